This design comes from an exercise in tuning for small area on the open sky130 flow, not from production work. In this exercise RTL edits were held to simulation tests only and were not proved equivalent to the original. Order is by start time. A run may have started before the one above it ended, and the first run may already hold edits. The series may have gaps, and a smaller design here may also do less where the tests do not look. Power is estimated from default activity; no workload was simulated.

File: run.sh
#!/bin/bash
# synth_recipe.tcl (not shown) runs the flow's synth.tcl, then flattens the netlist and writes it again
# the make line also repeats each setting of config.mk as NAME=value (left out here)
make -C /OpenROAD-flow-scripts/flow DESIGN_CONFIG=/design/flow/config.mk WORK_HOME=/design/flow/orfs CLKGATE_MAP_FILE= SYNTH_SCRIPT=/design/flow/synth_recipe.tcl finish
File: config.mk
export PLATFORM = sky130hd
export DESIGN_NAME = mem_dados_ctx
export DESIGN_NICKNAME = mem_dados_ctx
export VERILOG_FILES = /design/flow/design.v
export SDC_FILE = /design/flow/constraint.sdc
export NUM_CORES = 4
export LEC_CHECK = 0
export CAP_MARGIN = 20
export CORE_MARGIN = 2
export CORE_UTILIZATION = 40
export SLEW_MARGIN = 20
File: constraint.sdc
create_clock -name core_clock -period 5.0 [get_ports {clk}]
set_input_delay 1.0000 -clock core_clock [delete_from_list [all_inputs] [get_ports {clk}]]
set_output_delay 1.0000 -clock core_clock [all_outputs]
set_load 0.01 [all_outputs]
File: design.v
`default_nettype none
package mem_dados_pkg;
  typedef enum logic [1:0] {
    IDLE   = 2'd0,
    SALVA  = 2'd1,
    PRONTO = 2'd2
  } ctx_state_e;
  localparam int unsigned OS_LIMIT_DEF = 687;
endpackage
`default_nettype wire
`default_nettype none
module mem_dados_ram #(
  parameter int DATA_W = 32,
  parameter int ADDR_W = 6
) (
  input  logic              clk,
  input  logic              we,
  input  logic              re,
  input  logic [ADDR_W-1:0] addr,
  input  logic [DATA_W-1:0] wdata,
  output logic [DATA_W-1:0] rdata
);
  logic [DATA_W-1:0] mem [2**ADDR_W];
  logic [DATA_W-1:0] rdata_q;
  always_ff @(posedge clk) begin
    if (we) mem[addr] <= wdata;
    if (re) rdata_q <= we ? wdata : mem[addr];
  end
  assign rdata = rdata_q;
endmodule
`default_nettype wire
`default_nettype none
module mem_dados_ctx
#(
  parameter int DATA_W   = 32,
  parameter int ADDR_W   = 6,
  parameter int NUM_PROC = 4,
  parameter int OS_LIMIT = mem_dados_pkg::OS_LIMIT_DEF
) (
  input  logic                        clk,
  input  logic                        rst_n,
  input  logic                        mem_write,
  input  logic                        mem_read,
  input  logic [31:0]                 posicao,
  input  logic [DATA_W-1:0]           dados,
  output logic [DATA_W-1:0]           rd_data,
  output logic                        rd_valid,
  output logic                        addr_err,
  input  logic [DATA_W-1:0]           pos_atual,
  input  logic [DATA_W-1:0]           end_atual,
  input  logic [$clog2(NUM_PROC)-1:0] proc_id,
  input  logic                        troca,
  input  logic                        fim,
  input  logic [$clog2(NUM_PROC)-1:0] proc_sel,
  output logic [DATA_W-1:0]           saida_pc,
  output logic [NUM_PROC-1:0]         slot_valido,
  output logic [NUM_PROC-1:0]         proc_fim,
  output logic                        ctx_ocupado,
  output logic                        ctx_pronto
);
  localparam int PW = $clog2(NUM_PROC);
  logic              acc_ok, ram_we, ram_re;
  logic              rd_valid_d, rd_valid_q;
  logic              addr_err_d, addr_err_q;
  logic              has_rd_d, has_rd_q;
  logic [DATA_W-1:0] ram_rdata;
  always_comb begin
    acc_ok     = (posicao >> ADDR_W) == 32'd0;
    ram_we     = mem_write & acc_ok;
    ram_re     = mem_read & acc_ok;
    rd_valid_d = ram_re;
    addr_err_d = (mem_read | mem_write) & ~acc_ok;
    has_rd_d   = has_rd_q | ram_re;
  end
  always_ff @(posedge clk or negedge rst_n) begin
    if (!rst_n) begin
      rd_valid_q <= 1'b0;
      addr_err_q <= 1'b0;
      has_rd_q   <= 1'b0;
    end else begin
      rd_valid_q <= rd_valid_d;
      addr_err_q <= addr_err_d;
      has_rd_q   <= has_rd_d;
    end
  end
  mem_dados_ram #(
    .DATA_W (DATA_W),
    .ADDR_W (ADDR_W)
  ) u_ram (
    .clk   (clk),
    .we    (ram_we),
    .re    (ram_re),
    .addr  (posicao[ADDR_W-1:0]),
    .wdata (dados),
    .rdata (ram_rdata)
  );
  assign rd_data  = has_rd_q ? ram_rdata : '0;
  assign rd_valid = rd_valid_q;
  assign addr_err = addr_err_q;
  mem_dados_pkg::ctx_state_e state_q;
  logic [DATA_W-1:0] pc_q;
  logic [PW-1:0]     id_q;
  logic              fim_q;
  logic [DATA_W-1:0] slot_q [NUM_PROC];
  logic [NUM_PROC-1:0] slot_valido_q, proc_fim_q;
  logic              ctx_pronto_q, ctx_ocupado_q;
  logic              save_req, accept;
  always_comb begin
    save_req = fim | (troca & (pos_atual > DATA_W'(OS_LIMIT)));
    accept   = (state_q == mem_dados_pkg::IDLE) & save_req & (32'(proc_id) < NUM_PROC);
  end
  always_ff @(posedge clk or negedge rst_n) begin
    if (!rst_n) begin
      state_q       <= mem_dados_pkg::IDLE;
      pc_q          <= '0;
      id_q          <= '0;
      fim_q         <= 1'b0;
      for (int i = 0; i < NUM_PROC; i++) slot_q[i] <= '0;
      slot_valido_q <= '0;
      proc_fim_q    <= '0;
      ctx_pronto_q  <= 1'b0;
      ctx_ocupado_q <= 1'b0;
    end else begin
      case (state_q)
        mem_dados_pkg::IDLE: begin
          ctx_pronto_q <= 1'b0;
          if (accept) begin
            pc_q          <= end_atual;
            id_q          <= proc_id;
            fim_q         <= fim;
            state_q       <= mem_dados_pkg::SALVA;
            ctx_ocupado_q <= 1'b1;
          end
        end
        mem_dados_pkg::SALVA: begin
          slot_q[id_q]        <= pc_q;
          slot_valido_q[id_q] <= 1'b1;
          if (fim_q) proc_fim_q[id_q] <= 1'b1;
          ctx_pronto_q        <= 1'b1;
          state_q             <= mem_dados_pkg::PRONTO;
        end
        mem_dados_pkg::PRONTO: begin
          ctx_pronto_q  <= 1'b0;
          ctx_ocupado_q <= 1'b0;
          state_q       <= mem_dados_pkg::IDLE;
        end
        default: begin
          ctx_pronto_q  <= 1'b0;
          ctx_ocupado_q <= 1'b0;
          state_q       <= mem_dados_pkg::IDLE;
        end
      endcase
    end
  end
  assign saida_pc    = (32'(proc_sel) < NUM_PROC) ? slot_q[proc_sel] : '0;
  assign slot_valido = slot_valido_q;
  assign proc_fim    = proc_fim_q;
  assign ctx_pronto  = ctx_pronto_q;
  assign ctx_ocupado = ctx_ocupado_q;
endmodule
`default_nettype wire
==> results of run 1 <==
[stage by stage]
step / hold WS (ns) / util (%) / power, mW / area (um^2) / instances
finish: 0.172 / 47.5 / 42.7 / 103000 / 8212
global route: 0.219 / 47.5 / 44.0 / 103000 / 8208
CTS: 0.150 / 47.4 / 42.9 / 103000 / 8200
detailed placement: 0.463 / 44.1 / 26.3 / 95900 / 7781
global placement: 0.452 / 44.1 / 26.2 / 95900 / 7781
floorplan: 0.474 / - / 24.4 / 87800 / 4653
[cells in the mapped netlist (all sizes together) (88+ instances only)]
library cell	instances
mux2	337
a221oi	190
buf	223
nand2	100
nor2	155
o22ai	95
mux4	187
a21oi	88
o21ai	92
clkbuf	91
mux2i	197
edfxtp	2080
dfrtp	178
a22oi	164
[where the power goes]
part	internal [mW]	switching, mW
sequential	21.4	0.452
combinational	1.96	2.17
clock	9.52	7.26
[worst reg2reg max path, stage by stage, from the launching register on]
cell and delay, ns:
edfxtp_1 0.35, mux4_2 0.58, nand3_1 0.22, o21ai_0 0.25
nor4b_1 1.08, a31oi_1 0.19
[sequential cells by signal (all words and copies together), names as in the netlist]
signal and flops:
u_ram.mem 2048, slot_q 128, pc_q 32, u_ram.rdata_q 32, proc_fim_q 4, slot_valido_q 4
id_q 2, state_q 2, addr_err_q 1, ctx_ocupado_q 1, ctx_pronto_q 1, fim_q 1
has_rd_q 1, rd_valid_q 1
[routing by layer]
layer,vias to the layer above,GRT usage (%)
li1,20400,-
met5,-,0
met1,26500,33.6
met4,6,9.62
met3,591,5.48
met2,3216,38.3
[final cells by class]
cell class	instances	area [um^2]	share of cell area (%)
timing repair buffer	588	5650	5.47
clock inverter	141	1350	1.31
inverter	10	46.3	0.0448
tap	2854	3570	3.46
antenna	12	30.0	0.0291
clock buffer	278	5970	5.79
sequential	2258	66900	64.8
multi-input combinational	2071	19700	19.1
[final timing paths]
path	startpoint	endpoint	slack, ns	depth (start not counted)
min	rst_n	pc_q[5]$_DFFE_PN0P_	0.17	1
max	posicao[5]	u_ram.rdata_q[27]$_DFFE_PP_	1.03	7
min reg2reg	proc_fim_q[0]$_DFFE_PN0P_	proc_fim_q[0]$_DFFE_PN0P_	0.47	2
max reg2reg	u_ram.mem[55][27]$_DFFE_PP_	u_ram.rdata_q[27]$_DFFE_PP_	2.05	5
max in group asynchronous	rst_n	slot_q[3][25]$_DFFE_PN0P_	3.81	2
min in group core_clock	proc_fim_q[0]$_DFFE_PN0P_	proc_fim_q[0]$_DFFE_PN0P_	0.47	2
[kinds of logic after synthesis]
family,synth area share [%]
buffers and inverters,1.99
muxes,11.4
DFF,76.2
and+or+nand+nor,2.35
AOI/OAI and AO/OA,8.04
==> impl_metrics.json, run 1 <==
{
  "htree_levels": 4,
  "p_per_area_nw_per_um2": 414,
  "initial_core_util_pct": 40.3,
  "synth-main-ff-cell": "edfxtp_1",
  "tightest_slew_ns": 1.26,
  "layout-drive-gt1-share_pct": 25.4,
  "area_growth_pct": 17.7,
  "min_period_ns": 3.97,
  "fmax_mhz": 252,
  "path_delay_family": "simple AND/OR/NAND/NOR gates",
  "setup_slack_ns": 1.03,
  "place_congestion": 0.871,
  "rsz0062_at_grt": "false",
  "synth_top_cell_by_area": "edfxtp_1",
  "synth_warnings": 3,
  "grt_use_total_pct": 24.6,
  "crit_fanout": 18,
  "dp_slack_ns": 0.328,
  "core_um2": 218000,
  "cts_tree": "done",
  "cts_resized": 0,
  "worstSetupPathType": "in2reg",
  "syn_area_um2": 87800,
  "avgRoutedWirePerCell_um": 34.0,
  "clk_path_buf_depth": 3,
  "maxCapViolations": 0,
  "io_pins": 214,
  "final_common_cell": "edfxtp_1",
  "die_w_um": 472,
  "port_buffers": 209,
  "worstPathRequired_ns": 5.58,
  "hp-class": "in2async",
  "drc": 0,
  "yosys_register_bits": 2258,
  "post-route-period-util_pct": 79.3,
  "synth.area.top_cells": "edfxtp_1 (71%), dfrtp_1 (5.1%), mux4_2 (4.8%)",
  "ant_nets": 0,
  "met3_length_um": 29900,
  "avgViaCountPerCell": 6.17,
  "dp_hpwl_um": 168000,
  "post_cts_buffers": 0,
  "synthArstFlopShare_pct": 7.88,
  "power.leakage_nw": 33.6,
  "seq_area_frac_synth_pct": 76.2,
  "rows": 171,
  "drt-total-wl_um": 279000,
  "antenna_found_initial": 18,
  "clk_pin_slew_ns": 0.06,
  "cts_buffers": 226,
  "gr-total-overflow": 0,
  "nets": 5293,
  "relSlewSlack_pct": 14.6,
  "cts-root-buf": "clkbuf_16",
  "crit_path_start_kind": "input port",
  "drv_slew": 0,
  "status": "timing/DRC/antenna clean",
  "met2_length_um": 129000,
  "cp-end-kind": "flip-flop",
  "grt_pass1_vias": 48800,
  "synth_edf_count": 2080,
  "grt_max_degree": 102,
  "highest-signal-layer": "met5",
  "cp_slowest_cell": "nor4b_1",
  "ys_types": 81,
  "synth_nets": 4791,
  "fin_setup_tns_ns": 0,
  "fillers": 18000,
  "firstDrtPassIters": 7,
  "die_h_um": 472,
  "grt_pass1_wl_um": 387000,
  "drt_first_iter_violations": 7083,
  "fin_skew_ns": 0.0476,
  "final_hold_viol_count": 0,
  "dieArea_um2": 223000,
  "netlist_instances": 4653,
  "arrival_ns": 4.54,
  "drt-met1-wl_um": 108000,
  "final_cell_mix": "edfxtp_1 (2080), mux2_2 (316), buf_4 (315)",
  "finalSetupViolations": 0,
  "synth_top_area_share_pct": 71.2,
  "avgSynthCellArea_um2": 18.9,
  "peakVddDrop_mv": 0.316,
  "clock_sinks": 2258,
  "critPathMaxStageDelay_ns": 1.08,
  "path_buf_inv": 2,
  "clock_latency_ns": 0.87,
  "cts_hold_buf": 0,
  "dr_total_vias": 50700,
  "path_cells": "clkdlybuf4s50_1 -> buf_4 -> and3b_2 -> nand3_1 -> o21ai_0 -> nor4b_1 -> a31oi_1"
}
==> run 2, diff against run 1 <==
==> design.v (replaced) <==
`default_nettype none
package mem_dados_pkg;
  typedef enum logic [1:0] {
    IDLE   = 2'd0,
    SALVA  = 2'd1,
    PRONTO = 2'd2
  } ctx_state_e;
  localparam int unsigned OS_LIMIT_DEF = 687;
endpackage
`default_nettype wire
`default_nettype none
module mem_dados_ram #(
  parameter int DATA_W = 32,
  parameter int ADDR_W = 6
) (
  input  logic              clk,
  input  logic              we,
  input  logic [ADDR_W-1:0] addr,
  input  logic [DATA_W-1:0] wdata,
  input  logic [ADDR_W-1:0] raddr,
  output logic [DATA_W-1:0] rdata
);
  logic [DATA_W-1:0] mem [2**ADDR_W];
  always_ff @(posedge clk) begin
    if (we) mem[addr] <= wdata;
  end
  logic [2**ADDR_W-1:0] rsel;
  always_comb begin
    rsel  = '0;
    rsel[raddr] = 1'b1;
    rdata = '0;
    for (int i = 0; i < 2**ADDR_W; i++) rdata = rdata | ({DATA_W{rsel[i]}} & mem[i]);
  end
endmodule
`default_nettype wire
`default_nettype none
module mem_dados_ctx
#(
  parameter int DATA_W   = 32,
  parameter int ADDR_W   = 6,
  parameter int NUM_PROC = 4,
  parameter int OS_LIMIT = mem_dados_pkg::OS_LIMIT_DEF
) (
  input  logic                        clk,
  input  logic                        rst_n,
  input  logic                        mem_write,
  input  logic                        mem_read,
  input  logic [31:0]                 posicao,
  input  logic [DATA_W-1:0]           dados,
  output logic [DATA_W-1:0]           rd_data,
  output logic                        rd_valid,
  output logic                        addr_err,
  input  logic [DATA_W-1:0]           pos_atual,
  input  logic [DATA_W-1:0]           end_atual,
  input  logic [$clog2(NUM_PROC)-1:0] proc_id,
  input  logic                        troca,
  input  logic                        fim,
  input  logic [$clog2(NUM_PROC)-1:0] proc_sel,
  output logic [DATA_W-1:0]           saida_pc,
  output logic [NUM_PROC-1:0]         slot_valido,
  output logic [NUM_PROC-1:0]         proc_fim,
  output logic                        ctx_ocupado,
  output logic                        ctx_pronto
);
  localparam int PW = $clog2(NUM_PROC);
  logic              acc_ok;
  logic              rd_valid_q, addr_err_q;
  logic [ADDR_W-1:0] raddr_q;
  assign acc_ok = (posicao >> ADDR_W) == 32'd0;
  always_ff @(posedge clk or negedge rst_n) begin
    if (!rst_n) begin
      rd_valid_q <= 1'b0;
      addr_err_q <= 1'b0;
    end else begin
      rd_valid_q <= mem_read & acc_ok;
      addr_err_q <= (mem_read | mem_write) & ~acc_ok;
    end
  end
  always_ff @(posedge clk) raddr_q <= posicao[ADDR_W-1:0];
  mem_dados_ram #(
    .DATA_W (DATA_W),
    .ADDR_W (ADDR_W)
  ) u_ram (
    .clk   (clk),
    .we    (mem_write & acc_ok),
    .addr  (posicao[ADDR_W-1:0]),
    .wdata (dados),
    .raddr (raddr_q),
    .rdata (rd_data)
  );
  assign rd_valid = rd_valid_q;
  assign addr_err = addr_err_q;
  logic              ocup_q, pronto_q;
  logic [DATA_W-1:0] pc_q;
  logic [PW-1:0]     id_q;
  logic              fim_q;
  logic [DATA_W-1:0] slot_q [NUM_PROC];
  logic [NUM_PROC-1:0] slot_valido_q, proc_fim_q;
  logic              save_req, saving;
  assign save_req = fim | (troca & (pos_atual > DATA_W'(OS_LIMIT)));
  assign saving   = ocup_q & ~pronto_q;
  always_ff @(posedge clk or negedge rst_n) begin
    if (!rst_n) begin
      ocup_q        <= 1'b0;
      pronto_q      <= 1'b0;
      slot_valido_q <= '0;
      proc_fim_q    <= '0;
    end else begin
      ocup_q   <= ocup_q ? ~pronto_q : save_req;
      pronto_q <= saving;
      if (saving) begin
        slot_valido_q[id_q] <= 1'b1;
        if (fim_q) proc_fim_q[id_q] <= 1'b1;
      end
    end
  end
  always_ff @(posedge clk) begin
    pc_q  <= end_atual;
    id_q  <= proc_id;
    fim_q <= fim;
  end
  always_ff @(posedge clk) begin
    if (saving) slot_q[id_q] <= pc_q;
  end
  assign saida_pc    = slot_q[proc_sel];
  assign slot_valido = slot_valido_q;
  assign proc_fim    = proc_fim_q;
  assign ctx_pronto  = pronto_q;
  assign ctx_ocupado = ocup_q;
endmodule
`default_nettype wire
==> impl_metrics.json, run 2 <==
{
  "dp_slack_ns": -0.590,
  "syn_area_um2": 81900,
  "fin_skew_ns": 0.0282,
  "gr-total-overflow": 0,
  "cts_buffers": 218,
  "avgRoutedWirePerCell_um": 37.1,
  "rrSetupSlack_ns": 2.87,
  "clk_path_buf_depth": 3,
  "min_period_ns": 5.52,
  "post-route-period-util_pct": 110,
  "dp_hpwl_um": 194000,
  "die_w_um": 456,
  "die_h_um": 456,
  "synthArstFlopShare_pct": 0.538,
  "dieArea_um2": 208000,
  "clk_pin_slew_ns": 0.07,
  "netlist_instances": 4528,
  "place_congestion": 0.955,
  "yosys_register_bits": 2229,
  "drt_first_iter_violations": 9565,
  "placed_area_um2": 94100,
  "tightest_slew_ns": 0.973,
  "maxCapViolations": 0,
  "fin_setup_tns_ns": -10.45,
  "grt_pass1_wl_um": 420000,
  "synth_warnings": 2,
  "power.leakage_nw": 34.0,
  "area_growth_pct": 27.4,
  "setup_slack_ns": -0.524,
  "failed_checks": "negative setup slack",
  "io_pins": 214,
  "layout.area.seq_um2": 66500,
  "antenna_found_initial": 8,
  "drc": 0,
  "synth-main-ff-cell": "edfxtp_1",
  "peakVddDrop_mv": 0.352,
  "synth_top_cell_by_area": "edfxtp_1",
  "fin_cells": 8419,
  "htree_levels": 4,
  "clock_latency_ns": 0.83,
  "synth_nets": 4670,
  "final_cell_mix": "edfxtp_1 (2176), buf_4 (594), a22oi_1 (420)",
  "grt_pass1_vias": 50700,
  "ant_nets": 0,
  "synth_most_common_cell": "edfxtp_1",
  "top_regs": "u_ram.mem (2048), slot_q (128), pc_q (32)",
  "relSlewSlack_pct": 35.1,
  "cts-root-buf": "clkbuf_16",
  "regMostFlops": "u_ram.mem",
  "final_area_um2": 104000,
  "layout-drive-gt1-share_pct": 28.6,
  "final_common_cell": "edfxtp_1",
  "p_per_area_nw_per_um2": 379,
  "dp.cells": 7909,
  "clock_sinks": 2229,
  "cts_hold_buf": 0,
  "crit_fanout": 9,
  "rows": 166,
  "cp-end-kind": "output port",
  "finalSetupViolations": 32,
  "arrival_ns": 4.52,
  "seq_area_frac_synth_pct": 81.2,
  "status": "failed layout checks",
  "hp-class": "in2reg",
  "avgSynthCellArea_um2": 18.1,
  "fmax_mhz": 181,
  "drv_slew": 0,
  "firstDrtPassIters": 8,
  "drt-total-wl_um": 312000,
  "cts_tree": "done",
  "dr_total_vias": 53300,
  "fillers": 16500,
  "synth_edf_count": 2176,
  "grt_use_total_pct": 29.2,
  "initial_core_util_pct": 40.1,
  "ys_types": 86,
  "synth_common_cells": "edfxtp_1 (2176), a22oi_1 (446), nand2_1 (215)",
  "port_buffers": 209,
  "core_um2": 204000,
  "synth_top_area_share_pct": 79.8,
  "multi_input_area_um2": 16900,
  "grt_max_degree": 65,
  "avgViaCountPerCell": 6.33,
  "rsz0062_at_grt": "true",
  "worstSetupPathType": "reg2out",
  "final_hold_viol_count": 0,
  "synth.area.top_cells": "edfxtp_1 (80%), a22oi_1 (4.1%), a22o_1 (1.4%)",
  "crit_path_start_kind": "flip-flop",
  "worstPathRequired_ns": 4.00,
  "largest_register_ff_count": 2048,
  "nets": 5685
}
[run 2: cell count changes after synthesis, moves of 86 or more]
| cell | previous run | this run |
|---|---|---|
| mux2i_1 | 197 | 86 |
| clkbuf_1 | 91 | 177 |
| nand4_1 | 7 | 111 |
| mux4_2 | 187 | 32 |
| mux2_2 | 316 | 7 |
| dfrtp_1 | 178 | 12 |
| buf_2 | 123 | 33 |
| a22oi_1 | 164 | 446 |
| edfxtp_1 | 2080 | 2176 |
| nand2_1 | 98 | 215 |
[run 2: stage by stage]
stage                     utilization, %  hold WS (ns)  power [mW]
after floorplan                        -         0.438        21.9
after detailed placement            46.1         0.456        23.5
final                               51.2         0.407        39.6
after global placement              46.1         0.447        23.4
after CTS                           50.8         0.354        39.6
after global routing                51.2         0.381        40.4
[run 2: kinds of logic (layout without fill, tap and decap cells)]
family	count (synthesis)	count (layout)	synth area share [%]
flops	2229	2229	81.2
compound gates	1142	1142	10.8
simple gates	771	771	4.67
buf+inv	254	1455	1.25
mux	125	125	2.03
fa+ha+maj	4	4	0.0611
xor+xnor	3	3	0.0321
other cells	0	2	0
[run 2: power breakdown]
part           switching, mW  internal (mW)  leakage (nW)
Sequential            0.0545           20.7          20.0
Clock                   7.25           8.98          3.41
Combinational           1.60           1.03          10.5
Total                   8.90           30.7          34.0
[run 2: worst paths after layout]
| path | from | to | depth (start not counted) |
|---|---|---|---|
| worst max register to register | ocup_q$_DFF_PN0_ | slot_q[1][25]$_DFFE_PP_ | 4 |
| worst max-delay path | raddr_q[0]$_DFF_P_ | rd_data[4] | 15 |
| worst min-delay path | dados[11] | u_ram.mem[29][11]$_DFFE_PP_ | 1 |
| max in group asynchronous | rst_n | slot_valido_q[0]$_DFFE_PN0P_ | 1 |
| min in group asynchronous | rst_n | slot_valido_q[2]$_DFFE_PN0P_ | 1 |
| worst min register to register | pc_q[18]$_DFF_P_ | slot_q[3][18]$_DFFE_PP_ | 0 |
[run 2: timing repair]
item                       in CTS  in global routing
cloned                          1                  2
pin swaps                     162                 83
resized for setup             533                102
setup buffers                  76                 27
setup endpoints to repair      32                 32
[run 2: final cells by class]
cell class,instances,area share (%)
Clock buffer,269,5.43
Inverter,6,0.0216
Clock inverter,137,1.34
Timing Repair Buffer,1043,10.0
Sequential cell,2229,63.7
Antenna cell,2,0.00480
Tap cell,2688,3.22
Multi-Input combinational cell,2045,16.2
[run 2: metal layers]
metal  GRT usage [%]  vias up  routed length [um]
li1                -    21000                   -
met1            38.4    27200              112000
met2            44.6     4228              139000
met3            7.33      877               39800
met4            16.3        2               21100
met5               0        -                  10
[run 2: worst max-delay path, stage by stage, from the launching register on]
cell and delay (ns):
dfxtp_2 0.34, buf_6 0.14, or4_4 0.50, or3_4 0.39, nand2_8 0.12, buf_12 0.16
buf_16 0.19, buf_12 0.18, mux2i_1 0.21, nor3_1 0.08, a2111o_1 0.43, nor4_4 0.27
buf_4 0.18, nand4_1 0.14, buf_6 0.20, buf_6 0.11
==> run 3, diff against run 2 <==
--- a/design.v
+++ b/design.v
@@ -15,22 +15,29 @@
 ) (
   input  logic              clk,
   input  logic              we,
+  input  logic              wr,
   input  logic [ADDR_W-1:0] addr,
   input  logic [DATA_W-1:0] wdata,
-  input  logic [ADDR_W-1:0] raddr,
   output logic [DATA_W-1:0] rdata
 );
-  logic [DATA_W-1:0] mem [2**ADDR_W];
+  localparam int NW = 2**ADDR_W;
+  logic [DATA_W-1:0] mem [NW];
+  logic [DATA_W-1:0] rdata_q;
+  logic [NW-1:0]     dec;
+  always_comb begin
+    dec = '0;
+    dec[addr] = 1'b1;
+  end
   always_ff @(posedge clk) begin
     if (we) mem[addr] <= wdata;
   end
-  logic [2**ADDR_W-1:0] rsel;
+  logic [DATA_W-1:0] rd_d;
   always_comb begin
-    rsel  = '0;
-    rsel[raddr] = 1'b1;
-    rdata = '0;
-    for (int i = 0; i < 2**ADDR_W; i++) rdata = rdata | ({DATA_W{rsel[i]}} & mem[i]);
+    rd_d = {DATA_W{wr}} & wdata;
+    for (int i = 0; i < NW; i++) rd_d = rd_d | ({DATA_W{dec[i] & ~wr}} & mem[i]);
   end
+  always_ff @(posedge clk) rdata_q <= rd_d;
+  assign rdata = rdata_q;
 endmodule
 `default_nettype wire
 `default_nettype none
@@ -65,7 +72,6 @@
   localparam int PW = $clog2(NUM_PROC);
   logic              acc_ok;
   logic              rd_valid_q, addr_err_q;
-  logic [ADDR_W-1:0] raddr_q;
   assign acc_ok = (posicao >> ADDR_W) == 32'd0;
   always_ff @(posedge clk or negedge rst_n) begin
     if (!rst_n) begin
@@ -76,16 +82,15 @@
       addr_err_q <= (mem_read | mem_write) & ~acc_ok;
     end
   end
-  always_ff @(posedge clk) raddr_q <= posicao[ADDR_W-1:0];
   mem_dados_ram #(
     .DATA_W (DATA_W),
     .ADDR_W (ADDR_W)
   ) u_ram (
     .clk   (clk),
     .we    (mem_write & acc_ok),
+    .wr    (mem_write),
     .addr  (posicao[ADDR_W-1:0]),
     .wdata (dados),
-    .raddr (raddr_q),
     .rdata (rd_data)
   );
   assign rd_valid = rd_valid_q;
==> impl_metrics.json, run 3 <==
{
  "status": "timing/DRC/antenna clean",
  "dp.cells": 8118,
  "dr_total_vias": 59700,
  "fillers": 17000,
  "clock_latency_ns": 0.87,
  "rows": 167,
  "rr_worst_depth": 8,
  "antenna_found_initial": 36,
  "firstDrtPassIters": 8,
  "syn_area_um2": 83000,
  "rsz0062_at_grt": "false",
  "yosys_register_bits": 2255,
  "holdPathStages": 1,
  "clock_sinks": 2255,
  "regMostFlops": "u_ram.mem",
  "cts_buffers": 215,
  "whs_ns": 0.401,
  "synth_top_cell_by_area": "edfxtp_1",
  "grt_use_total_pct": 36.6,
  "ys_types": 78,
  "worst_hold_path.endpoint": "u_ram.mem[9][2]$_DFFE_PP_",
  "gr-total-overflow": 0,
  "relSlewSlack_pct": 15.0,
  "area_growth_pct": 23.8,
  "fin_skew_ns": 0.0317,
  "cp-end-kind": "flip-flop",
  "maxCapViolations": 0,
  "arrival_ns": 5.53,
  "rrSetupSlack_ns": 2.19,
  "fin_cells": 8545,
  "synth.area.top_cells": "edfxtp_1 (79%), a22oi_1 (4.1%), dfxtp_1 (1.6%)",
  "core_um2": 207000,
  "synth_comb_area_leader": "compound AO/OA/AOI/OAI gates",
  "netlist_instances": 4747,
  "peakVddDrop_mv": 0.355,
  "drv_slew": 0,
  "drt-total-wl_um": 395000,
  "ant_nets": 0,
  "worstPathRequired_ns": 5.73,
  "synthXorXnorAreaFrac_pct": 0.0301,
  "cts-root-buf": "clkbuf_16",
  "reg2reg_to": "u_ram.rdata_q[21]$_DFF_P_",
  "synth_edf_count": 2176,
  "timing.rr.start": "u_ram.mem[26][21]$_DFFE_PP_",
  "synth_most_common_cell": "edfxtp_1",
  "crit_fanout": 15,
  "initial_core_util_pct": 40.2,
  "drt_first_iter_violations": 14100,
  "largest_register_ff_count": 2048,
  "drc": 0,
  "grt_pass1_wl_um": 509000,
  "synth_warnings": 2,
  "min_from": "dados[2]",
  "nets": 5773,
  "die_w_um": 460,
  "avgSynthCellArea_um2": 17.5,
  "synth_top_area_share_pct": 78.7,
  "avgRoutedWirePerCell_um": 46.2,
  "synthAdderAreaFrac_pct": 0.0603,
  "htree_levels": 4,
  "power.leakage_nw": 32.8,
  "cp_slowest_cell": "a211oi_1",
  "min_period_ns": 4.80,
  "io_pins": 214,
  "port_buffers": 209,
  "clk_pin_slew_ns": 0.06,
  "cts_resized": 0,
  "grt_max_degree": 66,
  "clk_path_buf_depth": 3,
  "die_h_um": 460,
  "hp-class": "in2reg",
  "finalCoreUtilization_pct": 49.7,
  "seq_area_frac_synth_pct": 80.7,
  "layout-drive-gt1-share_pct": 22.0,
  "synth_nets": 4889,
  "synth_compound_area_share_pct": 10.9,
  "top_regs": "u_ram.mem (2048), slot_q (128)",
  "critPathMaxStageDelay_ns": 0.93,
  "grt_pass1_vias": 54000,
  "cts_hold_buf": 0,
  "dp_hpwl_um": 248000,
  "synth_common_cells": "edfxtp_1 (2176), a22oi_1 (450), nand2_1 (258)",
  "cts_tree": "done",
  "fmax_mhz": 208,
  "avgViaCountPerCell": 6.99,
  "crit_path_start_kind": "input port",
  "post-route-period-util_pct": 96.0,
  "synth-simple-area-share_pct": 5.39,
  "final_cell_mix": "edfxtp_1 (2176), buf_4 (569), a22oi_1 (450)",
  "synth-main-ff-cell": "edfxtp_1",
  "place_congestion": 0.980,
  "synth.mux.area_fraction_pct": 1.64,
  "dieArea_um2": 211000,
  "synthArstFlopShare_pct": 0.532,
  "finalSetupViolations": 0,
  "path_cells": "clkdlybuf4s50_1 -> buf_4 -> or3_1 -> buf_12 -> o21ai_4 -> buf_12 -> a22o_2 -> nor2_2 -> buf_4 -> a22o_1 -> a211oi_1 -> nand4_1 -> or4_1",
  "tightest_slew_ns": 1.24,
  "post_cts_buffers": 0,
  "worstSetupPathType": "in2reg",
  "p_per_area_nw_per_um2": 384,
  "final_hold_viol_count": 0,
  "final_common_cell": "edfxtp_1"
}
-- run 3: cell count changes after synthesis, moves of 32 or more --
cell	before	now
a22o_1	129	88
nand2_1	215	258
nand3_1	58	131
o21ai_0	39	75
a21oi_1	118	150
and3_1	26	63
-- run 3: per-layer routing --
| layer | vias to the layer above | GRT usage, % | wire length [um] |
|---|---|---|---|
| met2 | 6770 | 51.4 | 162000 |
| met1 | 29700 | 45.8 | 130000 |
| met4 | 36 | 24.2 | 32600 |
| met5 | - | 0.184 | 474 |
| met3 | 1598 | 15.8 | 70000 |
| li1 | 21600 | - | - |
-- run 3: metrics by stage --
step / total power, mW / area, um^2 / setup slack [ns] / setup TNS, ns
global placement: 23.7 / 95900 / -0.406 / -3.80
global route: 40.2 / 103000 / 0.332 / 0
finish: 39.5 / 103000 / 0.199 / 0
floorplan: 22.1 / 83000 / 0.685 / 0
detailed placement: 23.7 / 95900 / -0.408 / -3.42
CTS: 39.4 / 103000 / 0.491 / 0
-- run 3: cells by family (layout without fill, tap and decap cells) --
logic type      count (synthesis)  count (layout)
other cells                     0              25
buf+inv                       279            1348
compound gates               1199            1199
flops                        2255            2255
xor+xnor                        2               2
fa+ha+maj                       4               4
simple gates                  913             913
mux                            95              95
-- run 3: area by class of cell --
cell class	count	area (um^2)	area share [%]
inverter	6	22.5	0.0219
clock inverter	105	938	0.913
antenna	25	62.6	0.0609
tap	2704	3380	3.29
sequential	2255	67000	65.2
clock buffer	297	5870	5.71
timing repair buffer	940	9440	9.18
multi-input combinational	2213	16000	15.6
-- run 3: report_power, final --
part           internal [mW]  switching [mW]
combinational          0.775            1.62
sequential              20.9          0.0946
clock                   8.79            7.30
total                   30.5            9.02
-- run 3: critical path: cells and delay by family --
kind | cells | cell delay (ns)
buffers and inverters | 5 | 1.38
and+or+nand+nor | 4 | 1.47
AOI/OAI and AO/OA | 4 | 1.62
-- run 3: worst max path at each step --
stage	from	endpoint	slack, ns	depth (start not counted)
6_report	posicao[0]	u_ram.rdata_q[24]$_DFF_P_	0.20	13
4_1_cts	posicao[0]	u_ram.rdata_q[2]$_DFF_P_	0.49	14
2_1_floorplan	mem_write	u_ram.mem[55][0]$_DFFE_PP_	0.68	8
5_1_grt	posicao[2]	u_ram.rdata_q[31]$_DFF_P_	0.33	14
3_5_place_dp	posicao[0]	u_ram.rdata_q[2]$_DFF_P_	-0.41	14
3_3_place_gp	posicao[0]	u_ram.rdata_q[2]$_DFF_P_	-0.41	14
==> run 4, diff against run 3 <==
--- a/design.v
+++ b/design.v
@@ -9,6 +9,18 @@
 endpackage
 `default_nettype wire
 `default_nettype none
+module mem_dados_sel8 #(
+  parameter int W = 32
+) (
+  input  logic [7:0]     sel,
+  input  logic [8*W-1:0] d,
+  output logic [W-1:0]   y
+);
+  always_comb begin
+    y = '0;
+    for (int i = 0; i < 8; i++) y = y | ({W{sel[i]}} & d[i*W +: W]);
+  end
+endmodule
 module mem_dados_ram #(
   parameter int DATA_W = 32,
   parameter int ADDR_W = 6
@@ -23,20 +35,25 @@
   localparam int NW = 2**ADDR_W;
   logic [DATA_W-1:0] mem [NW];
   logic [DATA_W-1:0] rdata_q;
-  logic [NW-1:0]     dec;
-  always_comb begin
-    dec = '0;
-    dec[addr] = 1'b1;
-  end
   always_ff @(posedge clk) begin
     if (we) mem[addr] <= wdata;
   end
-  logic [DATA_W-1:0] rd_d;
+  logic [7:0] lsel, hsel;
   always_comb begin
-    rd_d = {DATA_W{wr}} & wdata;
-    for (int i = 0; i < NW; i++) rd_d = rd_d | ({DATA_W{dec[i] & ~wr}} & mem[i]);
+    lsel = '0; lsel[addr[2:0]] = 1'b1;
+    hsel = '0; hsel[addr[5:3]] = ~wr;
   end
-  always_ff @(posedge clk) rdata_q <= rd_d;
+  logic [8*DATA_W-1:0] grp;
+  for (genvar g = 0; g < 8; g++) begin : g_grp
+    logic [8*DATA_W-1:0] words;
+    for (genvar i = 0; i < 8; i++) begin : g_w
+      assign words[i*DATA_W +: DATA_W] = mem[8*g+i];
+    end
+    mem_dados_sel8 #(.W(DATA_W)) u_sel (.sel(lsel), .d(words), .y(grp[g*DATA_W +: DATA_W]));
+  end
+  logic [DATA_W-1:0] rd_grp;
+  mem_dados_sel8 #(.W(DATA_W)) u_sel_hi (.sel(hsel), .d(grp), .y(rd_grp));
+  always_ff @(posedge clk) rdata_q <= rd_grp | ({DATA_W{wr}} & wdata);
   assign rdata = rdata_q;
 endmodule
 `default_nettype wire
==> flow/run.sh (new file) <==
#!/bin/bash
# Standard ORFS layout with three changes: ports buffered with buf_2 instead of
# the default delay-cell buffer, and CTS with larger sink clusters and
# no dummy loads.
set -euo pipefail
bash standard.sh \
  "BUFFER_PORTS_ARGS=-buffer_cell sky130_fd_sc_hd__buf_2" \
  "CTS_ARGS=-sink_clustering_enable -repair_clock_nets -dont_use_dummy_load -sink_clustering_size 25 -sink_clustering_max_diameter 60" \
  finish > standard_flow.log 2>&1
==> standard.sh (new file) <==
#!/bin/bash
# synth_recipe.tcl (not shown) runs the flow's synth.tcl, then flattens the netlist and writes it again
# the make line also repeats each setting of config.mk as NAME=value (left out here)
make -C /OpenROAD-flow-scripts/flow DESIGN_CONFIG=/design/flow/config.mk WORK_HOME=/design/flow/orfs CLKGATE_MAP_FILE= SYNTH_SCRIPT=/design/flow/synth_recipe.tcl "${@:-finish}"
--- a/config.mk
+++ b/config.mk
@@ -5,7 +5,9 @@
 export SDC_FILE = /design/flow/constraint.sdc
 export NUM_CORES = 4
 export LEC_CHECK = 0
-export CAP_MARGIN = 20
+export CAP_MARGIN = 0
 export CORE_MARGIN = 2
 export CORE_UTILIZATION = 40
-export SLEW_MARGIN = 20
+export SLEW_MARGIN = 0
+export SYNTH_HIERARCHICAL = 1
+export SYNTH_MINIMUM_KEEP_SIZE = 0
removed: run.sh
==> impl_metrics.json, run 4 <==
{
  "cts-root-buf": "clkbuf_16",
  "drv_slew": 0,
  "antenna_found_initial": 8,
  "clock_sinks": 2255,
  "netlist_instances": 4165,
  "synth_most_common_cell": "edfxtp_1",
  "grt_max_degree": 66,
  "rr_worst_depth": 5,
  "yosys_register_bits": 2255,
  "clock_latency_ns": 0.77,
  "drt-total-wl_um": 217000,
  "nets": 4638,
  "area_growth_pct": 11.2,
  "io_pins": 214,
  "cts_tree": "done",
  "clk_pin_slew_ns": 0.09,
  "avgViaCountPerCell": 6.07,
  "synth_common_cells": "edfxtp_1 (2176), a22oi_1 (1143), nand4_1 (291)",
  "synthArstFlopShare_pct": 0.532,
  "dieArea_um2": 207000,
  "crit_path_start_kind": "input port",
  "critPathMaxStageDelay_ns": 0.55,
  "cts_resized": 0,
  "final_common_cell": "edfxtp_1",
  "synth_warnings": 9,
  "synth_edf_count": 2176,
  "crit_fanout": 55,
  "cp_num_cells": 11,
  "setup_slack_ns": 1.45,
  "fin_skew_ns": 0.0783,
  "ant_nets": 0,
  "status": "timing/DRC/antenna clean",
  "path_cells": "buf_2 -> inv_1 -> ha_1 -> xor2_1 -> and2_4 -> buf_12 -> a22oi_1 -> nand4_1 -> a22oi_1 -> nand4_1 -> a21o_1",
  "worstPathRequired_ns": 5.71,
  "ys_types": 42,
  "reg2reg_to": "u_ram.rdata_q[25]$_DFF_P_",
  "top_regs": "u_ram.mem (2048), slot_q (128)",
  "fmax_mhz": 281,
  "arrival_ns": 4.26,
  "core_um2": 202000,
  "finalSetupViolations": 0,
  "rsz0062_at_grt": "false",
  "syn_area_um2": 81200,
  "timing.rr.start": "u_ram.mem[20][25]$_DFFE_PP_",
  "avgSynthCellArea_um2": 19.5,
  "cts_hold_buf": 0,
  "path_buf_inv": 3,
  "dp_hpwl_um": 122000,
  "p_per_area_nw_per_um2": 367,
  "layout-drive-gt1-share_pct": 15.7,
  "synth_nets": 4308,
  "grt_use_total_pct": 20.6,
  "final_cell_mix": "edfxtp_1 (2176), a22oi_1 (1143), nand4_1 (291)",
  "drt_first_iter_violations": 5278,
  "post_cts_buffers": 0,
  "port_buffers": 209,
  "grt_pass1_wl_um": 308000,
  "avgRoutedWirePerCell_um": 30.3,
  "power.leakage_nw": 27.2,
  "htree_levels": 4,
  "gr-total-overflow": 0,
  "worstSetupPathType": "in2reg",
  "relSlewSlack_pct": 16.5,
  "crit_start": "posicao[0]",
  "synth_top_cell_by_area": "edfxtp_1",
  "cp_slowest_cell": "a22oi_1",
  "firstDrtPassIters": 5,
  "synth_top_area_share_pct": 80.5,
  "dr_total_vias": 43500,
  "die_w_um": 454,
  "grt_pass1_vias": 42600,
  "final_hold_viol_count": 0,
  "fin_setup_tns_ns": 0,
  "largest_register_ff_count": 2048,
  "peakVddDrop_mv": 0.363,
  "synth.area.top_cells": "edfxtp_1 (81%), a22oi_1 (11%), nand4_1 (2.2%)",
  "regMostFlops": "u_ram.mem",
  "cp-end-kind": "flip-flop",
  "place_congestion": 0.790,
  "path_delay_family": "simple AND/OR/NAND/NOR gates",
  "maxCapViolations": 0,
  "tightest_slew_ns": 1.25,
  "cts_buffers": 131,
  "endpoint": "u_ram.rdata_q[13]$_DFF_P_",
  "synth-main-ff-cell": "edfxtp_1",
  "min_period_ns": 3.55,
  "clk_path_buf_depth": 3,
  "rows": 165,
  "seq_area_frac_synth_pct": 82.5,
  "post-route-period-util_pct": 71.1,
  "dp_slack_ns": 0.708,
  "hp-class": "in2async",
  "rrSetupSlack_ns": 2.99,
  "drc": 0,
  "die_h_um": 454,
  "initial_core_util_pct": 40.2
}
-- run 4: cell count changes in the layout (fill, tap and decap cells not counted), sizes merged, moves of 88 or more --
cell,change
a21oi,-148
a221oi,-108
a22o,-88
a22oi,+702
buf,-325
clkbuf,-166
clkdlybuf4s50,-175
nand2,-253
nand3,-129
nand4,+184
nor2,-118
-- run 4: worst min path at each step --
stage	startpoint	end	cells after the start
after floorplan	pc_q[0]$_DFF_P_	slot_q[0][0]$_DFFE_PP_	0
after global placement	pc_q[25]$_DFF_P_	slot_q[0][25]$_DFFE_PP_	0
after detailed placement	slot_valido_q[2]$_DFFE_PN0P_	slot_valido_q[2]$_DFFE_PN0P_	1
after CTS	rst_n	slot_valido_q[1]$_DFFE_PN0P_	1
after global routing	rst_n	slot_valido_q[1]$_DFFE_PN0P_	1
final	rst_n	slot_valido_q[1]$_DFFE_PN0P_	1
-- run 4: cells by family (layout without fill, tap and decap cells) --
logic type / count (synthesis) / after routing / share of synthesized area (%)
compound gates: 1196 / 1196 / 11.1
xor+xnor: 4 / 4 / 0.0432
fa+ha+maj: 5 / 5 / 0.0771
buf+inv: 249 / 577 / 2.21
flops: 2255 / 2255 / 82.5
mux: 32 / 32 / 0.897
other cells: 0 / 4 / 0
simple gates: 424 / 424 / 3.10
-- run 4: cell type report --
type	count	area [um^2]
Antenna cell	4	10.0
Clock buffer	131	3280
Fill cell	17200	112000
Inverter	6	22.5
Multi-Input combinational cell	1661	13000
Sequential cell	2255	67000
Tap cell	2672	3340
Timing Repair Buffer	440	3620
-- run 4: metrics by stage --
step	hold slack [ns]	util (%)	std cells	power (mW)	area, um^2
4_1_cts	0.0583	44.7	7165	33.3	90200
3_5_place_dp	0.456	43.1	7034	23.3	86900
2_1_floorplan	0.438	-	4165	22.3	81200
6_report	0.102	44.7	7169	33.1	90200
3_3_place_gp	0.447	43.1	7034	23.2	86900
5_1_grt	0.0681	44.7	7166	34.1	90200
-- run 4: where the power goes --
part / leakage (nW) / total [mW] / switching, mW / internal (mW)
clock network: 1.61 / 10.3 / 5.64 / 4.66
registers: 20.3 / 21.0 / 0.0879 / 20.9
logic: 5.32 / 1.86 / 1.29 / 0.573
total: 27.2 / 33.1 / 7.02 / 26.1
-- run 4: routing by layer --
metal | wire length [um] | global-route usage (%)
met1 | 89600 | 28.5
met2 | 103000 | 33.0
met3 | 18400 | 4.21
met4 | 6010 | 5.70
met5 | 157 | 0
==> run 5, diff against run 4 <==
--- a/design.v
+++ b/design.v
@@ -9,6 +9,21 @@
 endpackage
 `default_nettype wire
 `default_nettype none
+module mem_dados_aoi #(
+  parameter int N = 3,
+  parameter int W = 32
+) (
+  input  logic [N-1:0]   sel,
+  input  logic [N*W-1:0] d,
+  output logic [W-1:0]   yn
+);
+  logic [W-1:0] y;
+  always_comb begin
+    y = '0;
+    for (int i = 0; i < N; i++) y = y | ({W{sel[i]}} & d[i*W +: W]);
+  end
+  assign yn = ~y;
+endmodule
 module mem_dados_sel8 #(
   parameter int W = 32
 ) (
@@ -16,10 +31,22 @@
   input  logic [8*W-1:0] d,
   output logic [W-1:0]   y
 );
-  always_comb begin
-    y = '0;
-    for (int i = 0; i < 8; i++) y = y | ({W{sel[i]}} & d[i*W +: W]);
-  end
+  logic [W-1:0] yn0, yn1, yn2;
+  mem_dados_aoi #(.N(3), .W(W)) u_a0 (.sel(sel[2:0]), .d(d[0*W +: 3*W]), .yn(yn0));
+  mem_dados_aoi #(.N(3), .W(W)) u_a1 (.sel(sel[5:3]), .d(d[3*W +: 3*W]), .yn(yn1));
+  mem_dados_aoi #(.N(2), .W(W)) u_a2 (.sel(sel[7:6]), .d(d[6*W +: 2*W]), .yn(yn2));
+  assign y = ~(yn0 & yn1 & yn2);
+endmodule
+module mem_dados_hold #(
+  parameter int W = 32
+) (
+  input  logic         load,
+  input  logic         hold,
+  input  logic [W-1:0] d,
+  input  logic [W-1:0] q,
+  output logic [W-1:0] y
+);
+  assign y = ({W{load}} & d) | ({W{hold}} & q);
 endmodule
 module mem_dados_ram #(
   parameter int DATA_W = 32,
@@ -35,8 +62,17 @@
   localparam int NW = 2**ADDR_W;
   logic [DATA_W-1:0] mem [NW];
   logic [DATA_W-1:0] rdata_q;
-  always_ff @(posedge clk) begin
-    if (we) mem[addr] <= wdata;
+  logic [NW-1:0] wsel;
+  always_comb begin
+    wsel = '0;
+    wsel[addr] = we;
+  end
+  for (genvar w = 0; w < NW; w++) begin : g_word
+    logic [DATA_W-1:0] nxt;
+    mem_dados_hold #(.W(DATA_W)) u_hold (
+      .load (wsel[w]), .hold (~wsel[w]), .d (wdata), .q (mem[w]), .y (nxt)
+    );
+    always_ff @(posedge clk) mem[w] <= nxt;
   end
   logic [7:0] lsel, hsel;
   always_comb begin
==> impl_metrics.json, run 5 <==
{
  "synth-simple-area-share_pct": 3.25,
  "clock_sinks": 2255,
  "dp.cells": 9113,
  "gr-total-overflow": 0,
  "die_w_um": 460,
  "finalSetupViolations": 0,
  "post-route-period-util_pct": 85.1,
  "antenna_found_initial": 24,
  "synth_edf_count": 128,
  "drv_slew": 0,
  "synthArstFlopShare_pct": 0.532,
  "regMostFlops": "u_ram.mem",
  "dr_total_vias": 64200,
  "drt-total-wl_um": 304000,
  "maxCapViolations": 0,
  "cts_tree": "done",
  "layout-drive-gt1-share_pct": 14.8,
  "clk_path_buf_depth": 3,
  "largest_register_ff_count": 2048,
  "dieArea_um2": 211000,
  "min_period_ns": 4.25,
  "hp-class": "in2async",
  "grt_max_degree": 86,
  "yosys_register_bits": 2255,
  "die_h_um": 460,
  "rows": 167,
  "relSlewSlack_pct": 6.15,
  "io_pins": 214,
  "arrival_ns": 4.95,
  "final_hold_viol_count": 0,
  "synth.mux.area_fraction_pct": 0.928,
  "synth_most_common_cell": "dfxtp_1",
  "clock_latency_ns": 0.82,
  "synth_comb_area_leader": "compound AO/OA/AOI/OAI gates",
  "final_cell_mix": "dfxtp_1 (2115), a22o_1 (1920), a222oi_1 (576)",
  "cts_resized": 0,
  "power.leakage_nw": 33.0,
  "synth_top_cell_by_area": "dfxtp_1",
  "synth_compound_area_share_pct": 31.9,
  "grt_use_total_pct": 27.4,
  "fmax_mhz": 235,
  "cp-end-kind": "flip-flop",
  "core_um2": 207000,
  "cts_buffers": 135,
  "avgRoutedWirePerCell_um": 32.8,
  "fin_skew_ns": 0.0715,
  "crit_fanout": 41,
  "tightest_slew_ns": 1.40,
  "synth-main-ff-cell": "dfxtp_1",
  "ys_types": 54,
  "worstPathRequired_ns": 5.69,
  "synth_common_cells": "dfxtp_1 (2115), a22o_1 (1920), a222oi_1 (576)",
  "cts-root-buf": "clkbuf_16",
  "initial_core_util_pct": 40.2,
  "place_congestion": 0.943,
  "netlist_instances": 6462,
  "avgViaCountPerCell": 6.94,
  "area_growth_pct": 6.12,
  "fillers": 18800,
  "synthAdderAreaFrac_pct": 0.0603,
  "fin_setup_tns_ns": 0,
  "grt_pass1_wl_um": 435000,
  "ant_nets": 0,
  "synthXorXnorAreaFrac_pct": 0.0949,
  "top_regs": "u_ram.mem (2048), slot_q (128)",
  "rsz0062_at_grt": "false",
  "avgSynthCellArea_um2": 12.8,
  "synth.area.top_cells": "dfxtp_1 (51%), a22o_1 (20%), buf_6 (7.1%)",
  "synth_nets": 6604,
  "nets": 6688,
  "synth_top_area_share_pct": 51.0,
  "drc": 0,
  "p_per_area_nw_per_um2": 346,
  "seq_area_frac_synth_pct": 56.0,
  "htree_levels": 4,
  "final_common_cell": "dfxtp_1",
  "crit_path_start_kind": "input port",
  "port_buffers": 209,
  "drt_first_iter_violations": 11100,
  "clk_pin_slew_ns": 0.07,
  "fin_cells": 9254,
  "post_cts_buffers": 0,
  "firstDrtPassIters": 10,
  "syn_area_um2": 83000,
  "cts_hold_buf": 0,
  "worstSetupPathType": "in2reg",
  "grt_pass1_vias": 61500,
  "dp_hpwl_um": 176000,
  "status": "timing/DRC/antenna clean",
  "synth_warnings": 12,
  "p_total_mw": 30.5,
  "peakVddDrop_mv": 0.386
}
## run 5: cell count changes after synthesis, sizes merged, moves of 19 or more
cell / before / now
nand2: 5 / 72
a222oi: 0 / 576
edfxtp: 2176 / 128
a22o: 0 / 2048
nand4: 291 / 5
a22oi: 1152 / 288
buf: 232 / 620
nor3: 2 / 21
nand3: 2 / 302
dfxtp: 67 / 2115
## run 5: worst max-delay path: stages
cell	delay, ns
buf_2	0.16
inv_1	0.11
ha_1	0.31
nor2b_1	0.38
nor2_1	0.12
and2_4	0.32
buf_12	0.28
buf_4	0.24
a222oi_1	0.39
nand3_1	0.38
a222oi_1	0.69
buf_4	0.26
nand3_1	0.07
a21o_1	0.19
## run 5: through the flow
step                worst slack [ns]  area (um^2)  hold WS, ns  utilization [%]
finish                         0.746        88100        0.113             42.6
global route                   0.673        88100        0.130             42.6
CTS                            0.834        88100       0.0890             42.6
detailed placement            0.0231        84700        0.452             41.0
global placement              0.0291        84700        0.450             41.0
floorplan                      0.303        83000        0.438                -
## run 5: kinds of logic (layout without fill, tap and decap cells)
kind of cell,Yosys count,in the layout
compound gates,2974,2974
flops,2255,2255
buf+inv,641,723
simple gates,543,543
mux,36,36
xor+xnor,9,9
fa+ha+maj,4,4
other cells,0,6
## run 5: worst paths after layout
| check | startpoint | endpoint | slack, ns | cells after the start |
|---|---|---|---|---|
| max in group asynchronous | rst_n | slot_valido_q[2]$_DFFE_PN0P_ | 4.53 | 1 |
| hold reg to reg | pc_q[27]$_DFF_P_ | slot_q[2][27]$_DFFE_PP_ | 0.46 | 0 |
| min in group core_clock | end_atual[22] | pc_q[22]$_DFF_P_ | 0.29 | 1 |
| hold / removal | rst_n | rd_valid_q$_DFF_PN0_ | 0.11 | 1 |
| setup / recovery | posicao[0] | u_ram.rdata_q[25]$_DFF_P_ | 0.75 | 14 |
| setup reg to reg | u_ram.mem[8][27]$_DFF_P_ | u_ram.rdata_q[27]$_DFF_P_ | 2.55 | 5 |
## run 5: routing by layer
metal,vias up,global-route usage (%),part of all wire [%]
met5,-,0,0.054
met4,26,15.0,5.8
met3,590,6.00,10
met2,4014,40.3,43
met1,32800,37.2,41
li1,26800,-,-
## run 5: final cells by class
| type | instances | area, um^2 | area share (%) |
|---|---|---|---|
| sequential | 2255 | 46500 | 52.8 |
| clock buffer | 135 | 3380 | 3.83 |
| multi-input combinational | 3566 | 30400 | 34.4 |
| tap | 2704 | 3380 | 3.84 |
| inverter | 7 | 26.3 | 0.0298 |
| antenna | 6 | 15.0 | 0.0170 |
| timing repair buffer | 581 | 4480 | 5.08 |
## run 5: power by group
| part | total (mW) | leakage, nW | internal, mW | switching [mW] |
|---|---|---|---|---|
| sequential | 18.4 | 18.3 | 18.3 | 0.0713 |
| combinational | 1.45 | 13.0 | 0.313 | 1.14 |
| clock | 10.7 | 1.66 | 4.80 | 5.87 |
| total | 30.5 | 33.0 | 23.4 | 7.08 |
==> run 6, diff against run 5 <==
--- a/config.mk
+++ b/config.mk
@@ -5,9 +5,9 @@
 export SDC_FILE = /design/flow/constraint.sdc
 export NUM_CORES = 4
 export LEC_CHECK = 0
-export CAP_MARGIN = 0
+export CAP_MARGIN = 10
 export CORE_MARGIN = 2
 export CORE_UTILIZATION = 40
-export SLEW_MARGIN = 0
+export SLEW_MARGIN = 10
 export SYNTH_HIERARCHICAL = 1
 export SYNTH_MINIMUM_KEEP_SIZE = 0
==> impl_metrics.json, run 6 <==
{
  "regMostFlops": "u_ram.mem",
  "worstSetupPathType": "in2reg",
  "tightest_slew_ns": 1.40,
  "syn_area_um2": 83000,
  "port_buffers": 209,
  "relSlewSlack_pct": 6.15,
  "netlist_instances": 6462,
  "avgRoutedWirePerCell_um": 32.8,
  "synth_top_area_share_pct": 51.0,
  "status": "timing/DRC/antenna clean",
  "top_regs": "u_ram.mem (2048), slot_q (128)",
  "rows": 167,
  "cp_slowest_cell": "a222oi_1",
  "largest_register_ff_count": 2048,
  "whs_ns": 0.113,
  "cts_tree": "done",
  "rr_worst_depth": 5,
  "drt_first_iter_violations": 11100,
  "clk_pin_slew_ns": 0.07,
  "cts-root-buf": "clkbuf_16",
  "ant_nets": 0,
  "fmax_mhz": 235,
  "crit_path_start_kind": "input port",
  "min_period_ns": 4.25,
  "final_area_um2": 88100,
  "hp-class": "in2async",
  "synth_most_common_cell": "dfxtp_1",
  "area_growth_pct": 6.12,
  "die_h_um": 460,
  "dr_total_vias": 64200,
  "final_cell_mix": "dfxtp_1 (2115), a22o_1 (1920), a222oi_1 (576)",
  "synth_common_cells": "dfxtp_1 (2115), a22o_1 (1920), a222oi_1 (576)",
  "post-route-period-util_pct": 85.1,
  "cts_hold_buf": 0,
  "synthArstFlopShare_pct": 0.532,
  "crit_fanout": 41,
  "clock_sinks": 2255,
  "critPathMaxStageDelay_ns": 0.69,
  "final_common_cell": "dfxtp_1",
  "core_um2": 207000,
  "avgViaCountPerCell": 6.94,
  "drt-total-wl_um": 304000,
  "dp_hpwl_um": 176000,
  "fin_skew_ns": 0.0715,
  "placed_area_um2": 84700,
  "initial_core_util_pct": 40.2,
  "seq_area_frac_synth_pct": 56.0,
  "synth_edf_count": 128,
  "grt_pass1_vias": 61500,
  "clock_latency_ns": 0.82,
  "p_per_area_nw_per_um2": 346,
  "grt_use_total_pct": 27.4,
  "path_cells": "buf_2 -> inv_1 -> ha_1 -> nor2b_1 -> nor2_1 -> and2_4 -> buf_12 -> buf_4 -> a222oi_1 -> nand3_1 -> a222oi_1 -> buf_4 -> nand3_1 -> a21o_1",
  "rsz0062_at_grt": "false",
  "p_total_mw": 30.5,
  "power.leakage_nw": 33.0,
  "synth_warnings": 12,
  "post_cts_buffers": 0,
  "antenna_found_initial": 24,
  "drv_slew": 0,
  "finalSetupViolations": 0,
  "synth-main-ff-cell": "dfxtp_1",
  "drc": 0,
  "htree_levels": 4,
  "layout-drive-gt1-share_pct": 14.8,
  "avgSynthCellArea_um2": 12.8,
  "ys_types": 54,
  "yosys_register_bits": 2255,
  "firstDrtPassIters": 10,
  "maxCapViolations": 0,
  "gr-total-overflow": 0,
  "synth_nets": 6604,
  "synth.area.top_cells": "dfxtp_1 (51%), a22o_1 (20%), buf_6 (7.1%)",
  "place_congestion": 0.943,
  "nets": 6688,
  "synth_top_cell_by_area": "dfxtp_1",
  "cp-end-kind": "flip-flop",
  "finalCoreUtilization_pct": 42.6,
  "final_hold_viol_count": 0,
  "io_pins": 214,
  "grt_pass1_wl_um": 435000,
  "cts_buffers": 135,
  "fin_setup_tns_ns": 0,
  "grt_max_degree": 86,
  "dieArea_um2": 211000,
  "peakVddDrop_mv": 0.386,
  "fillers": 18800,
  "arrival_ns": 4.95,
  "cts_resized": 0,
  "worstPathRequired_ns": 5.69,
  "die_w_um": 460,
  "clk_path_buf_depth": 3
}
-- run 6: final timing paths --
kind                                                from                           end  slack (ns)
max in group asynchronous                          rst_n  slot_valido_q[2]$_DFFE_PN0P_        4.53
worst max register to register  u_ram.mem[8][27]$_DFF_P_     u_ram.rdata_q[27]$_DFF_P_        2.55
worst min register to register          pc_q[27]$_DFF_P_       slot_q[2][27]$_DFFE_PP_        0.46
min in group core_clock                    end_atual[22]              pc_q[22]$_DFF_P_        0.29
worst min-delay path                               rst_n          rd_valid_q$_DFF_PN0_        0.11
worst max-delay path                          posicao[0]     u_ram.rdata_q[25]$_DFF_P_        0.75
-- run 6: cell families after synthesis --
family | count (synthesis) | synth area share [%]
AO/OA/AOI/OAI | 2974 | 31.9
XOR/XNOR | 9 | 0.0949
adder cells (fa/ha/maj) | 4 | 0.0603
buffers and inverters | 641 | 7.81
flip-flops | 2255 | 56.0
multiplexers | 36 | 0.928
AND/OR/NAND/NOR | 543 | 3.25
-- run 6: final cells by class --
type                       instances  area [um^2]  area share [%]
timing repair buffer             581         4480            5.08
clock buffer                     135         3380            3.83
antenna                            6         15.0          0.0170
inverter                           7         26.3          0.0298
sequential                      2255        46500            52.8
multi-input combinational       3566        30400            34.4
tap                             2704         3380            3.84
-- run 6: power breakdown --
part	switching [mW]	total, mW	internal [mW]
combinational	1.14	1.45	0.313
sequential	0.0713	18.4	18.3
clock	5.87	10.7	4.80
total	7.08	30.5	23.4
-- run 6: routing by layer --
metal	part of all wire, %	routed length, um	global-route usage (%)
met1	41	125000	37.2
met2	43	129000	40.3
met3	10	31900	6.00
met4	5.8	17600	15.0
met5	0.054	165	0
-- run 6: metrics by stage --
stage	instances	setup WS [ns]
after floorplan	6462	0.303
after global placement	9113	0.0291
after global routing	9251	0.673
after CTS	9248	0.834
final	9254	0.746
after detailed placement	9113	0.0231
-- run 6: critical path: cells and delay by family --
kind	cells	cell delay, ns
AO/OA/AOI/OAI	3	1.27
adder cells (fa/ha/maj)	1	0.31
buffers and inverters	5	1.05
AND/OR/NAND/NOR	5	1.27
==> run 7, diff against run 6 <==
--- a/design.v
+++ b/design.v
@@ -177,10 +177,31 @@
     id_q  <= proc_id;
     fim_q <= fim;
   end
-  always_ff @(posedge clk) begin
-    if (saving) slot_q[id_q] <= pc_q;
-  end
-  assign saida_pc    = slot_q[proc_sel];
+  logic [NUM_PROC-1:0] slot_ld;
+  always_comb begin
+    slot_ld = '0;
+    slot_ld[id_q] = saving;
+  end
+  for (genvar p = 0; p < NUM_PROC; p++) begin : g_slot
+    logic [DATA_W-1:0] nxt;
+    mem_dados_hold #(.W(DATA_W)) u_hold (
+      .load (slot_ld[p]), .hold (~slot_ld[p]), .d (pc_q), .q (slot_q[p]), .y (nxt)
+    );
+    always_ff @(posedge clk) slot_q[p] <= nxt;
+  end
+  logic [NUM_PROC-1:0] psel;
+  logic [DATA_W-1:0]   pc_yn0, pc_yn1;
+  always_comb begin
+    psel = '0;
+    psel[proc_sel] = 1'b1;
+  end
+  mem_dados_aoi #(.N(2), .W(DATA_W)) u_pc_a0 (
+    .sel (psel[1:0]), .d ({slot_q[1], slot_q[0]}), .yn (pc_yn0)
+  );
+  mem_dados_aoi #(.N(2), .W(DATA_W)) u_pc_a1 (
+    .sel (psel[3:2]), .d ({slot_q[3], slot_q[2]}), .yn (pc_yn1)
+  );
+  assign saida_pc    = ~(pc_yn0 & pc_yn1);
   assign slot_valido = slot_valido_q;
   assign proc_fim    = proc_fim_q;
   assign ctx_pronto  = pronto_q;
==> flow/run.sh (replaced) <==
#!/bin/bash
# Standard ORFS layout with two changes: ports buffered with buf_1 instead of
# the default delay-cell buffer, and CTS with larger sink clusters and no
# dummy loads.
set -euo pipefail
bash standard.sh \
  "BUFFER_PORTS_ARGS=-buffer_cell sky130_fd_sc_hd__buf_1" \
  "CTS_ARGS=-sink_clustering_enable -repair_clock_nets -dont_use_dummy_load -sink_clustering_size 28 -sink_clustering_max_diameter 70" \
  finish > standard_flow.log 2>&1
--- a/config.mk
+++ b/config.mk
@@ -8,6 +8,7 @@
 export CAP_MARGIN = 10
 export CORE_MARGIN = 2
 export CORE_UTILIZATION = 40
+export PLACE_DENSITY = 0.8
 export SLEW_MARGIN = 10
 export SYNTH_HIERARCHICAL = 1
 export SYNTH_MINIMUM_KEEP_SIZE = 0
==> impl_metrics.json, run 7 <==
{
  "rows": 167,
  "synth_edf_count": 0,
  "synth-main-ff-cell": "dfxtp_1",
  "cp-end-kind": "flip-flop",
  "antenna_found_initial": 26,
  "final_hold_viol_count": 0,
  "seq_area_frac_synth_pct": 54.4,
  "post-route-period-util_pct": 86.7,
  "drt-total-wl_um": 280000,
  "port_buffers": 209,
  "synth_nets": 6843,
  "synth_most_common_cell": "dfxtp_1",
  "initial_core_util_pct": 40.2,
  "grt_pass1_vias": 64400,
  "die_w_um": 460,
  "syn_area_um2": 83200,
  "firstDrtPassIters": 14,
  "relSlewSlack_pct": 11.9,
  "finalCoreUtilization_pct": 41.6,
  "fmax_mhz": 231,
  "ant_nets": 0,
  "cts-root-buf": "clkbuf_16",
  "drc": 0,
  "min_period_ns": 4.34,
  "avgViaCountPerCell": 7.11,
  "clock_latency_ns": 0.78,
  "htree_levels": 3,
  "gr-total-overflow": 0,
  "die_h_um": 460,
  "arrival_ns": 5.04,
  "synth.area.top_cells": "dfxtp_1 (54%), a22o_1 (21%), buf_6 (7.4%)",
  "crit_fanout": 99,
  "cts_resized": 0,
  "crit_path_start_kind": "input port",
  "cts_buffers": 98,
  "area_growth_pct": 3.46,
  "netlist_instances": 6697,
  "grt_use_total_pct": 24.8,
  "synth_top_area_share_pct": 54.0,
  "layout-drive-gt1-share_pct": 10.2,
  "io_pins": 214,
  "synth_top_cell_by_area": "dfxtp_1",
  "p_per_area_nw_per_um2": 348,
  "avgRoutedWirePerCell_um": 29.8,
  "clock_sinks": 2255,
  "synth_common_cells": "dfxtp_1 (2243), a22o_1 (2040), a222oi_1 (576)",
  "hp-class": "in2reg",
  "power.leakage_nw": 32.4,
  "cts_hold_buf": 0,
  "fin_skew_ns": 0.0904,
  "rsz0062_at_grt": "false",
  "status": "timing/DRC/antenna clean",
  "ys_types": 55,
  "place_congestion": 0.930,
  "drt_first_iter_violations": 14100,
  "dieArea_um2": 212000,
  "synthArstFlopShare_pct": 0.532,
  "setup_slack_ns": 0.664,
  "finalSetupViolations": 0,
  "final_common_cell": "dfxtp_1",
  "synth_warnings": 13,
  "clk_pin_slew_ns": 0.11,
  "worstPathRequired_ns": 5.70,
  "dp_hpwl_um": 161000,
  "tightest_slew_ns": 1.32,
  "top_regs": "u_ram.mem (2048), slot_q (128)",
  "core_um2": 207000,
  "cts_tree": "done",
  "maxCapViolations": 0,
  "fin_setup_tns_ns": 0,
  "clk_path_buf_depth": 3,
  "drv_slew": 0,
  "final_cell_mix": "dfxtp_1 (2243), a22o_1 (2040), a222oi_1 (576)",
  "regMostFlops": "u_ram.mem",
  "yosys_register_bits": 2255,
  "grt_pass1_wl_um": 409000,
  "nets": 6804,
  "worstSetupPathType": "in2reg",
  "p_total_mw": 29.9,
  "grt_max_degree": 100,
  "dr_total_vias": 66600,
  "post_cts_buffers": 0,
  "largest_register_ff_count": 2048,
  "peakVddDrop_mv": 0.378,
  "avgSynthCellArea_um2": 12.4,
  "dp_slack_ns": 0.182,
  "fillers": 18900
}
## run 7: routing by layer
metal  up-vias  track usage, %  share of wire [%]
met5         -               0              0.064
met4        26            15.2                6.2
met3       762            7.36                 14
met2      5549            36.6                 43
met1     32900            31.6                 37
li1      27300               -                  -
## run 7: worst max-delay path, stage by stage
cell and delay, ns:
buf_1 0.36, inv_1 0.22, ha_1 0.37, nor2b_1 0.25, nor2_1 0.20, and2_4 0.51, buf_12 0.50, buf_4 0.62
a222oi_1 0.23, nand3_1 0.26, a22oi_1 0.11, nand3_1 0.10, a21o_1 0.16
## run 7: final timing paths
kind,startpoint,end,slack [ns],depth (start not counted)
max,posicao[1],u_ram.rdata_q[13]$_DFF_P_,0.66,13
min,end_atual[19],pc_q[19]$_DFF_P_,0.36,1
max reg2reg,id_q[0]$_DFF_P_,slot_q[3][12]$_DFF_P_,1.83,6
min reg2reg,slot_valido_q[2]$_DFFE_PN0P_,slot_valido_q[2]$_DFFE_PN0P_,0.46,1
max in group asynchronous,rst_n,rd_valid_q$_DFF_PN0_,3.84,1
min in group asynchronous,rst_n,slot_valido_q[1]$_DFFE_PN0P_,0.43,1
## run 7: layout make-up
class / instances / area [um^2] / share of cell area [%]
timing repair buffer: 524 / 3500 / 4.07
clock buffer: 98 / 2450 / 2.85
multi-input combinational: 3766 / 31400 / 36.5
sequential: 2255 / 45200 / 52.5
antenna: 12 / 30.0 / 0.0349
inverter: 13 / 53.8 / 0.0625
tap: 2704 / 3380 / 3.93
## run 7: through the flow
stage,std cells,area (um^2),hold slack (ns)
final,9372,86000,0.360
after global routing,9365,86000,0.338
after CTS,9360,86000,0.312
after detailed placement,9262,83600,0.451
after global placement,9262,83600,0.438
after floorplan,6697,83200,0.439
## run 7: logic make-up after synthesis
| logic type | Yosys count | share of synthesized area (%) |
|---|---|---|
| xor gates and xnor gates | 9 | 0.0948 |
| buffers and inverters | 676 | 8.17 |
| AOI/OAI and AO/OA | 3168 | 33.8 |
| and+or+nand+nor | 577 | 3.42 |
| muxes | 4 | 0.0512 |
| adders and majority gates | 8 | 0.120 |
| DFF | 2255 | 54.4 |
## run 7: where the power goes
group	internal, mW	leakage (nW)	switching [mW]
clock	3.51	1.21	5.50
sequential	18.5	18.2	0.341
combinational	0.669	12.9	1.37
total	22.7	32.4	7.22
==> run 8, diff against run 7 <==
--- a/config.mk
+++ b/config.mk
@@ -8,7 +8,6 @@
 export CAP_MARGIN = 10
 export CORE_MARGIN = 2
 export CORE_UTILIZATION = 40
-export PLACE_DENSITY = 0.8
 export SLEW_MARGIN = 10
 export SYNTH_HIERARCHICAL = 1
 export SYNTH_MINIMUM_KEEP_SIZE = 0
==> impl_metrics.json, run 8 <==
{
  "synth_comb_area_leader": "compound AO/OA/AOI/OAI gates",
  "dp.cells": 9236,
  "regMostFlops": "u_ram.mem",
  "dp_hpwl_um": 167000,
  "grt_use_total_pct": 27.1,
  "met2_usage_pct": 41.0,
  "tightest_slew_ns": 1.28,
  "cts_resized": 0,
  "rows": 167,
  "cts_hold_buf": 0,
  "synth_nets": 6843,
  "power.leakage_nw": 32.5,
  "peakVddDrop_mv": 0.337,
  "drc": 0,
  "status": "timing/DRC/antenna clean",
  "crit_path_start_kind": "input port",
  "final_hold_viol_count": 0,
  "largest_register_ff_count": 2048,
  "synthArstFlopShare_pct": 0.532,
  "drv_slew": 0,
  "htree_levels": 3,
  "grt_pass1_wl_um": 435000,
  "nets": 6798,
  "path_cells": "buf_1 -> inv_1 -> ha_1 -> nor2b_1 -> nor2_1 -> and2_4 -> buf_12 -> a222oi_1 -> nand3_1 -> a222oi_1 -> buf_4 -> nand3_1 -> a21o_1",
  "initial_core_util_pct": 40.2,
  "gr-total-overflow": 0,
  "synthXorXnorAreaFrac_pct": 0.0948,
  "fin_skew_ns": 0.0937,
  "avgRoutedWirePerCell_um": 32.3,
  "final_cell_mix": "dfxtp_1 (2243), a22o_1 (2040), a222oi_1 (576)",
  "dieArea_um2": 212000,
  "grt_max_degree": 145,
  "fin_setup_tns_ns": 0,
  "synth-simple-area-share_pct": 3.42,
  "yosys_register_bits": 2255,
  "worstPathRequired_ns": 5.71,
  "maxCapViolations": 0,
  "drt_first_iter_violations": 11000,
  "critPathMaxStageDelay_ns": 0.94,
  "post_cts_buffers": 0,
  "hp-class": "in2async",
  "synth.area.top_cells": "dfxtp_1 (54%), a22o_1 (21%), buf_6 (7.4%)",
  "layout-drive-gt1-share_pct": 10.2,
  "netlist_instances": 6697,
  "die_w_um": 460,
  "relSlewSlack_pct": 14.6,
  "area_growth_pct": 3.83,
  "synthAdderAreaFrac_pct": 0.120,
  "use_met3_pct": 5.64,
  "dr_total_vias": 65300,
  "crit_fanout": 30,
  "synth-main-ff-cell": "dfxtp_1",
  "syn_area_um2": 83200,
  "drt-total-wl_um": 303000,
  "clk_pin_slew_ns": 0.10,
  "p_total_mw": 30.8,
  "grt_pass1_vias": 63000,
  "synth_compound_area_share_pct": 33.8,
  "cp-end-kind": "flip-flop",
  "avgViaCountPerCell": 6.97,
  "avgSynthCellArea_um2": 12.4,
  "p_per_area_nw_per_um2": 356,
  "synth_warnings": 13,
  "fin_cells": 9361,
  "finalCoreUtilization_pct": 41.7,
  "rsz0062_at_grt": "false",
  "whs_ns": 0.229,
  "worstSetupPathType": "in2reg",
  "synth.mux.area_fraction_pct": 0.0512,
  "place_congestion": 0.928,
  "synth_top_cell_by_area": "dfxtp_1",
  "min_period_ns": 4.26,
  "synth_common_cells": "dfxtp_1 (2243), a22o_1 (2040), a222oi_1 (576)",
  "clock_latency_ns": 0.83,
  "gr-usage-met1_pct": 36.2,
  "fmax_mhz": 235,
  "cts_tree": "done",
  "finalSetupViolations": 0,
  "seq_area_frac_synth_pct": 54.4,
  "core_um2": 207000,
  "synth_most_common_cell": "dfxtp_1",
  "die_h_um": 460,
  "grt_busiest_layer": "met2",
  "firstDrtPassIters": 13,
  "ys_types": 55,
  "io_pins": 214,
  "antenna_found_initial": 21,
  "clock_sinks": 2255,
  "arrival_ns": 4.97,
  "top_regs": "u_ram.mem (2048), slot_q (128)",
  "synth_edf_count": 0,
  "cts-root-buf": "clkbuf_16",
  "synth_top_area_share_pct": 54.0,
  "clk_path_buf_depth": 3,
  "ant_nets": 0,
  "final_common_cell": "dfxtp_1",
  "port_buffers": 209,
  "post-route-period-util_pct": 85.1,
  "cp_slowest_cell": "a222oi_1",
  "cts_buffers": 117
}
[run 8: cell counts after synthesis]
No cell type changed its count.
[run 8: routing by layer]
layer / wire (um) / part of all wire (%) / vias up
met2: 131000 / 43 / 4042
met5: 119 / 0.039 / -
met4: 15900 / 5.3 / 20
met3: 31300 / 10 / 610
met1: 124000 / 41 / 33300
li1: - / - / 27300
[run 8: worst max-delay path: cells and delay by family]
family / cells / cell delay [ns]
compound gates: 3 / 1.46
simple gates: 5 / 1.30
buf+inv: 4 / 0.73
fa+ha+maj: 1 / 0.41
[run 8: cell families (layout without fill, tap and decap cells)]
family / count (synthesis) / in the layout
XOR/XNOR: 9 / 9
buffers and inverters: 676 / 629
AND/OR/NAND/NOR: 577 / 577
other: 0 / 7
AO/OA/AOI/OAI: 3168 / 3168
multiplexers: 4 / 4
adder cells (fa/ha/maj): 8 / 8
flip-flops: 2255 / 2255
[run 8: metrics by stage]
| stage | instance area [um^2] | worst slack [ns] |
|---|---|---|
| after global placement | 83400 | 0.108 |
| after floorplan | 83200 | 0.303 |
| after detailed placement | 83400 | 0.0751 |
| final | 86400 | 0.744 |
| after global routing | 86300 | 0.676 |
| after CTS | 86300 | 0.949 |
[run 8: report_power, final]
part           total (mW)  switching, mW  internal (mW)
Sequential           18.9          0.332           18.5
Clock                9.87           5.73           4.14
Combinational        2.05           1.39          0.659
[run 8: final timing paths]
kind / startpoint / end / slack, ns / cells past startpoint
max: posicao[1] / u_ram.rdata_q[5]$_DFF_P_ / 0.74 / 13
min reg2reg: u_ram.mem[9][22]$_DFF_P_ / u_ram.mem[9][22]$_DFF_P_ / 0.47 / 1
max in group asynchronous: rst_n / addr_err_q$_DFF_PN0_ / 4.24 / 1
max reg2reg: id_q[0]$_DFF_P_ / slot_q[3][23]$_DFF_P_ / 2.02 / 6
min: rst_n / slot_valido_q[1]$_DFFE_PN0P_ / 0.23 / 1
min in group core_clock: end_atual[17] / pc_q[17]$_DFF_P_ / 0.26 / 1
[run 8: final cells by class]
cell class / count / area (um^2)
well taps: 2704 / 3380
repair buffers: 499 / 3320
fillers: 19200 / 121000
multi-input cells: 3766 / 31400
flip-flops and latches: 2255 / 45200
diodes: 7 / 17.5
inverters: 13 / 53.8
clock buffers: 117 / 2930

==> port drivers added, routing unchanged <==
Ports are ideal in the flow. The routed layouts listed here were re-timed in OpenROAD.
Step 1: set_driving_cell puts a clkbuf_16 on clk and a buf_2 on each other input, an assumption about the parent block.
Step 2, shift: input delay + t, output delay - t, t = (earliest + latest rising clock arrival at the registers) / 2. This alone moves slack from input paths to output paths.
Slacks: ideal ports / drivers / drivers and shift; pairs: ideal ports / drivers.
run	t (ns)	slack for setup (ns)	worst setup path at the end	latest minus earliest clock arrival (ns)
run 1	0.949	1.033 / 1.082 / 0.148	input to register	0.062 / 0.062
run 2	0.964	-0.524 / -0.622 / 0.342	register to output	0.123 / 0.122
run 3	0.954	0.199 / 0.233 / -0.721	input to register	0.049 / 0.049
run 4	0.837	1.445 / 1.471 / 0.635	input to register	0.127 / 0.127
run 5	0.884	0.746 / 0.693 / -0.191	input to register	0.104 / 0.104
run 6	0.884	0.746 / 0.693 / -0.191	input to register	0.104 / 0.104
run 7	0.805	0.664 / 0.725 / -0.081	input to register	0.117 / 0.117
run 8	0.859	0.744 / 0.677 / -0.182	input to register	0.119 / 0.118
With both steps, setup timing fails in 5 of these runs, where it was met with ideal ports.
